From an optimization exercise on the open Yosys and OpenROAD flow, aimed at small area, a short achievable clock period and few clock cycles per item; shortcuts taken in it are not production practice.
Function was checked by simulation only, so behaviour that the tests miss may differ from the original.
Runs are listed by start time; runs that overlapped did not see each other's results, and the first one shown may already differ from the original design.
The series may have gaps, and a smaller design here may also do less where the tests do not look.
Power and IR drop assume default switching activity.

<file path="flow/run.sh">
#!/bin/bash
# synth_recipe.tcl (not shown) runs the flow's synth.tcl, then flattens the netlist and writes it again
# the make line also repeats each setting of config.mk as NAME=value (left out here)
make -C /OpenROAD-flow-scripts/flow DESIGN_CONFIG=/design/flow/config.mk WORK_HOME=/design/flow/orfs CLKGATE_MAP_FILE= SYNTH_SCRIPT=/design/flow/synth_recipe.tcl finish
</file>
<file path="flow/design.v">
package bsr_pkg;
   localparam int MODE_W = 3;
   localparam int ROW_W  = 5;
   localparam int COL_W  = 6;
   localparam int SIZE_W = 6;
   localparam int SQRT_W = 6;    
   localparam logic [MODE_W-1:0] MODE_CLEAR  = 3'd0;
   localparam logic [MODE_W-1:0] MODE_LINE   = 3'd1;
   localparam logic [MODE_W-1:0] MODE_RECT   = 3'd2;
   localparam logic [MODE_W-1:0] MODE_CIRCLE = 3'd3;
   localparam logic [MODE_W-1:0] MODE_TRI    = 3'd4;
   localparam logic [MODE_W-1:0] MODE_READ   = 3'd5;
   typedef struct packed {
      logic [MODE_W-1:0] mode;
      logic [ROW_W-1:0]  row;
      logic [COL_W-1:0]  col;
      logic [SIZE_W-1:0] size;
      logic [SIZE_W-1:0] height;
   } req_type;
   typedef struct packed {
      logic pixel;
      logic is_read_data;
   } rsp_type;
   typedef struct packed {
      logic              hit;
      logic [SQRT_W-1:0] lo;
      logic [SQRT_W-1:0] hi;
   } ring_span_type;
endpackage
module bsr_ram #(
   parameter int WIDTH = 64,
   parameter int DEPTH = 32
) (
   input  logic                             clock,
   input  logic                             we,
   input  logic [$clog2(DEPTH > 1 ? DEPTH : 2)-1:0] waddr,
   input  logic [WIDTH-1:0]                 wdata,
   input  logic                             re,
   input  logic [$clog2(DEPTH > 1 ? DEPTH : 2)-1:0] raddr,
   output logic [WIDTH-1:0]                 rdata
);
   logic [WIDTH-1:0] mem [DEPTH];
   always_ff @(posedge clock) begin
      if (we) begin
         mem[waddr] <= wdata;
      end
      if (re) begin
         rdata <= mem[raddr];
      end
   end
endmodule
module bsr_row_mask #(
   parameter int ROWS = 32,
   parameter int COLS = 64
) (
   input  bsr_pkg::req_type       cmd,
   input  logic [$clog2(ROWS)-1:0] row_idx,
   input  bsr_pkg::ring_span_type ring,
   output logic [COLS-1:0]        mask
);
   logic signed [9:0] y, r, c, s, h, c_end, r_hend, r_send;
   logic              span_en, span2_en, pt_en;
   logic signed [9:0] span_lo, span_hi, span2_lo, span2_hi, pt0, pt1;
   assign y      = signed'(10'(row_idx));
   assign r      = signed'(10'(cmd.row));
   assign c      = signed'(10'(cmd.col));
   assign s      = signed'(10'(cmd.size));
   assign h      = signed'(10'(cmd.height));
   assign c_end  = c + s - 10'sd1;
   assign r_hend = r + h - 10'sd1;
   assign r_send = r + s - 10'sd1;
   always_comb begin
      span_en  = 1'b0;
      span2_en = 1'b0;
      pt_en    = 1'b0;
      span_lo  = c;
      span_hi  = c_end;
      span2_lo = c;
      span2_hi = c_end;
      pt0      = c;
      pt1      = c_end;
      case (cmd.mode)
         bsr_pkg::MODE_LINE: begin
            span_en = (y == r);
         end
         bsr_pkg::MODE_RECT: begin
            span_en = (y == r) || (y == r_hend);
            pt_en   = (y >= r) && (y <= r_hend);
         end
         bsr_pkg::MODE_TRI: begin
            span_en = (y == r_send);
            pt_en   = (y >= r) && (y <= r_send);
            pt1     = c + y - r;    
         end
         bsr_pkg::MODE_CIRCLE: begin
            span_en  = ring.hit;
            span2_en = ring.hit;
            span_lo  = c + signed'(10'(ring.lo));
            span_hi  = c + signed'(10'(ring.hi));
            span2_lo = c - signed'(10'(ring.hi));
            span2_hi = c - signed'(10'(ring.lo));
         end
         default: begin
         end
      endcase
   end
   always_comb begin
      for (int j = 0; j < COLS; j++) begin
         mask[j] = (span_en && (10'(j) >= span_lo) && (10'(j) <= span_hi))
                || (span2_en && (10'(j) >= span2_lo) && (10'(j) <= span2_hi))
                || (pt_en && ((10'(j) == pt0) || (10'(j) == pt1)));
      end
   end
endmodule
module bitmap_shape_rasterizer_unit (
   input  logic       clock,
   input  logic       reset,
   input  logic       req_valid,
   output logic       req_ready,
   input  logic [2:0] req_mode,
   input  logic [4:0] req_row,
   input  logic [5:0] req_col,
   input  logic [5:0] req_size,
   input  logic [5:0] req_height,
   output logic       rsp_valid,
   input  logic       rsp_ready,
   output logic       rsp_pixel,
   output logic       rsp_is_read_data
);
   localparam int ROWS = 32;
   localparam int COLS = 64;
   localparam int SQRT_W = bsr_pkg::SQRT_W;
   bsr_pkg::req_type req_data;
   bsr_pkg::rsp_type rsp_data;
   assign req_data.mode   = req_mode;
   assign req_data.row    = req_row;
   assign req_data.col    = req_col;
   assign req_data.size   = req_size;
   assign req_data.height = req_height;
   assign rsp_pixel        = rsp_data.pixel;
   assign rsp_is_read_data = rsp_data.is_read_data;
   localparam int RIDX_W = $clog2(ROWS);
   localparam int CIDX_W = $clog2(COLS);
   localparam logic [3:0] S_IDLE = 4'd0;
   localparam logic [3:0] S_SQ   = 4'd1;   
   localparam logic [3:0] S_DX   = 4'd2;   
   localparam logic [3:0] S_ISH  = 4'd3;   
   localparam logic [3:0] S_ISL  = 4'd4;   
   localparam logic [3:0] S_RD   = 4'd5;   
   localparam logic [3:0] S_WR   = 4'd6;   
   localparam logic [3:0] S_CELL = 4'd7;   
   localparam logic [3:0] S_RSP  = 4'd8;   
   logic [3:0]        state_ff, state_in;
   bsr_pkg::req_type           cmd_ff, cmd_in;
   logic [RIDX_W-1:0] row_ff, row_in;
   logic [ROWS-1:0]   valid_ff, valid_in;
   logic [11:0]       sq_ff, sq_in;
   logic signed [17:0] thi_ff, thi_in, tlm_ff, tlm_in;
   logic [2:0]        bit_ff, bit_in;
   logic [SQRT_W-1:0] rhi_ff, rhi_in, rlo_ff, rlo_in;
   bsr_pkg::rsp_type           res_ff, res_in, rsp_data_ff, rsp_data_in;
   logic              rsp_valid_ff, rsp_valid_in;
   logic              req_fire, rsp_free, last_row;
   logic [7:0]        mul_op;
   logic [15:0]       mul_prod;
   logic signed [17:0] prod_s, ring_lo, ring_hi;
   logic signed [9:0] dx;
   logic [7:0]        adx;
   logic [SQRT_W-1:0] cand, ring_a;
   bsr_pkg::ring_span_type     ring;
   logic [COLS-1:0]   mask, rdata, wdata;
   logic              ram_we, ram_re, cell_row_ok, cell_col_ok;
   logic [RIDX_W-1:0] ram_raddr;
   assign req_ready = (state_ff == S_IDLE);
   assign req_fire  = req_valid && req_ready;
   assign rsp_valid = rsp_valid_ff;
   assign rsp_data  = rsp_data_ff;
   assign rsp_free  = !rsp_valid_ff || rsp_ready;
   assign last_row  = (row_ff == RIDX_W'(ROWS - 1));
   assign dx   = signed'(10'(row_ff)) - signed'(10'(cmd_ff.row));
   assign adx  = dx[9] ? 8'(-dx) : 8'(dx);
   assign cand = (state_ff == S_ISH ? rhi_ff : rlo_ff) | (SQRT_W'(1) << bit_ff);
   always_comb begin
      case (state_ff)
         S_SQ:    mul_op = 8'(cmd_ff.size);
         S_DX:    mul_op = adx;
         default: mul_op = 8'(cand);
      endcase
   end
   assign mul_prod = mul_op * mul_op;
   assign prod_s   = signed'(18'(mul_prod));
   assign ring_lo = signed'(18'(sq_ff)) - signed'(18'(cmd_ff.size));
   assign ring_hi = signed'(18'(sq_ff)) + signed'(18'(cmd_ff.size));
   assign ring_a   = tlm_ff[17] ? '0 : rlo_ff + SQRT_W'(1);
   assign ring.lo  = ring_a;
   assign ring.hi  = rhi_ff;
   assign ring.hit = !thi_ff[17] && (ring_a <= rhi_ff);
   bsr_row_mask #(.ROWS(ROWS), .COLS(COLS)) u_mask (
      .cmd     (cmd_ff),
      .row_idx (row_ff),
      .ring    (ring),
      .mask    (mask)
   );
   assign cell_row_ok = (int'(req_data.row) < ROWS);
   assign ram_re      = (state_ff == S_RD) ||
                        (req_fire && (req_data.mode == bsr_pkg::MODE_READ) && cell_row_ok);
   assign ram_raddr   = (state_ff == S_IDLE) ? RIDX_W'(req_data.row) : row_ff;
   assign ram_we      = (state_ff == S_WR);
   assign wdata       = (valid_ff[row_ff] ? rdata : '0) | mask;
   assign cell_col_ok = (int'(cmd_ff.col) < COLS);
   bsr_ram #(.WIDTH(COLS), .DEPTH(ROWS)) u_canvas (
      .clock (clock),
      .we    (ram_we),
      .waddr (row_ff),
      .wdata (wdata),
      .re    (ram_re),
      .raddr (ram_raddr),
      .rdata (rdata)
   );
   always_comb begin
      state_in     = state_ff;
      cmd_in       = cmd_ff;
      row_in       = row_ff;
      valid_in     = valid_ff;
      sq_in        = sq_ff;
      thi_in       = thi_ff;
      tlm_in       = tlm_ff;
      bit_in       = bit_ff;
      rhi_in       = rhi_ff;
      rlo_in       = rlo_ff;
      res_in       = res_ff;
      rsp_data_in  = rsp_data_ff;
      rsp_valid_in = rsp_valid_ff && !rsp_ready;
      case (state_ff)
         S_IDLE: begin
            if (req_fire) begin
               cmd_in              = req_data;
               row_in              = '0;
               res_in.pixel        = 1'b0;
               res_in.is_read_data = (req_data.mode == bsr_pkg::MODE_READ);
               case (req_data.mode)
                  bsr_pkg::MODE_CLEAR: begin
                     valid_in = '0;
                     state_in = S_RSP;
                  end
                  bsr_pkg::MODE_LINE, bsr_pkg::MODE_RECT, bsr_pkg::MODE_TRI: state_in = S_RD;
                  bsr_pkg::MODE_CIRCLE: state_in = S_SQ;
                  bsr_pkg::MODE_READ:   state_in = S_CELL;
                  default:     state_in = S_RSP;
               endcase
            end
         end
         S_SQ: begin
            sq_in    = mul_prod[11:0];
            state_in = S_DX;
         end
         S_DX: begin
            thi_in   = ring_hi - prod_s;
            tlm_in   = ring_lo - prod_s - 18'sd1;
            rhi_in   = '0;
            bit_in   = 3'(SQRT_W - 1);
            state_in = S_ISH;
         end
         S_ISH: begin
            if (!thi_ff[17] && (prod_s <= thi_ff)) begin
               rhi_in = cand;
            end
            if (bit_ff == 3'd0) begin
               rlo_in   = '0;
               bit_in   = 3'(SQRT_W - 1);
               state_in = S_ISL;
            end else begin
               bit_in = bit_ff - 3'd1;
            end
         end
         S_ISL: begin
            if (!tlm_ff[17] && (prod_s <= tlm_ff)) begin
               rlo_in = cand;
            end
            if (bit_ff == 3'd0) begin
               state_in = S_RD;
            end else begin
               bit_in = bit_ff - 3'd1;
            end
         end
         S_RD: begin
            state_in = S_WR;
         end
         S_WR: begin
            valid_in[row_ff] = 1'b1;
            if (last_row) begin
               state_in = S_RSP;
            end else begin
               row_in   = row_ff + RIDX_W'(1);
               state_in = (cmd_ff.mode == bsr_pkg::MODE_CIRCLE) ? S_DX : S_RD;
            end
         end
         S_CELL: begin
            res_in.pixel = (int'(cmd_ff.row) < ROWS) && cell_col_ok &&
                           valid_ff[RIDX_W'(cmd_ff.row)] && rdata[CIDX_W'(cmd_ff.col)];
            state_in     = S_RSP;
         end
         S_RSP: begin
            if (rsp_free) begin
               rsp_data_in  = res_ff;
               rsp_valid_in = 1'b1;
               state_in     = S_IDLE;
            end
         end
         default: begin
            state_in = S_IDLE;
         end
      endcase
   end
   always_ff @(posedge clock) begin
      if (reset) begin
         state_ff     <= S_IDLE;
         valid_ff     <= '0;
         rsp_valid_ff <= 1'b0;
      end else begin
         state_ff     <= state_in;
         valid_ff     <= valid_in;
         rsp_valid_ff <= rsp_valid_in;
      end
      cmd_ff      <= cmd_in;
      row_ff      <= row_in;
      sq_ff       <= sq_in;
      thi_ff      <= thi_in;
      tlm_ff      <= tlm_in;
      bit_ff      <= bit_in;
      rhi_ff      <= rhi_in;
      rlo_ff      <= rlo_in;
      res_ff      <= res_in;
      rsp_data_ff <= rsp_data_in;
   end
endmodule
</file>
<file path="flow/constraint.sdc">
create_clock -name core_clock -period 9.0 [get_ports {clock}]
set_input_delay 1.8000 -clock core_clock [delete_from_list [all_inputs] [get_ports {clock}]]
set_output_delay 1.8000 -clock core_clock [all_outputs]
set_load 0.01 [all_outputs]
</file>
<file path="flow/config.mk">
export PLATFORM = sky130hd
export DESIGN_NAME = bitmap_shape_rasterizer_unit
export DESIGN_NICKNAME = bitmap_shape_rasterizer_unit
export VERILOG_FILES = /design/flow/design.v
export SDC_FILE = /design/flow/constraint.sdc
export NUM_CORES = 4
export LEC_CHECK = 0
export CAP_MARGIN = 20
export CORE_MARGIN = 2
export CORE_UTILIZATION = 40
export PLACE_DENSITY = 0.6
export SLEW_MARGIN = 20
</file>
==> summary.md, run 1 <==
| Metric | Value |
|---|---|
| H-tree levels | 4 |
| Outcome | finished clean |
| Number of diodes | 0 |
| Global Route Usage Sum | 25.3% |
| Worst slack at placement | 0.502 ns |
| CP max-delay cell | fa_1 |
| Num CTS Buffers | 226 |
| CP Buf/Inv Count | 4 |
| I/O pin count | 34 |
| Hold Buf Count CTS | 0 |
| Cell Count, Final, Fillers Out | 10015 |
| Arrival @ worst endpoint | 8.91 ns |
| FF+latch area | 67000 µm² |
| R2R Path End | rlo_ff[5]$_SDFFCE_PN0P_ |
| Routability cong. | 1.06 |
| Vias in the first global route | 60030 |
| Syn Std Cell Area | 99800 µm² |
| CP endpoint kind | flip-flop |
| Worst R2R Start | cmd_ff[20]$_DFFE_PP_ |
| Worst reg2reg path depth | 33 |
| CTS tree | built |
| Total wire length | 324000 µm |
| Clock tree buffer depth | 3 |
| Actual slew at the worst max-slew pin | 1.27 ns |
| DR pass1 iterations | 5 |
| Max Cap Violations | 0 |
| Synth Area per Inst | 15.8 µm² |
| Worst Hold End | rsp_data_ff[1]$_DFFE_PP_ |
| Crit-path most repeated cell | ha_1 |
| Starting Density | 40.2% |
| Area Overhead vs Synth | 13.4% |
| Iteration-0 DRC Markers | 7905 |
| Routed len/inst | 32.3 µm |
| Crit path time final | 8.28 ns |
| PnR worst setup slack | 0.716 ns |
| Fin Clk Skew | 0.0825 ns |
| Ratio of final minimum period to clock period | 92.0% |
| Largest net degree at the start of global routing | 125 |
| Share of layout cells above drive strength 1 | 19.0% |
| Worst EP required | 9.62 ns |
| Core footprint | 248000 µm² |
| Hold Path Cell Cnt | 0 |
| Sequential area share after synthesis | 67.2% |
| Post-CTS Resized | 0 |
| Clock Pin Slew Worst Setup and Hold Paths | 0.06 ns |
| Slowest cell delay on critical path | 0.55 ns |
| Critical path launch point | cmd_ff[20]$_DFFE_PP_ |
| Max FO, Critical Path | 6 |
| PortBufs | 33 |
| CTS sink cnt | 2245 |
| Setup Viol. Count Final | 0 |
| Root Buffer | clkbuf_16 |
| Grt ovf | 0 |
| Die W | 504 µm |
| Ys Warns | 3 |
| Row count | 183 |
| First-pass GRT wire length | 456000 µm |
| Fmax | 121 MHz |
| Seq cells post-synth | 2245 |
| Hold Startpoint | res_ff[1]$_SDFFCE_PN0P_ |
| FF-to-FF setup slack | 0.72 ns |
| WS Path Type | flip-flop to flip-flop |
| DRC Markers | 0 |
| Family with the most delay on the worst path | adder cells |
| Via count | 61686 |
| Relative slew slack | 14.4% |
| Initial antenna violation count | 7 |
| Die Span Y | 504 µm |
| Yosys cell types | 111 |
| Number of nets in the layout | 6758 |
| Placed Instances | 9599 |
| Total area of multi-input combinational cells | 31600 µm² |
| HP Class | flip-flop to flip-flop |
| Final Hold Viols | 0 |
| Mapped Cells | 6324 |
| Vias/cell | 6.16 |
| Share of async-settable or async-resettable flops after synthesis | 0% |
| Final ANT Viol Nets | 0 |
| Crit path launch type | flip-flop |
| Slew Viols, Final | 0 |
| Predominant post-synthesis flop cell | edfxtp_1 |
| Setup TNS | 0 ns |
| Post-DP HPWL | 194000 µm |
| FILL cells | 21455 |
| Setup bufs post-CTS | 0 |
| Die Area | 254000 µm² |
| Clock latency on the worst-skew pair | 0.93 ns |
| EDFF count, synth | 2208 |
| RSZ-0062 raised after global routing | no |
through the flow:
stage | utilization [%] | cell area (µm²) | hold slack [ns]
2_1_floorplan | - | 99900 | 0.400
3_3_place_gp | 42.5 | 106000 | 0.402
3_5_place_dp | 42.5 | 106000 | 0.412
4_1_cts | 45.5 | 113000 | 0.426
5_1_grt | 45.6 | 113000 | 0.456
6_report | 45.6 | 113000 | 0.423
state kept, by name (all words and copies together) (netlist names):
name	flops
cmd_ff	26
u_canvas.rdata	64
thi_ff	17
row_ff	5
rsp_valid_ff	1
bit_ff	3
u_canvas.mem	2048
rhi_ff	6
res_ff	2
rlo_ff	6
valid_ff	32
state_ff	4
tlm_ff	18
rsp_data_ff	2
sq_ff	11
how the worst max path moves through the flow:
| stage | end | slack (ns) | depth (start not counted) |
|---|---|---|---|
| floorplan | rhi_ff[0]$_SDFFCE_PN0P_ | 0.21 | 32 |
| global placement | rhi_ff[2]$_SDFFCE_PN0P_ | 0.53 | 31 |
| detailed placement | rlo_ff[3]$_SDFFCE_PN0P_ | 0.50 | 34 |
| CTS | rlo_ff[5]$_SDFFCE_PN0P_ | 0.44 | 34 |
| global route | rhi_ff[5]$_SDFFCE_PN0P_ | 0.04 | 33 |
| finish | rlo_ff[5]$_SDFFCE_PN0P_ | 0.72 | 33 |
Yosys cell counts, types with 14 or more instances:
| library cell | count | area (µm²) |
|---|---|---|
| o22a_1 | 16 | 140 |
| nand4_1 | 33 | 206 |
| nor3_1 | 72 | 360 |
| a221oi_1 | 19 | 166 |
| o31ai_1 | 20 | 150 |
| mux2i_1 | 16 | 160 |
| o221ai_1 | 28 | 245 |
| o211ai_1 | 44 | 330 |
| edfxtp_1 | 2208 | 66300 |
| nand2_1 | 769 | 2890 |
| a22oi_1 | 50 | 375 |
| nand2b_1 | 26 | 163 |
| or3_1 | 21 | 131 |
| buf_2 | 44 | 220 |
| xor2_1 | 36 | 315 |
| and3_1 | 34 | 213 |
| a31oi_1 | 23 | 144 |
| nor2b_1 | 37 | 231 |
| xnor2_1 | 52 | 455 |
| and2_1 | 26 | 163 |
| o21a_1 | 28 | 210 |
| inv_1 | 179 | 672 |
| o2111ai_1 | 29 | 254 |
| nand3b_1 | 14 | 105 |
| nand3_1 | 451 | 2260 |
| clkbuf_1 | 240 | 901 |
| a32oi_1 | 17 | 149 |
| buf_1 | 52 | 195 |
| a21o_1 | 32 | 240 |
| ha_1 | 191 | 2390 |
| o21ai_0 | 134 | 671 |
| a21oi_1 | 173 | 866 |
| or2_2 | 27 | 169 |
| nor3b_1 | 14 | 105 |
| mux4_2 | 551 | 12400 |
| a211oi_1 | 32 | 240 |
| nor4_1 | 20 | 125 |
| nor2_1 | 280 | 1050 |
| dfxtp_1 | 37 | 741 |
| fa_1 | 39 | 781 |
cell families after synthesis:
logic type      Yosys count  share of synthesized area [%]
compound gates          793                           5.53
mux                     573                           12.7
xor+xnor                 91                          0.846
simple gates           1868                           8.58
flops                  2245                           67.2
other cells               2                        0.00752
fa+ha+maj               231                           3.19
buf+inv                 521                           2.04
per-layer routing:
layer	wire length [µm]	global-route usage [%]	vias up
li1	-	-	25316
met1	136000	36.2	32784
met2	149000	39.2	3009
met3	26100	4.09	571
met4	12800	9.33	6
met5	41	0	-
layout by cell type (no fill, tap or decap), types with 20 or more instances in the layout:
master / instances
a21oi_1: 172
fa_1: 39
o31ai_1: 20
clkinv_1: 50
nor3_1: 69
bufinv_16: 24
nor2_1: 248
a22oi_1: 50
o211ai_1: 44
nand2_1: 769
clkbuf_16: 229
and2_1: 26
a211oi_1: 32
o21a_1: 28
or3_1: 21
clkbuf_1: 50
and3_1: 34
conb_1: 20
nand4_1: 33
xnor2_1: 52
edfxtp_1: 2208
clkinv_2: 28
o21ai_0: 131
nand2b_1: 26
dfxtp_1: 37
or2_2: 27
mux4_2: 551
nor2b_1: 37
nand3_1: 448
xor2_1: 35
nor2_4: 32
ha_1: 191
a21o_1: 32
inv_1: 179
buf_4: 218
a31oi_1: 23
clkdlybuf4s50_1: 33
area by class of cell:
cell class | count | share of cell area (%)
timing repair buffer | 269 | 2.02
sequential | 2245 | 59.2
clock inverter | 136 | 1.34
clock buffer | 279 | 5.23
inverter | 180 | 0.597
multi-input combinational | 3576 | 27.9
tap | 3330 | 3.68
Testbench counts, summed over its fixed seeds: cycles 161,166, items 2,400.
Power of run 1 is not shown: the default activity estimate is doubtful for this run.
==> inputs of run 2 (changes only) <==
==> flow/design.v (replaced) <==
package bsr_pkg;
   localparam int MODE_W = 3;
   localparam int ROW_W  = 5;
   localparam int COL_W  = 6;
   localparam int SIZE_W = 6;
   localparam int SQRT_W = 6;    
   localparam logic [MODE_W-1:0] MODE_CLEAR  = 3'd0;
   localparam logic [MODE_W-1:0] MODE_LINE   = 3'd1;
   localparam logic [MODE_W-1:0] MODE_RECT   = 3'd2;
   localparam logic [MODE_W-1:0] MODE_CIRCLE = 3'd3;
   localparam logic [MODE_W-1:0] MODE_TRI    = 3'd4;
   localparam logic [MODE_W-1:0] MODE_READ   = 3'd5;
   typedef struct packed {
      logic [MODE_W-1:0] mode;
      logic [ROW_W-1:0]  row;
      logic [COL_W-1:0]  col;
      logic [SIZE_W-1:0] size;
      logic [SIZE_W-1:0] height;
   } req_type;
   typedef struct packed {
      logic pixel;
      logic is_read_data;
   } rsp_type;
   typedef struct packed {
      logic              hit;
      logic [SQRT_W-1:0] lo;
      logic [SQRT_W-1:0] hi;
   } ring_span_type;
endpackage
module bsr_ram #(
   parameter int WIDTH = 64,
   parameter int DEPTH = 32
) (
   input  logic                             clock,
   input  logic                             we,
   input  logic [$clog2(DEPTH > 1 ? DEPTH : 2)-1:0] waddr,
   input  logic [WIDTH-1:0]                 wdata,
   input  logic                             re,
   input  logic [$clog2(DEPTH > 1 ? DEPTH : 2)-1:0] raddr,
   output logic [WIDTH-1:0]                 rdata
);
   logic [WIDTH-1:0] mem [DEPTH];
   always_ff @(posedge clock) begin
      if (we) begin
         mem[waddr] <= wdata;
      end
      if (re) begin
         rdata <= mem[raddr];
      end
   end
endmodule
module bsr_row_mask #(
   parameter int ROWS = 32,
   parameter int COLS = 64
) (
   input  bsr_pkg::req_type       cmd,
   input  logic [$clog2(ROWS)-1:0] row_idx,
   input  bsr_pkg::ring_span_type ring,
   output logic [COLS-1:0]        mask
);
   logic signed [9:0] y, r, c, s, h, c_end, r_hend, r_send;
   logic              span_en, span2_en, pt_en;
   logic signed [9:0] span_lo, span_hi, span2_lo, span2_hi, pt0, pt1;
   assign y      = signed'(10'(row_idx));
   assign r      = signed'(10'(cmd.row));
   assign c      = signed'(10'(cmd.col));
   assign s      = signed'(10'(cmd.size));
   assign h      = signed'(10'(cmd.height));
   assign c_end  = c + s - 10'sd1;
   assign r_hend = r + h - 10'sd1;
   assign r_send = r + s - 10'sd1;
   always_comb begin
      span_en  = 1'b0;
      span2_en = 1'b0;
      pt_en    = 1'b0;
      span_lo  = c;
      span_hi  = c_end;
      span2_lo = c;
      span2_hi = c_end;
      pt0      = c;
      pt1      = c_end;
      case (cmd.mode)
         bsr_pkg::MODE_LINE: begin
            span_en = (y == r);
         end
         bsr_pkg::MODE_RECT: begin
            span_en = (y == r) || (y == r_hend);
            pt_en   = (y >= r) && (y <= r_hend);
         end
         bsr_pkg::MODE_TRI: begin
            span_en = (y == r_send);
            pt_en   = (y >= r) && (y <= r_send);
            pt1     = c + y - r;    
         end
         bsr_pkg::MODE_CIRCLE: begin
            span_en  = ring.hit;
            span2_en = ring.hit;
            span_lo  = c + signed'(10'(ring.lo));
            span_hi  = c + signed'(10'(ring.hi));
            span2_lo = c - signed'(10'(ring.hi));
            span2_hi = c - signed'(10'(ring.lo));
         end
         default: begin
         end
      endcase
   end
   always_comb begin
      for (int j = 0; j < COLS; j++) begin
         mask[j] = (span_en && (10'(j) >= span_lo) && (10'(j) <= span_hi))
                || (span2_en && (10'(j) >= span2_lo) && (10'(j) <= span2_hi))
                || (pt_en && ((10'(j) == pt0) || (10'(j) == pt1)));
      end
   end
endmodule
module bitmap_shape_rasterizer_unit (
   input  logic       clock,
   input  logic       reset,
   input  logic       req_valid,
   output logic       req_ready,
   input  logic [2:0] req_mode,
   input  logic [4:0] req_row,
   input  logic [5:0] req_col,
   input  logic [5:0] req_size,
   input  logic [5:0] req_height,
   output logic       rsp_valid,
   input  logic       rsp_ready,
   output logic       rsp_pixel,
   output logic       rsp_is_read_data
);
   localparam int ROWS = 32;
   localparam int COLS = 64;
   localparam int CAP  = 13;    
   localparam int QD   = 13;    
   localparam logic [2:0] M_CLEAR  = 3'd0;
   localparam logic [2:0] M_LINE   = 3'd1;
   localparam logic [2:0] M_RECT   = 3'd2;
   localparam logic [2:0] M_CIRCLE = 3'd3;
   localparam logic [2:0] M_TRI    = 3'd4;
   localparam logic [2:0] M_READ   = 3'd5;
   function automatic logic [15:0] sq_step2(input logic [15:0] st, input logic [3:0] xb);
      logic [11:0] p, c1, c2, c3;
      logic [9:0]  rem;
      logic [5:0]  q;
      p  = {st[13:6], xb};
      q  = st[5:0];
      c1 = {3'd0, q, 3'b001};
      c2 = {2'd0, q, 4'b0100};
      c3 = {2'd0, q, 4'b0000} + {3'd0, q, 3'b000} + 12'd9;
      if (p >= c3) begin
         rem = 10'(p - c3);
         q   = {q[3:0], 2'd3};
      end else if (p >= c2) begin
         rem = 10'(p - c2);
         q   = {q[3:0], 2'd2};
      end else if (p >= c1) begin
         rem = 10'(p - c1);
         q   = {q[3:0], 2'd1};
      end else begin
         rem = 10'(p);
         q   = {q[3:0], 2'd0};
      end
      sq_step2 = {rem, q};
   endfunction
   function automatic logic [5:0] t_end(input logic [5:0] s);
      case (s)
         6'd0: t_end = 6'd0;
         6'd1: t_end = 6'd0;
         6'd2: t_end = 6'd1;
         6'd3: t_end = 6'd2;
         6'd4: t_end = 6'd3;
         6'd5: t_end = 6'd4;
         6'd6: t_end = 6'd4;
         6'd7: t_end = 6'd5;
         6'd8: t_end = 6'd6;
         6'd9: t_end = 6'd6;
         6'd10: t_end = 6'd7;
         6'd11: t_end = 6'd8;
         6'd12: t_end = 6'd9;
         6'd13: t_end = 6'd9;
         6'd14: t_end = 6'd10;
         6'd15: t_end = 6'd11;
         6'd16: t_end = 6'd11;
         6'd17: t_end = 6'd12;
         6'd18: t_end = 6'd13;
         6'd19: t_end = 6'd14;
         6'd20: t_end = 6'd14;
         6'd21: t_end = 6'd15;
         6'd22: t_end = 6'd16;
         6'd23: t_end = 6'd16;
         6'd24: t_end = 6'd17;
         6'd25: t_end = 6'd18;
         6'd26: t_end = 6'd19;
         6'd27: t_end = 6'd19;
         6'd28: t_end = 6'd20;
         6'd29: t_end = 6'd21;
         6'd30: t_end = 6'd21;
         6'd31: t_end = 6'd22;
         6'd32: t_end = 6'd23;
         6'd33: t_end = 6'd23;
         6'd34: t_end = 6'd24;
         6'd35: t_end = 6'd25;
         6'd36: t_end = 6'd26;
         6'd37: t_end = 6'd26;
         6'd38: t_end = 6'd27;
         6'd39: t_end = 6'd28;
         6'd40: t_end = 6'd28;
         6'd41: t_end = 6'd29;
         6'd42: t_end = 6'd30;
         6'd43: t_end = 6'd31;
         6'd44: t_end = 6'd31;
         6'd45: t_end = 6'd32;
         6'd46: t_end = 6'd33;
         6'd47: t_end = 6'd33;
         6'd48: t_end = 6'd34;
         6'd49: t_end = 6'd35;
         6'd50: t_end = 6'd35;
         6'd51: t_end = 6'd36;
         6'd52: t_end = 6'd37;
         6'd53: t_end = 6'd38;
         6'd54: t_end = 6'd38;
         6'd55: t_end = 6'd39;
         6'd56: t_end = 6'd40;
         6'd57: t_end = 6'd40;
         6'd58: t_end = 6'd41;
         6'd59: t_end = 6'd42;
         6'd60: t_end = 6'd43;
         6'd61: t_end = 6'd43;
         6'd62: t_end = 6'd44;
         6'd63: t_end = 6'd45;
         default: t_end = 6'd0;
      endcase
   endfunction
   logic        rst_q;
   logic        acc;
   logic        rdy_q;
   logic [3:0]  owed_q;        
   logic        pop;
   assign req_ready = rdy_q;
   assign acc       = req_valid && rdy_q;
   logic        p1_v;
   logic [2:0]  p1_mode;
   logic [4:0]  p1_r;
   logic [5:0]  p1_c, p1_s, p1_h;
   logic [5:0]  p1_t;           
   logic [11:0] p1_thi;         
   logic [12:0] p1_tlo;         
   logic [6:0]  p1_inc;         
   logic [5:0]  p1_tend;        
   logic        p1_last;        
   logic        p1_nlast;       
   logic        p1_circ;
   assign p1_circ = (p1_mode == M_CIRCLE);
   always_ff @(posedge clock) begin
      rst_q <= reset;
      if (reset) begin
         p1_v <= 1'b0;
      end else if (rdy_q) begin
         p1_v <= req_valid;
      end else if (p1_last) begin
         p1_v <= 1'b0;
      end
      if (rdy_q) begin
         p1_mode  <= req_mode;
         p1_r     <= req_row;
         p1_c     <= req_col;
         p1_s     <= req_size;
         p1_h     <= req_height;
         p1_t     <= req_size;
         p1_thi   <= {6'd0, req_size};
         p1_tlo   <= ~{7'd0, req_size};
         p1_inc   <= {req_size, 1'b0} - 7'd1;
         p1_tend  <= t_end(req_size);
         p1_last  <= (req_mode != M_CIRCLE) || (req_size == 6'd0);
         p1_nlast <= (req_mode == M_CIRCLE) && (req_size != 6'd0) && (req_size <= 6'd5);
      end else begin
         p1_t     <= p1_t - 6'd1;
         p1_thi   <= p1_thi + 12'(p1_inc);
         p1_tlo   <= p1_tlo + 13'(p1_inc);
         p1_inc   <= p1_inc - 7'd2;
         p1_last  <= p1_nlast || p1_last;
         p1_nlast <= !p1_nlast && !p1_last && (p1_t - 6'd2 == p1_tend);
      end
   end
   logic       p1_busy_n;     
   logic       room_n;        
   logic       room_0, room_p, room_m;
   logic [3:0] owed_n;
   always_comb begin
      if (rdy_q) p1_busy_n = req_valid && (req_mode == M_CIRCLE) && (req_size != 6'd0);
      else       p1_busy_n = p1_v && !p1_last && !p1_nlast;
      owed_n = owed_q + 4'(acc) - 4'(pop);
      room_0 = (owed_q < 4'(CAP));
      room_p = (owed_q < 4'(CAP - 1));
      room_m = (owed_q <= 4'(CAP));
      case ({acc, pop})
         2'b10:   room_n = room_p;
         2'b01:   room_n = room_m;
         default: room_n = room_0;
      endcase
   end
   always_ff @(posedge clock) begin
      if (reset) begin
         owed_q <= '0;
         rdy_q  <= 1'b1;
      end else begin
         owed_q <= owed_n;
         rdy_q  <= !p1_busy_n && room_n;
      end
   end
   localparam int BW = 27;
   logic [BW-1:0] p1_b;
   assign p1_b = {p1_last, p1_mode, p1_r, p1_c, (p1_circ ? p1_t : p1_s), p1_h};
   logic          q1_v, q2_v, q3_v;
   logic [BW-1:0] q1_b, q2_b, q3_b;
   logic [15:0]   q1_hs, q2_hs, q3_hs, q1_ls, q2_ls, q3_ls;
   logic [7:0]    q1_hx, q1_lx;
   logic [3:0]    q2_hx, q2_lx;
   logic          q1_neg, q2_neg, q3_neg;
   logic [15:0]   s1_h, s1_l, s2_h, s2_l;
   assign s1_h = sq_step2(16'd0, p1_thi[11:8]) & 16'b0000000111_000011;
   assign s1_l = sq_step2(16'd0, p1_tlo[11:8]) & 16'b0000000111_000011;
   assign s2_h = sq_step2(q1_hs, q1_hx[7:4])   & 16'b0000011111_001111;
   assign s2_l = sq_step2(q1_ls, q1_lx[7:4])   & 16'b0000011111_001111;
   always_ff @(posedge clock) begin
      if (reset) begin
         q1_v <= 1'b0;
         q2_v <= 1'b0;
         q3_v <= 1'b0;
      end else begin
         q1_v <= p1_v;
         q2_v <= q1_v;
         q3_v <= q2_v;
      end
      q1_b   <= p1_b;
      q1_hs  <= s1_h;
      q1_ls  <= s1_l;
      q1_hx  <= p1_thi[7:0];
      q1_lx  <= p1_tlo[7:0];
      q1_neg <= p1_tlo[12];
      q2_b   <= q1_b;
      q2_hs  <= s2_h;
      q2_ls  <= s2_l;
      q2_hx  <= q1_hx[3:0];
      q2_lx  <= q1_lx[3:0];
      q2_neg <= q1_neg;
      q3_b   <= q2_b;
      q3_hs  <= sq_step2(q2_hs, q2_hx);
      q3_ls  <= sq_step2(q2_ls, q2_lx);
      q3_neg <= q2_neg;
   end
   logic              b_last;
   logic [2:0]        b_mode;
   logic [4:0]        b_r;
   logic [5:0]        b_c, b_s, b_h, b_t, b_hi, b_lr;
   logic              b_neg, hlt;
   logic signed [7:0] r8, c8, s8, h8, t8, hi8, lr8;
   logic signed [7:0] cend, rhend, rsend;
   logic signed [7:0] c_lo, c_hr, c_mhr, c_mlo, r_lo, r_hc, r_mhc, r_mlo;
   logic              lo_le_hr, lo_le_hc;
   logic        d_ra_en, d_rb_en, d_c1a_en, d_c1b_en, d_r2a_en, d_r2b_en, d_ca_en, d_cb_en, d_d_en;
   logic signed [7:0] d_ra, d_rb, d_c1a_lo, d_c1a_hi, d_c1b_lo, d_c1b_hi;
   logic signed [7:0] d_r2a_lo, d_r2a_hi, d_r2b_lo, d_r2b_hi, d_ca, d_cb;
   always_comb begin
      {b_last, b_mode, b_r, b_c, b_s, b_h} = q3_b;
      b_t   = b_s;
      b_hi  = q3_hs[5:0];
      b_lr  = q3_ls[5:0];             
      b_neg = q3_neg;
      r8    = 8'(b_r);
      c8    = 8'(b_c);
      s8    = 8'(b_s);
      h8    = 8'(b_h);
      t8    = 8'(b_t);
      hi8   = 8'(b_hi);
      lr8   = 8'(b_lr);
      cend  = c8 + s8 - 8'sd1;
      rhend = r8 + h8 - 8'sd1;
      rsend = r8 + s8 - 8'sd1;
      hlt   = (b_hi < b_t);
      c_lo  = b_neg ? c8 : c8 + lr8 + 8'sd1;
      c_mlo = b_neg ? c8 : c8 - lr8 - 8'sd1;
      r_lo  = b_neg ? r8 : r8 + lr8 + 8'sd1;
      r_mlo = b_neg ? r8 : r8 - lr8 - 8'sd1;
      c_hr  = hlt ? c8 + hi8 : c8 + t8;
      c_mhr = hlt ? c8 - hi8 : c8 - t8;
      r_hc  = hlt ? r8 + hi8 : r8 + t8 - 8'sd1;
      r_mhc = hlt ? r8 - hi8 : r8 - t8 + 8'sd1;
      lo_le_hr = b_neg || ((b_lr < b_hi) && (b_lr < b_t));
      lo_le_hc = (b_t != 6'd0) && (b_neg || ((b_lr < b_hi) && (b_lr + 6'd1 < b_t)));
      d_ra_en  = 1'b0;  d_ra = r8;
      d_rb_en  = 1'b0;  d_rb = r8;
      d_c1a_en = 1'b0;  d_c1a_lo = c8;  d_c1a_hi = cend;
      d_c1b_en = 1'b0;  d_c1b_lo = c8;  d_c1b_hi = cend;
      d_r2a_en = 1'b0;  d_r2a_lo = r8;  d_r2a_hi = rhend;
      d_r2b_en = 1'b0;  d_r2b_lo = r8;  d_r2b_hi = rhend;
      d_ca_en  = 1'b0;  d_ca = c8;
      d_cb_en  = 1'b0;  d_cb = cend;
      d_d_en   = 1'b0;
      case (b_mode)
         M_LINE: begin
            d_ra_en  = 1'b1;
            d_c1a_en = 1'b1;
         end
         M_RECT: begin
            d_ra_en  = 1'b1;
            d_rb_en  = 1'b1;  d_rb = rhend;
            d_c1a_en = 1'b1;
            d_r2a_en = 1'b1;
            d_ca_en  = 1'b1;
            d_cb_en  = 1'b1;
         end
         M_TRI: begin
            d_ra_en  = 1'b1;  d_ra = rsend;
            d_c1a_en = 1'b1;
            d_r2a_en = 1'b1;  d_r2a_hi = rsend;
            d_ca_en  = 1'b1;
            d_d_en   = 1'b1;
         end
         M_READ: begin
            d_ca_en  = 1'b1;                 
         end
         M_CIRCLE: begin
            d_ra_en  = 1'b1;  d_ra = r8 + t8;
            d_rb_en  = 1'b1;  d_rb = r8 - t8;
            d_c1a_en = lo_le_hr;  d_c1a_lo = c_lo;   d_c1a_hi = c_hr;
            d_c1b_en = lo_le_hr;  d_c1b_lo = c_mhr;  d_c1b_hi = c_mlo;
            d_r2a_en = lo_le_hc;  d_r2a_lo = r_lo;   d_r2a_hi = r_hc;
            d_r2b_en = lo_le_hc;  d_r2b_lo = r_mhc;  d_r2b_hi = r_mlo;
            d_ca_en  = 1'b1;  d_ca = c8 + t8;
            d_cb_en  = 1'b1;  d_cb = c8 - t8;
         end
         default: ;
      endcase
   end
   logic              q4_v, q4_push, q4_read, q4_clear;
   logic              q4_ra_en, q4_rb_en, q4_c1a_en, q4_c1b_en, q4_r2a_en, q4_r2b_en;
   logic              q4_ca_en, q4_cb_en, q4_d_en;
   logic signed [7:0] q4_ra, q4_rb, q4_c1a_lo, q4_c1a_hi, q4_c1b_lo, q4_c1b_hi;
   logic signed [7:0] q4_r2a_lo, q4_r2a_hi, q4_r2b_lo, q4_r2b_hi, q4_ca, q4_cb;
   logic [6:0]        q4_d;                  
   logic [4:0]        q4_rr;                 
   always_ff @(posedge clock) begin
      if (reset) q4_v <= 1'b0;
      else       q4_v <= q3_v;
      q4_push   <= b_last;
      q4_read   <= (b_mode == M_READ);
      q4_clear  <= (b_mode == M_CLEAR);
      q4_ra_en  <= d_ra_en;
      q4_rb_en  <= d_rb_en;
      q4_r2a_en <= d_r2a_en;
      q4_r2b_en <= d_r2b_en;
      q4_c1a_en <= d_c1a_en;
      q4_c1b_en <= d_c1b_en;
      q4_ca_en  <= d_ca_en;
      q4_cb_en  <= d_cb_en;
      q4_d_en   <= d_d_en;
      q4_ra     <= d_ra;
      q4_rb     <= d_rb;
      q4_c1a_lo <= d_c1a_lo;
      q4_c1a_hi <= d_c1a_hi;
      q4_c1b_lo <= d_c1b_lo;
      q4_c1b_hi <= d_c1b_hi;
      q4_r2a_lo <= d_r2a_lo;
      q4_r2a_hi <= d_r2a_hi;
      q4_r2b_lo <= d_r2b_lo;
      q4_r2b_hi <= d_r2b_hi;
      q4_ca     <= d_ca;
      q4_cb     <= d_cb;
      q4_d      <= 7'(c8 - r8 + 8'sd31);
      q4_rr     <= b_r;
   end
   logic            p3_v, p3_push, p3_read, p3_clear;
   logic [ROWS-1:0] p3_r1, p3_r2;
   logic [COLS-1:0] p3_c1, p3_c2;
   logic [11:0]     p3_dh;                   
   logic [7:0]      p3_dl;                   
   logic [4:0]      p3_rr;
   logic [ROWS-1:0] n_r1, n_r2;
   logic [COLS-1:0] n_c1, n_c2;
   always_comb begin
      logic signed [7:0] kk;
      for (int i = 0; i < ROWS; i++) begin
         kk      = 8'(i);
         n_r1[i] = (q4_ra_en && (q4_ra == kk)) || (q4_rb_en && (q4_rb == kk));
         n_r2[i] = (q4_r2a_en && (q4_r2a_lo <= kk) && (q4_r2a_hi >= kk)) ||
                   (q4_r2b_en && (q4_r2b_lo <= kk) && (q4_r2b_hi >= kk));
      end
      for (int j = 0; j < COLS; j++) begin
         kk      = 8'(j);
         n_c1[j] = (q4_c1a_en && (q4_c1a_lo <= kk) && (q4_c1a_hi >= kk)) ||
                   (q4_c1b_en && (q4_c1b_lo <= kk) && (q4_c1b_hi >= kk));
         n_c2[j] = (q4_ca_en && (q4_ca == kk)) || (q4_cb_en && (q4_cb == kk));
      end
   end
   always_ff @(posedge clock) begin
      if (reset) p3_v <= 1'b0;
      else       p3_v <= q4_v;
      p3_push  <= q4_push;
      p3_read  <= q4_read;
      p3_clear <= q4_v && q4_clear;
      p3_rr    <= q4_rr;
      p3_r1    <= (!reset && q4_v) ? n_r1 : '0;
      p3_r2    <= (!reset && q4_v) ? n_r2 : '0;
      p3_c1    <= n_c1;
      p3_c2    <= n_c2;
      for (int k = 0; k < 12; k++) p3_dh[k] <= q4_d_en && (q4_d[6:3] == 4'(k));
      for (int k = 0; k < 8; k++)  p3_dl[k] <= (q4_d[2:0] == 3'(k));
   end
   logic [ROWS-1:0][COLS-1:0] cv;
   logic [94:0]     b_d;
   logic            keep;
   always_comb begin
      for (int k = 0; k < 95; k++) b_d[k] = p3_dh[k / 8] && p3_dl[k % 8];
      keep = !p3_clear && !rst_q;
   end
   always_ff @(posedge clock) begin
      for (int i = 0; i < ROWS; i++) begin
         for (int j = 0; j < COLS; j++) begin
            cv[i][j] <= (cv[i][j] && keep) || (p3_r1[i] && p3_c1[j]) ||
                        (p3_r2[i] && (p3_c2[j] || b_d[j - i + 31]));
         end
      end
   end
   logic            p4_v, p4_push, p4_read;
   logic [4:0]      p4_r;
   logic [ROWS-1:0] p4_col;
   always_ff @(posedge clock) begin
      if (reset) p4_v <= 1'b0;
      else       p4_v <= p3_v;
      p4_push <= p3_push;
      p4_read <= p3_read;
      p4_r    <= p3_rr;
      for (int i = 0; i < ROWS; i++) p4_col[i] <= |(cv[i] & p3_c2);
   end
   logic p5_v, p5_read, p5_pix;
   always_ff @(posedge clock) begin
      if (reset) p5_v <= 1'b0;
      else       p5_v <= p4_v && p4_push;
      p5_read <= p4_read;
      p5_pix  <= p4_read && p4_col[p4_r];
   end
   logic [QD-1:0] q_v, q_pix, q_rd;
   logic          push;
   assign push      = p5_v;
   assign pop       = q_v[0] && rsp_ready;
   assign rsp_valid = q_v[0];
   assign rsp_pixel = q_pix[0];
   assign rsp_is_read_data = q_rd[0];
   logic [QD-1:0] s_v, s_pix, s_rd, s_prev;
   always_comb begin
      s_v    = pop ? {1'b0, q_v[QD-1:1]}   : q_v;
      s_pix  = pop ? {1'b0, q_pix[QD-1:1]} : q_pix;
      s_rd   = pop ? {1'b0, q_rd[QD-1:1]}  : q_rd;
      s_prev = {s_v[QD-2:0], 1'b1};
   end
   always_ff @(posedge clock) begin
      for (int k = 0; k < QD; k++) begin
         if (reset) begin
            q_v[k] <= 1'b0;
         end else begin
            q_v[k] <= s_v[k] || (push && s_prev[k]);
         end
         if (push && !s_v[k] && s_prev[k]) begin
            q_pix[k] <= p5_pix;
            q_rd[k]  <= p5_read;
         end else begin
            q_pix[k] <= s_pix[k];
            q_rd[k]  <= s_rd[k];
         end
      end
   end
endmodule
--- a/flow/config.mk
+++ b/flow/config.mk
@@ -9,4 +9,6 @@
 export CORE_MARGIN = 2
-export CORE_UTILIZATION = 40
-export PLACE_DENSITY = 0.6
+export CORE_UTILIZATION = 30
+export MIN_ROUTING_LAYER = met2
+export PLACE_DENSITY = 0.5
+export SETUP_SLACK_MARGIN = 5
 export SLEW_MARGIN = 20
==> summary.md, run 2 <==
| Metric | Value |
|---|---|
| Predominant post-synthesis flop cell | dfxtp_1 |
| Synth top cells by count | 2638 x dfxtp_1, 2329 x nand2_1, 2305 x o21ai_0 |
| Row count | 234 |
| First Err | [ERROR GRT-0116] Global routing finished with congestion. Check the congestion regions in the DRC Viewer. |
| Routability cong. | 1.08 |
| Post-synthesis xor/xnor area fraction | 0.829% |
| First-pass GRT wire length | 1180000 µm |
| EDFF count, synth | 58 |
| Grt ovf | 9 |
| Post-DP HPWL | 427000 µm |
| Multiplexer area fraction after synthesis | 0.771% |
| PortBufs | 33 |
| Synth area leaders | dfxtp_1 43%, a22oi_1 13%, o21ai_0 9.5% |
| Post-CTS Resized | 0 |
| Seq cells post-synth | 2696 |
| Global Route Usage Sum | 62.7% |
| I/O pin count | 34 |
| Compound-cell area share of the yosys netlist | 33.5% |
| Sequential area share after synthesis | 44.8% |
| Main combinational cell family by area after synthesis | compound AO/OA/AOI/OAI gates |
| Clock tree buffer depth | 4 |
| Die W | 641 µm |
| Die Span Y | 641 µm |
| Most instantiated library cell after synthesis | dfxtp_1 |
| Outcome | did not finish |
| Ys Warns | 1 |
| Starting Density | 30.1% |
| Largest net degree at the start of global routing | 211 |
| Yosys top cell area share | 43.3% |
| CTS sink cnt | 2696 |
| Vias in the first global route | 177679 |
| Simple-Gate Fraction of Synth Area | 11.7% |
| Failing step | 5_1_grt |
| Synth Area per Inst | 8.45 µm² |
| Num CTS Buffers | 314 |
| H-tree levels | 5 |
| Adder-cell area share of the yosys netlist | 2.54% |
| Mapped Cells | 14429 |
| Yosys cell types | 97 |
| Share of async-settable or async-resettable flops after synthesis | 0% |
| Syn Std Cell Area | 122000 µm² |
| Root Buffer | clkbuf_16 |
| Cell taking the most area after synthesis | dfxtp_1 |
| Worst slack at placement | 4.41 ns |
-- run 2: cell types whose count changed after synthesis, sizes merged, moves of 103 or more --
cell | before | now
a22oi | 50 | 2087
mux4 | 551 | 14
a22o | 4 | 513
nand3 | 453 | 60
buf | 100 | 272
a221oi | 20 | 521
dfxtp | 37 | 2638
clkbuf | 241 | 1418
edfxtp | 2208 | 58
o21ai | 140 | 2309
nand4 | 33 | 136
nand2 | 769 | 2329
-- run 2: per-stage QoR --
stage	instances	area [µm²]	util (%)	hold WS (ns)
floorplan	14429	122000	-	0.310
global placement	18559	126000	31.1	0.311
detailed placement	18559	126000	31.1	0.312
CTS	19135	137000	33.7	0.313
-- run 2: cells by family after synthesis --
| family | Yosys count |
|---|---|
| AO/OA/AOI/OAI | 6113 |
| AND/OR/NAND/NOR | 3330 |
| flip-flops | 2696 |
| buffers and inverters | 1869 |
| adder cells (fa/ha/maj) | 236 |
| XOR/XNOR | 113 |
| multiplexers | 72 |
-- run 2: worst max-delay path by stage --
stage                                      end  slack (ns)             start
after detailed placement  p1_tend[0]$_DFFE_PP_        4.41       req_size[1]
after CTS                            req_ready        5.07  rdy_q$_SDFF_PP1_
after global placement    p1_tend[0]$_DFFE_PP_        4.44       req_size[1]
after floorplan           owed_q[2]$_SDFF_PP0_        5.27         rsp_ready
-- run 2: metal layers --
metal / overflow / track usage, %
met1: - / -
met2: 0 / 64.1
met3: 6 / 69.7
met4: 1 / 51.2
met5: 2 / 47.9
-- run 2: timing repair --
item | 4_1_cts
hold endpoints to repair | 0
endpoints found under the setup margin | 1
hold buffers | 0
setup buffers | 2
pin swaps | 0
Testbench counts for the RTL of run 2, summed over its fixed seeds: cycles 3,268, items 2,400.
==> inputs of run 3 (changes only) <==
==> flow/flow/run.sh (new file) <==
#!/bin/bash
# The standard layout (standard.sh: ORFS synthesis to final), with two changes:
#  - the port buffers are plain buf_4 cells instead of delay buffers;
#  - the global router keeps more met1/met2 capacity free (flow/fastroute.tcl).
# make's full output goes to standard_make.log; ORFS's per-step logs stay in orfs/logs.
set -euo pipefail
export BUFFER_PORTS_ARGS="-buffer_cell sky130_fd_sc_hd__buf_4"
export FASTROUTE_TCL="$PWD/flow/fastroute.tcl"
bash standard.sh > standard_make.log 2>&1
==> flow/flow/fastroute.tcl (new file) <==
# Global routing layer capacities: keep more of met1 and met2 free for pin access, so that
# the global router moves long wires up to met3..met5.
set_global_routing_layer_adjustment met1 0.6
set_global_routing_layer_adjustment met2 0.4
set_global_routing_layer_adjustment met3 0.2
set_global_routing_layer_adjustment met4 0.2
set_global_routing_layer_adjustment met5 0.2

set_routing_layers -clock $::env(MIN_CLK_ROUTING_LAYER)-$::env(MAX_ROUTING_LAYER)
set_routing_layers -signal $::env(MIN_ROUTING_LAYER)-$::env(MAX_ROUTING_LAYER)
==> flow/standard.sh (new file) <==
#!/bin/bash
# synth_recipe.tcl (not shown) runs the flow's synth.tcl, then flattens the netlist and writes it again
# the make line also repeats each setting of config.mk as NAME=value (left out here)
make -C /OpenROAD-flow-scripts/flow DESIGN_CONFIG=/design/flow/config.mk WORK_HOME=/design/flow/orfs CLKGATE_MAP_FILE= SYNTH_SCRIPT=/design/flow/synth_recipe.tcl "${@:-finish}"
--- a/flow/config.mk
+++ b/flow/config.mk
@@ -9,5 +9,6 @@
 export CORE_MARGIN = 2
-export CORE_UTILIZATION = 30
-export MIN_ROUTING_LAYER = met2
-export PLACE_DENSITY = 0.5
+export CORE_UTILIZATION = 40
+export CTS_CLUSTER_DIAMETER = 80
+export CTS_CLUSTER_SIZE = 20
+export PLACE_DENSITY = 0.6
 export SETUP_SLACK_MARGIN = 5
removed: flow/run.sh
==> summary.md, run 3 <==
| Metric | Value |
|---|---|
| EDFF count, synth | 58 |
| H-tree levels | 4 |
| Hold Buf Count CTS | 0 |
| Post-DP HPWL | 382000 µm |
| Largest net degree at the start of global routing | 217 |
| Lkg Pwr | 53.3 nW |
| PortBufs | 33 |
| Clock tree buffer depth | 4 |
| CP endpoint kind | flip-flop |
| HP Class | flip-flop to flip-flop |
| Via count | 127781 |
| Mapped Cells | 14429 |
| Largest Register | cv |
| Final ANT Viol Nets | 0 |
| Num CTS Buffers | 166 |
| Initial antenna violation count | 188 |
| FF-to-FF setup slack | 5.51 ns |
| Post-CTS Resized | 0 |
| Grt ovf | 0 |
| Hold Startpoint | q1_b[23]$_DFF_P_ |
| Crit path time final | 3.49 ns |
| First-pass GRT wire length | 986000 µm |
| Predominant post-synthesis flop cell | dfxtp_1 |
| Placed Instances | 17083 |
| Arrival @ worst endpoint | 4.22 ns |
| Power density over the cells | 218 nW/µm² |
| Ratio of final minimum period to clock period | 38.8% |
| Setup Viol. Count Final | 0 |
| Row count | 202 |
| Crit path launch type | flip-flop |
| Largest regs | cv x2048, p3_c1 x64, p3_c2 x64 |
| Ys Warns | 1 |
| CTS tree | built |
| RSZ-0062 raised after global routing | no |
| Actual slew at the worst max-slew pin | 1.68 ns |
| Global Route Usage Sum | 60.3% |
| Setup TNS | 0 ns |
| Root Buffer | clkbuf_16 |
| Number of nets in the layout | 13549 |
| Design area | 131000 µm² |
| Total wire length | 708000 µm |
| Relative slew slack | -12.3% |
| Outcome | complete, but fails checks |
| Iteration-0 DRC Markers | 12323 |
| CTS sink cnt | 2696 |
| Yosys cell types | 97 |
| DRC Markers | 0 |
| Max Cap Violations | 1 |
| Most frequent cells in the layout | 2445 x dfxtp_1, 2329 x nand2_1, 2305 x o21ai_0 |
| Cell Count, Final, Fillers Out | 18206 |
| Syn Std Cell Area | 122000 µm² |
| Routed len/inst | 38.9 µm |
| Vias/cell | 7.02 |
| Util after Layout | 43.3% |
| Worst R2R Start | p4_r[0]$_DFF_P_ |
| Critical path launch point | p4_r[0]$_DFF_P_ |
| Die W | 556 µm |
| I/O pin count | 34 |
| Seq cells post-synth | 2696 |
| Fmax | 287 MHz |
| DR pass1 iterations | 7 |
| Routability cong. | 1.06 |
| Cell taking the most area after synthesis | dfxtp_1 |
| Share of async-settable or async-resettable flops after synthesis | 0% |
| WS Path Type | flip-flop to flip-flop |
| Layout Check Fails | capacitance limit, slew limit |
| Clock latency on the worst-skew pair | 0.96 ns |
| Synth top cells by count | 2638 x dfxtp_1, 2329 x nand2_1, 2305 x o21ai_0 |
| Yosys top cell area share | 43.3% |
| Synth area leaders | dfxtp_1 43%, a22oi_1 13%, o21ai_0 9.5% |
| Vias in the first global route | 126458 |
| Max FO, Critical Path | 8 |
| Core footprint | 303000 µm² |
| Final Hold Viols | 0 |
| Share of layout cells above drive strength 1 | 7.15% |
| Peak VDD IR | 0.196 mV |
| Largest register FFs | 2048 |
| Total Power | 28.5 mW |
| Sequential area share after synthesis | 44.8% |
| Most instantiated library cell after synthesis | dfxtp_1 |
| Area Overhead vs Synth | 7.55% |
| Clock Pin Slew Worst Setup and Hold Paths | 0.08 ns |
| Starting Density | 40.2% |
| Commonest non-fill, non-tap cell in the layout | dfxtp_1 |
| Die Span Y | 556 µm |
| DP Area | 124000 µm² |
| Synth Area per Inst | 8.45 µm² |
| Slew Viols, Final | 49 |
| Die Area | 309000 µm² |
| Fin Clk Skew | 0.108 ns |
| Setup bufs post-CTS | 0 |
| Worst EP required | 9.73 ns |
run 3: cell counts after synthesis:
No cell type changed its count.
run 3: where the power goes:
group	internal [mW]	switching, mW	leakage, nW
Combinational	1.37	4.95	29.0
Clock	3.55	4.47	2.28
Sequential	12.4	1.84	22.0
Total	17.3	11.3	53.3
run 3: worst paths after layout:
| kind | endpoint | depth (start not counted) |
|---|---|---|
| setup reg to reg | p5_pix$_DFF_P_ | 4 |
| setup / recovery | p5_pix$_DFF_P_ | 4 |
| hold reg to reg | q2_b[23]$_DFF_P_ | 0 |
| hold / removal | q2_b[23]$_DFF_P_ | 0 |
run 3: kinds of logic (layout without fill, tap and decap cells):
family	count (synthesis)	in the layout	share of synthesized area, %
DFF	2696	2696	44.8
AOI/OAI and AO/OA	6113	6113	33.5
and+or+nand+nor	3330	3330	11.7
xor gates and xnor gates	113	113	0.829
buffers and inverters	1869	776	5.87
adders and majority gates	236	236	2.54
muxes	72	72	0.771
other	0	892	0
run 3: critical path, stage by stage, from the launching register on:
cell and delay, ns:
dfxtp_1 1.11, mux4_2 0.73, mux4_2 0.61, mux2i_2 0.71, nor2b_1 0.09
run 3: stage by stage:
| step | hold WS [ns] | worst slack [ns] |
|---|---|---|
| global placement | 0.310 | 4.74 |
| detailed placement | 0.312 | 4.80 |
| floorplan | 0.310 | 5.27 |
| CTS | 0.302 | 5.56 |
| finish | 0.297 | 5.51 |
| global route | 0.329 | 5.53 |
run 3: area by class of cell:
cell class | instances | area, µm²
clock inverter | 19 | 240
tap | 3978 | 4980
timing repair buffer | 376 | 3100
fill | 30279 | 172000
sequential | 2696 | 55100
inverter | 179 | 672
clock buffer | 202 | 4420
antenna | 892 | 2230
multi-input combinational | 9864 | 60300
run 3: metal layers:
layer	routed length, µm	track usage [%]	vias to the layer above	share of wire, %
li1	-	-	51984	-
met1	212000	65.2	58249	30
met2	250000	66.2	12390	35
met3	153000	57.4	4894	22
met4	85500	53.9	264	12
met5	7520	41.9	-	1.1
==> inputs of run 4 (changes only) <==
==> flow/design.v (replaced) <==
package bsr_pkg;
   localparam int MODE_W = 3;
   localparam int ROW_W  = 5;
   localparam int COL_W  = 6;
   localparam int SIZE_W = 6;
   localparam int SQRT_W = 6;    
   localparam logic [MODE_W-1:0] MODE_CLEAR  = 3'd0;
   localparam logic [MODE_W-1:0] MODE_LINE   = 3'd1;
   localparam logic [MODE_W-1:0] MODE_RECT   = 3'd2;
   localparam logic [MODE_W-1:0] MODE_CIRCLE = 3'd3;
   localparam logic [MODE_W-1:0] MODE_TRI    = 3'd4;
   localparam logic [MODE_W-1:0] MODE_READ   = 3'd5;
   typedef struct packed {
      logic [MODE_W-1:0] mode;
      logic [ROW_W-1:0]  row;
      logic [COL_W-1:0]  col;
      logic [SIZE_W-1:0] size;
      logic [SIZE_W-1:0] height;
   } req_type;
   typedef struct packed {
      logic pixel;
      logic is_read_data;
   } rsp_type;
   typedef struct packed {
      logic              hit;
      logic [SQRT_W-1:0] lo;
      logic [SQRT_W-1:0] hi;
   } ring_span_type;
endpackage
module bsr_ram #(
   parameter int WIDTH = 64,
   parameter int DEPTH = 32
) (
   input  logic                             clock,
   input  logic                             we,
   input  logic [$clog2(DEPTH > 1 ? DEPTH : 2)-1:0] waddr,
   input  logic [WIDTH-1:0]                 wdata,
   input  logic                             re,
   input  logic [$clog2(DEPTH > 1 ? DEPTH : 2)-1:0] raddr,
   output logic [WIDTH-1:0]                 rdata
);
   logic [WIDTH-1:0] mem [DEPTH];
   always_ff @(posedge clock) begin
      if (we) begin
         mem[waddr] <= wdata;
      end
      if (re) begin
         rdata <= mem[raddr];
      end
   end
endmodule
module bsr_row_mask #(
   parameter int ROWS = 32,
   parameter int COLS = 64
) (
   input  bsr_pkg::req_type       cmd,
   input  logic [$clog2(ROWS)-1:0] row_idx,
   input  bsr_pkg::ring_span_type ring,
   output logic [COLS-1:0]        mask
);
   logic signed [9:0] y, r, c, s, h, c_end, r_hend, r_send;
   logic              span_en, span2_en, pt_en;
   logic signed [9:0] span_lo, span_hi, span2_lo, span2_hi, pt0, pt1;
   assign y      = signed'(10'(row_idx));
   assign r      = signed'(10'(cmd.row));
   assign c      = signed'(10'(cmd.col));
   assign s      = signed'(10'(cmd.size));
   assign h      = signed'(10'(cmd.height));
   assign c_end  = c + s - 10'sd1;
   assign r_hend = r + h - 10'sd1;
   assign r_send = r + s - 10'sd1;
   always_comb begin
      span_en  = 1'b0;
      span2_en = 1'b0;
      pt_en    = 1'b0;
      span_lo  = c;
      span_hi  = c_end;
      span2_lo = c;
      span2_hi = c_end;
      pt0      = c;
      pt1      = c_end;
      case (cmd.mode)
         bsr_pkg::MODE_LINE: begin
            span_en = (y == r);
         end
         bsr_pkg::MODE_RECT: begin
            span_en = (y == r) || (y == r_hend);
            pt_en   = (y >= r) && (y <= r_hend);
         end
         bsr_pkg::MODE_TRI: begin
            span_en = (y == r_send);
            pt_en   = (y >= r) && (y <= r_send);
            pt1     = c + y - r;    
         end
         bsr_pkg::MODE_CIRCLE: begin
            span_en  = ring.hit;
            span2_en = ring.hit;
            span_lo  = c + signed'(10'(ring.lo));
            span_hi  = c + signed'(10'(ring.hi));
            span2_lo = c - signed'(10'(ring.hi));
            span2_hi = c - signed'(10'(ring.lo));
         end
         default: begin
         end
      endcase
   end
   always_comb begin
      for (int j = 0; j < COLS; j++) begin
         mask[j] = (span_en && (10'(j) >= span_lo) && (10'(j) <= span_hi))
                || (span2_en && (10'(j) >= span2_lo) && (10'(j) <= span2_hi))
                || (pt_en && ((10'(j) == pt0) || (10'(j) == pt1)));
      end
   end
endmodule
module bitmap_shape_rasterizer_unit (
   input  logic       clock,
   input  logic       reset,
   input  logic       req_valid,
   output logic       req_ready,
   input  logic [2:0] req_mode,
   input  logic [4:0] req_row,
   input  logic [5:0] req_col,
   input  logic [5:0] req_size,
   input  logic [5:0] req_height,
   output logic       rsp_valid,
   input  logic       rsp_ready,
   output logic       rsp_pixel,
   output logic       rsp_is_read_data
);
   localparam int ROWS = 32;
   localparam int COLS = 64;
   localparam int SQRT_W = bsr_pkg::SQRT_W;
   bsr_pkg::req_type req_data;
   bsr_pkg::rsp_type rsp_data;
   assign req_data.mode   = req_mode;
   assign req_data.row    = req_row;
   assign req_data.col    = req_col;
   assign req_data.size   = req_size;
   assign req_data.height = req_height;
   assign rsp_pixel        = rsp_data.pixel;
   assign rsp_is_read_data = rsp_data.is_read_data;
   localparam int RIDX_W = $clog2(ROWS);
   localparam int CIDX_W = $clog2(COLS);
   localparam logic [3:0] S_IDLE = 4'd0;
   localparam logic [3:0] S_SQ   = 4'd1;   
   localparam logic [3:0] S_DX   = 4'd2;   
   localparam logic [3:0] S_ISH  = 4'd3;   
   localparam logic [3:0] S_ISL  = 4'd4;   
   localparam logic [3:0] S_RD   = 4'd5;   
   localparam logic [3:0] S_WR   = 4'd6;   
   localparam logic [3:0] S_CELL = 4'd7;   
   localparam logic [3:0] S_RSP  = 4'd8;   
   logic [3:0]        state_ff, state_in;
   bsr_pkg::req_type           cmd_ff, cmd_in;
   logic [RIDX_W-1:0] row_ff, row_in;
   logic [RIDX_W-1:0] rend_ff, rend_in;    
   logic signed [7:0] rq, sq, hq, rlo, rhi;
   logic [ROWS-1:0]   valid_ff, valid_in;
   logic [11:0]       sq_ff, sq_in;
   logic signed [17:0] thi_ff, thi_in, tlm_ff, tlm_in;
   logic [2:0]        bit_ff, bit_in;
   logic [SQRT_W-1:0] rhi_ff, rhi_in, rlo_ff, rlo_in;
   bsr_pkg::rsp_type           res_ff, res_in, rsp_data_ff, rsp_data_in;
   logic              rsp_valid_ff, rsp_valid_in;
   logic              req_fire, rsp_free, last_row;
   logic [7:0]        mul_op;
   logic [15:0]       mul_prod;
   logic signed [17:0] prod_s, ring_lo, ring_hi;
   logic signed [9:0] dx;
   logic [7:0]        adx;
   logic [SQRT_W-1:0] cand, ring_a;
   bsr_pkg::ring_span_type     ring;
   logic [COLS-1:0]   mask, rdata, wdata;
   logic              ram_we, ram_re, cell_row_ok, cell_col_ok;
   logic [RIDX_W-1:0] ram_raddr;
   assign req_ready = (state_ff == S_IDLE);
   assign req_fire  = req_valid && req_ready;
   assign rsp_valid = rsp_valid_ff;
   assign rsp_data  = rsp_data_ff;
   assign rsp_free  = !rsp_valid_ff || rsp_ready;
   assign last_row  = (row_ff == rend_ff);
   always_comb begin
      rq = 8'(req_data.row);
      sq = 8'(req_data.size);
      hq = 8'(req_data.height);
      case (req_data.mode)
         bsr_pkg::MODE_RECT: begin
            rlo = (hq == 8'sd0) ? rq - 8'sd1 : rq;
            rhi = (hq == 8'sd0) ? rq : rq + hq - 8'sd1;
         end
         bsr_pkg::MODE_TRI: begin
            rlo = rq;
            rhi = (sq == 8'sd0) ? rq : rq + sq - 8'sd1;
         end
         bsr_pkg::MODE_CIRCLE: begin
            rlo = rq - sq;
            rhi = rq + sq;
         end
         default: begin
            rlo = rq;
            rhi = rq;
         end
      endcase
      if (rlo < 8'sd0) rlo = 8'sd0;
      if (rhi > 8'sd31) rhi = 8'sd31;
   end
   assign dx   = signed'(10'(row_ff)) - signed'(10'(cmd_ff.row));
   assign adx  = dx[9] ? 8'(-dx) : 8'(dx);
   assign cand = (state_ff == S_ISH ? rhi_ff : rlo_ff) | (SQRT_W'(1) << bit_ff);
   always_comb begin
      case (state_ff)
         S_SQ:    mul_op = 8'(cmd_ff.size);
         S_DX:    mul_op = adx;
         default: mul_op = 8'(cand);
      endcase
   end
   assign mul_prod = mul_op * mul_op;
   assign prod_s   = signed'(18'(mul_prod));
   assign ring_lo = signed'(18'(sq_ff)) - signed'(18'(cmd_ff.size));
   assign ring_hi = signed'(18'(sq_ff)) + signed'(18'(cmd_ff.size));
   assign ring_a   = tlm_ff[17] ? '0 : rlo_ff + SQRT_W'(1);
   assign ring.lo  = ring_a;
   assign ring.hi  = rhi_ff;
   assign ring.hit = !thi_ff[17] && (ring_a <= rhi_ff);
   bsr_row_mask #(.ROWS(ROWS), .COLS(COLS)) u_mask (
      .cmd     (cmd_ff),
      .row_idx (row_ff),
      .ring    (ring),
      .mask    (mask)
   );
   assign cell_row_ok = (int'(req_data.row) < ROWS);
   assign ram_re      = (state_ff == S_RD) ||
                        (req_fire && (req_data.mode == bsr_pkg::MODE_READ) && cell_row_ok);
   assign ram_raddr   = (state_ff == S_IDLE) ? RIDX_W'(req_data.row) : row_ff;
   assign ram_we      = (state_ff == S_WR);
   assign wdata       = (valid_ff[row_ff] ? rdata : '0) | mask;
   assign cell_col_ok = (int'(cmd_ff.col) < COLS);
   bsr_ram #(.WIDTH(COLS), .DEPTH(ROWS)) u_canvas (
      .clock (clock),
      .we    (ram_we),
      .waddr (row_ff),
      .wdata (wdata),
      .re    (ram_re),
      .raddr (ram_raddr),
      .rdata (rdata)
   );
   always_comb begin
      state_in     = state_ff;
      cmd_in       = cmd_ff;
      row_in       = row_ff;
      rend_in      = rend_ff;
      valid_in     = valid_ff;
      sq_in        = sq_ff;
      thi_in       = thi_ff;
      tlm_in       = tlm_ff;
      bit_in       = bit_ff;
      rhi_in       = rhi_ff;
      rlo_in       = rlo_ff;
      res_in       = res_ff;
      rsp_data_in  = rsp_data_ff;
      rsp_valid_in = rsp_valid_ff && !rsp_ready;
      case (state_ff)
         S_IDLE: begin
            if (req_fire) begin
               cmd_in              = req_data;
               row_in              = RIDX_W'(rlo);
               rend_in             = RIDX_W'(rhi);
               res_in.pixel        = 1'b0;
               res_in.is_read_data = (req_data.mode == bsr_pkg::MODE_READ);
               case (req_data.mode)
                  bsr_pkg::MODE_CLEAR: begin
                     valid_in = '0;
                     state_in = S_RSP;
                  end
                  bsr_pkg::MODE_LINE, bsr_pkg::MODE_RECT, bsr_pkg::MODE_TRI: state_in = S_RD;
                  bsr_pkg::MODE_CIRCLE: state_in = S_SQ;
                  bsr_pkg::MODE_READ:   state_in = S_CELL;
                  default:     state_in = S_RSP;
               endcase
            end
         end
         S_SQ: begin
            sq_in    = mul_prod[11:0];
            state_in = S_DX;
         end
         S_DX: begin
            thi_in   = ring_hi - prod_s;
            tlm_in   = ring_lo - prod_s - 18'sd1;
            rhi_in   = '0;
            bit_in   = 3'(SQRT_W - 1);
            state_in = S_ISH;
         end
         S_ISH: begin
            if (!thi_ff[17] && (prod_s <= thi_ff)) begin
               rhi_in = cand;
            end
            if (bit_ff == 3'd0) begin
               rlo_in   = '0;
               bit_in   = 3'(SQRT_W - 1);
               state_in = S_ISL;
            end else begin
               bit_in = bit_ff - 3'd1;
            end
         end
         S_ISL: begin
            if (!tlm_ff[17] && (prod_s <= tlm_ff)) begin
               rlo_in = cand;
            end
            if (bit_ff == 3'd0) begin
               state_in = S_RD;
            end else begin
               bit_in = bit_ff - 3'd1;
            end
         end
         S_RD: begin
            state_in = S_WR;
         end
         S_WR: begin
            valid_in[row_ff] = 1'b1;
            if (last_row) begin
               state_in = S_RSP;
            end else begin
               row_in   = row_ff + RIDX_W'(1);
               state_in = (cmd_ff.mode == bsr_pkg::MODE_CIRCLE) ? S_DX : S_RD;
            end
         end
         S_CELL: begin
            res_in.pixel = (int'(cmd_ff.row) < ROWS) && cell_col_ok &&
                           valid_ff[RIDX_W'(cmd_ff.row)] && rdata[CIDX_W'(cmd_ff.col)];
            state_in     = S_RSP;
         end
         S_RSP: begin
            if (rsp_free) begin
               rsp_data_in  = res_ff;
               rsp_valid_in = 1'b1;
               state_in     = S_IDLE;
            end
         end
         default: begin
            state_in = S_IDLE;
         end
      endcase
   end
   always_ff @(posedge clock) begin
      if (reset) begin
         state_ff     <= S_IDLE;
         valid_ff     <= '0;
         rsp_valid_ff <= 1'b0;
      end else begin
         state_ff     <= state_in;
         valid_ff     <= valid_in;
         rsp_valid_ff <= rsp_valid_in;
      end
      cmd_ff      <= cmd_in;
      row_ff      <= row_in;
      rend_ff     <= rend_in;
      sq_ff       <= sq_in;
      thi_ff      <= thi_in;
      tlm_ff      <= tlm_in;
      bit_ff      <= bit_in;
      rhi_ff      <= rhi_in;
      rlo_ff      <= rlo_in;
      res_ff      <= res_in;
      rsp_data_ff <= rsp_data_in;
   end
endmodule
==> flow/run.sh (new file) <==
#!/bin/bash
# synth_recipe.tcl (not shown) runs the flow's synth.tcl, then flattens the netlist and writes it again
# the make line also repeats each setting of config.mk as NAME=value (left out here)
make -C /OpenROAD-flow-scripts/flow DESIGN_CONFIG=/design/flow/config.mk WORK_HOME=/design/flow/orfs CLKGATE_MAP_FILE= SYNTH_SCRIPT=/design/flow/synth_recipe.tcl finish
--- a/flow/config.mk
+++ b/flow/config.mk
@@ -10,6 +10,3 @@
 export CORE_UTILIZATION = 40
-export CTS_CLUSTER_DIAMETER = 80
-export CTS_CLUSTER_SIZE = 20
 export PLACE_DENSITY = 0.6
-export SETUP_SLACK_MARGIN = 5
 export SLEW_MARGIN = 20
removed: flow/flow/run.sh
removed: flow/flow/fastroute.tcl
removed: flow/standard.sh
==> summary.md, run 4 <==
| Metric | Value |
|---|---|
| Clock latency on the worst-skew pair | 0.91 ns |
| Critical path launch point | cmd_ff[19]$_DFFE_PP_ |
| CP Buf/Inv Count | 8 |
| Crit path time final | 8.31 ns |
| FILL cells | 21747 |
| Worst R2R Start | cmd_ff[19]$_DFFE_PP_ |
| Ys Warns | 3 |
| First-pass GRT wire length | 448000 µm |
| Share of layout cells above drive strength 1 | 18.2% |
| Share of async-settable or async-resettable flops after synthesis | 0% |
| Num CTS Buffers | 226 |
| DRC Markers | 0 |
| Row count | 184 |
| Slowest cell delay on critical path | 0.65 ns |
| Iteration-0 DRC Markers | 7007 |
| Setup Viol. Count Final | 0 |
| Yosys cell types | 103 |
| Most instantiated library cell after synthesis | edfxtp_1 |
| Actual slew at the worst max-slew pin | 1.26 ns |
| DP Area | 107000 µm² |
| Total area of multi-input combinational cells | 32500 µm² |
| Ratio of final minimum period to clock period | 92.4% |
| Final Hold Viols | 0 |
| Area Overhead vs Synth | 12.9% |
| Global Route Usage Sum | 24.2% |
| HP Class | flip-flop to flip-flop |
| CP endpoint kind | flip-flop |
| Arrival @ worst endpoint | 8.96 ns |
| Max FO, Critical Path | 14 |
| Worst EP required | 9.65 ns |
| Die Span Y | 507 µm |
| CP max-delay cell | fa_1 |
| EDFF count, synth | 2213 |
| Max Cap Violations | 0 |
| Crit-path most repeated cell | inv_1 |
| RSZ-0062 raised after global routing | no |
| Largest net degree at the start of global routing | 113 |
| Synth Area per Inst | 15.5 µm² |
| WS Path Type | flip-flop to flip-flop |
| Routed len/inst | 30.9 µm |
| Core footprint | 252000 µm² |
| Relative slew slack | 13.7% |
| Total wire length | 315000 µm |
| PortBufs | 33 |
| Via count | 61688 |
| Outcome | finished clean |
| DR pass1 iterations | 7 |
| Post-DP HPWL | 186000 µm |
| Largest regs | u_canvas.mem x2048, u_canvas.rdata x64, valid_ff x32 |
| Synth top cells by count | 2213 x edfxtp_1, 767 x nand2_1, 551 x mux4_2 |
| Die W | 507 µm |
| Number of nets in the layout | 6948 |
| Fin Clk Skew | 0.0851 ns |
| Clock Pin Slew Worst Setup and Hold Paths | 0.06 ns |
| Predominant post-synthesis flop cell | edfxtp_1 |
| Setup TNS | 0 ns |
| Starting Density | 40.2% |
| Setup bufs post-CTS | 0 |
| Crit path launch type | flip-flop |
| Synth area leaders | edfxtp_1 66%, mux4_2 12%, nand2_1 2.8% |
| Yosys top cell area share | 65.6% |
| Slew Viols, Final | 0 |
| Family with the most delay on the worst path | adder cells |
| Commonest non-fill, non-tap cell in the layout | edfxtp_1 |
| CTS tree | built |
| Most frequent cells in the layout | 2213 x edfxtp_1, 767 x nand2_1, 551 x mux4_2 |
| Root Buffer | clkbuf_16 |
| Grt ovf | 0 |
| Die Area | 257000 µm² |
| Vias/cell | 6.05 |
| Sequential area share after synthesis | 66.4% |
| Design area | 114000 µm² |
| Cell taking the most area after synthesis | edfxtp_1 |
| Mapped Cells | 6513 |
| Vias in the first global route | 60263 |
| Largest Register | u_canvas.mem |
| Hold Startpoint | res_ff[0]$_DFFE_PP_ |
| I/O pin count | 34 |
| CTS sink cnt | 2250 |
| Syn Std Cell Area | 101000 µm² |
| Clock tree buffer depth | 3 |
| FF+latch area | 67200 µm² |
| H-tree levels | 4 |
| Final ANT Viol Nets | 0 |
| Largest register FFs | 2048 |
| Initial antenna violation count | 6 |
| Routability cong. | 1.03 |
| Fmax | 120 MHz |
| Seq cells post-synth | 2250 |
## run 4: changes by cell type in the layout (fill, tap and decap cells not counted), sizes merged, moves of 107 or more
cell,before,now
nand3,60,418
a22o,513,11
nand2,2329,767
a22oi,2087,46
a221oi,521,14
dfxtp,2638,37
buf,376,211
nand4,136,29
mux4,14,551
edfxtp,58,2213
diode,892,2
o21ai,2309,204
## run 4: repair_timing
item	CTS	global route
endpoints found under the setup margin	0	14
resized for setup	0	5
hold buffers	0	0
## run 4: cell type report
cell class                 count  area share, %
multi-input combinational   3719           28.4
tap                         3348           3.66
clock buffer                 272           5.11
inverter                     220          0.722
clock inverter               144           1.25
timing repair buffer         244           2.05
antenna                        2        0.00438
sequential                  2250           58.8
## run 4: kinds of logic (layout without fill, tap and decap cells)
logic type	after synthesis	after routing	synth area share [%]
xor gates and xnor gates	110	110	0.983
adders and majority gates	257	257	3.49
buffers and inverters	562	880	2.23
other	2	22	0.00742
muxes	576	576	12.5
AOI/OAI and AO/OA	916	916	6.16
DFF	2250	2250	66.4
and+or+nand+nor	1840	1840	8.27
## run 4: metal layers
metal	part of all wire (%)	vias up	GRT usage [%]
met5	0.0022	-	0
met1	42	32488	33.9
met3	7.8	500	4.38
li1	-	25920	-
met2	47	2778	38.3
met4	3.5	2	8.06
## run 4: worst paths after layout
path / endpoint / depth (start not counted) / slack [ns]
hold / removal: rsp_data_ff[0]$_DFFE_PP_ / 0 / 0.42
hold reg to reg: rsp_data_ff[0]$_DFFE_PP_ / 0 / 0.42
setup / recovery: thi_ff[16]$_DFFE_PP_ / 32 / 0.69
setup reg to reg: thi_ff[16]$_DFFE_PP_ / 32 / 0.69
## run 4: through the flow
stage	std cells	setup WS [ns]	hold WS [ns]	util (%)
finish	10199	0.685	0.420	45.4
global route	10199	0.0660	0.423	45.4
CTS	10197	0.377	0.421	45.4
detailed placement	9781	0.411	0.407	42.5
global placement	9774	0.495	0.407	42.5
floorplan	6531	0.307	0.400	-
Testbench counts for the RTL of run 4, summed over its fixed seeds: cycles 63,433, items 2,400.
Power of run 4 is not shown: default switching activity piles up to over one toggle a cycle in this logic, so the estimate is an artifact.
==> inputs of run 5 (changes only) <==
--- a/flow/design.v
+++ b/flow/design.v
@@ -217,2 +217,8 @@
    assign mul_prod = mul_op * mul_op;
+   logic [SQRT_W-1:0] cand_lo;
+   logic [15:0]       mul_lo;
+   logic signed [17:0] prod_lo;
+   assign cand_lo = rlo_ff | (SQRT_W'(1) << bit_ff);
+   assign mul_lo  = 16'(cand_lo) * 16'(cand_lo);
+   assign prod_lo = signed'(18'(mul_lo));
    assign prod_s   = signed'(18'(mul_prod));
@@ -289,2 +295,3 @@
             rhi_in   = '0;
+            rlo_in   = '0;
             bit_in   = 3'(SQRT_W - 1);
@@ -296,6 +303,7 @@
             end
+            if (!tlm_ff[17] && (prod_lo <= tlm_ff)) begin
+               rlo_in = cand_lo;
+            end
             if (bit_ff == 3'd0) begin
-               rlo_in   = '0;
-               bit_in   = 3'(SQRT_W - 1);
-               state_in = S_ISL;
+               state_in = S_RD;
             end else begin
==> summary.md, run 5 <==
| Metric | Value |
|---|---|
| Hold Path Cell Cnt | 0 |
| H-tree levels | 4 |
| Compound-cell area share of the yosys netlist | 6.07% |
| Yosys top cell area share | 65.4% |
| Via count | 62368 |
| Die Span Y | 508 µm |
| Clock tree buffer depth | 3 |
| Max FO, Critical Path | 6 |
| I/O pin count | 34 |
| Share of layout cells above drive strength 1 | 17.6% |
| HP Class | flip-flop to flip-flop |
| Total wire length | 319000 µm |
| Starting Density | 40.3% |
| Commonest non-fill, non-tap cell in the layout | edfxtp_1 |
| Adder-cell area share of the yosys netlist | 3.91% |
| Sequential area share after synthesis | 66.2% |
| Setup Viol. Count Final | 0 |
| Multiplexer area fraction after synthesis | 12.3% |
| PnR worst setup slack | 0.797 ns |
| DRC Markers | 0 |
| Fmax | 122 MHz |
| CP endpoint kind | flip-flop |
| CP max-delay cell | fa_1 |
| PortBufs | 33 |
| Share of async-settable or async-resettable flops after synthesis | 0% |
| DP Area | 107000 µm² |
| Clock latency on the worst-skew pair | 0.91 ns |
| Num CTS Buffers | 220 |
| Die W | 508 µm |
| Synth area leaders | edfxtp_1 65%, mux4_2 12%, nand2_1 3.1% |
| Slew Viols, Final | 0 |
| First-pass GRT wire length | 454000 µm |
| FF-to-FF setup slack | 0.80 ns |
| Largest register FFs | 2048 |
| WS Path Type | flip-flop to flip-flop |
| Clock Pin Slew Worst Setup and Hold Paths | 0.06 ns |
| Seq cells post-synth | 2250 |
| Global Route Usage Sum | 24.4% |
| Initial antenna violation count | 7 |
| Fin Clk Skew | 0.0893 ns |
| FILL cells | 21912 |
| Post-synthesis xor/xnor area fraction | 1.03% |
| Number of nets in the layout | 7085 |
| Area Overhead vs Synth | 12.9% |
| Vias in the first global route | 61356 |
| Row count | 184 |
| Routed len/inst | 30.9 µm |
| Crit path time final | 8.20 ns |
| Yosys cell types | 95 |
| Arrival @ worst endpoint | 8.67 ns |
| Simple-Gate Fraction of Synth Area | 8.51% |
| Largest net degree at the start of global routing | 111 |
| Crit path launch type | flip-flop |
| Largest Register | u_canvas.mem |
| Design area | 115000 µm² |
| Slowest cell delay on critical path | 0.54 ns |
| Die Area | 258000 µm² |
| RSZ-0062 raised after global routing | no |
| Most frequent cells in the layout | 2213 x edfxtp_1, 830 x nand2_1, 551 x mux4_2 |
| Synth Area per Inst | 15.4 µm² |
| Final Hold Viols | 0 |
| Hold Buf Count CTS | 0 |
| FF+latch area | 67200 µm² |
| Setup TNS | 0 ns |
| Ratio of final minimum period to clock period | 91.1% |
| Worst reg2reg path depth | 32 |
| Worst slack at placement | 0.568 ns |
| Ys Warns | 3 |
| Post-CTS Resized | 0 |
| Total area of multi-input combinational cells | 32900 µm² |
| Root Buffer | clkbuf_16 |
| CTS tree | built |
| Relative slew slack | 21.8% |
| Max Cap Violations | 0 |
| Vias/cell | 6.05 |
| Core footprint | 252000 µm² |
| CTS sink cnt | 2250 |
| Synth top cells by count | 2213 x edfxtp_1, 832 x nand2_1, 551 x mux4_2 |
| Grt ovf | 0 |
| Most instantiated library cell after synthesis | edfxtp_1 |
| Cell taking the most area after synthesis | edfxtp_1 |
| Outcome | finished clean |
| Worst EP required | 9.46 ns |
| Syn Std Cell Area | 102000 µm² |
| Post-DP HPWL | 196000 µm |
| Predominant post-synthesis flop cell | edfxtp_1 |
| Routability cong. | 1.05 |
| Main combinational cell family by area after synthesis | multiplexers |
| Actual slew at the worst max-slew pin | 1.17 ns |
| Setup bufs post-CTS | 0 |
| DR pass1 iterations | 6 |
| Largest regs | u_canvas.mem x2048, u_canvas.rdata x64, valid_ff x32 |
| Mapped Cells | 6606 |
| Final ANT Viol Nets | 0 |
| EDFF count, synth | 2213 |
| Iteration-0 DRC Markers | 7667 |
run 5: cell count changes in the layout (fill, tap and decap cells not counted), sizes merged, moves of 14 or more:
cell    before  now
clkbuf     272  254
o21ai      204  237
nor3        81   65
a22oi       46   16
o22ai       38   52
nand2b      32   56
ha         215  237
nand2      767  832
buf        211  230
inv        221  206
a22o        11   25
run 5: critical path, delay by kind of cell, from the launching register on:
| kind | cells | cell delay (ns) |
|---|---|---|
| AND/OR/NAND/NOR | 4 | 0.73 |
| buffers and inverters | 4 | 0.60 |
| AO/OA/AOI/OAI | 15 | 2.57 |
| XOR/XNOR | 2 | 0.45 |
| adder cells (fa/ha/maj) | 7 | 2.99 |
| flip-flops | 1 | 0.43 |
run 5: worst paths after layout:
kind / end / from
max reg2reg: rlo_ff[3]$_DFFE_PP_ / cmd_ff[20]$_DFFE_PP_
min: rsp_data_ff[1]$_DFFE_PP_ / res_ff[1]$_SDFFCE_PN0P_
min reg2reg: rsp_data_ff[1]$_DFFE_PP_ / res_ff[1]$_SDFFCE_PN0P_
max: rlo_ff[3]$_DFFE_PP_ / cmd_ff[20]$_DFFE_PP_
run 5: metrics by stage:
| stage | util, % | hold slack (ns) | cells |
|---|---|---|---|
| CTS | 45.5 | 0.421 | 10300 |
| global route | 45.5 | 0.430 | 10305 |
| finish | 45.5 | 0.418 | 10307 |
| detailed placement | 42.6 | 0.407 | 9891 |
| global placement | 42.6 | 0.404 | 9890 |
| floorplan | - | 0.400 | 6624 |
run 5: final cells by class:
type / instances / area share, %
antenna: 4 / 0.00873
clock buffer: 253 / 4.91
clock inverter: 156 / 1.43
inverter: 200 / 0.655
multi-input combinational: 3832 / 28.7
sequential: 2250 / 58.6
tap: 3348 / 3.65
timing repair buffer: 264 / 2.03
run 5: cells by family after synthesis:
| family | count (synthesis) |
|---|---|
| AOI/OAI and AO/OA | 931 |
| xor gates and xnor gates | 119 |
| adders and majority gates | 287 |
| buffers and inverters | 542 |
| DFF | 2250 |
| muxes | 559 |
| other | 2 |
| and+or+nand+nor | 1916 |
run 5: layer usage:
metal | up-vias | global-route usage (%) | routed length, µm
met5 | - | 0 | 0
met4 | 0 | 7.99 | 11100
met2 | 2953 | 39.1 | 151000
li1 | 26204 | - | -
met1 | 32672 | 34.3 | 133000
met3 | 539 | 3.84 | 24700
Testbench counts for the RTL of run 5, summed over its fixed seeds: cycles 44,443, items 2,400.
Power of run 5 is left out for the same reason.

## separate check: timing with driven ports
In the flow no input, the clock included, has a driving cell. The finished layouts below were timed again as built, in two steps.
Step 1 assumes that a clkbuf_16 drives the clock port and a buf_2 every other input.
Step 2 also shifts input and output timing later by t, the mid clock arrival at the registers, as if the neighbouring blocks saw the same clock.
Slacks: ideal / step 1 / step 2; pairs: ideal / step 1.
run | t (ns) | setup WS [ns] | worst hold slack (ns) | worst setup path after step 2 | worst slew at a driven data input, ns
run 1 | 0.985 | 0.716 / 0.716 / 0.716 | 0.423 / 0.423 / 0.423 | register to register | 0.04
run 3 | 1.011 | 5.512 / 5.501 / 4.768 | 0.297 / 0.297 / 0.297 | input to register | 0.05
run 4 | 0.957 | 0.685 / 0.685 / 0.685 | 0.420 / 0.420 / 0.420 | register to register | 0.05
run 5 | 0.962 | 0.797 / 0.797 / 0.797 | 0.418 / 0.418 / 0.418 | register to register | 0.07
The setup slack of run 3, which loses most, moves by -0.011 ns with the drivers and by -0.744 ns with both steps.
